What follows belongs to an exercise in optimizing a design on an open flow for small area; a production flow would make more cautious choices. The RTL was checked by simulation tests, not by an equivalence proof against the original design. Order is by start time. A run may have started before the one above it ended, and the first run may already hold edits. Some runs may be left out. An edit can pass the tests and still lose a function that they never use.

--- design/flow/config.mk ---
export PLATFORM = sky130hd
export DESIGN_NAME = wideword_alu_top
export DESIGN_NICKNAME = wideword_alu_top
export VERILOG_FILES = /design/flow/design.v
export SDC_FILE = /design/flow/constraint.sdc
export NUM_CORES = 8
export LEC_CHECK = 0
export CAP_MARGIN = 20
export CORE_MARGIN = 2
export CORE_UTILIZATION = 25
export PLACE_DENSITY = 0.35
export SLEW_MARGIN = 20
--- design/flow/constraint.sdc ---
create_clock -name core_clock -period 6.0 [get_ports {clk}]
set_input_delay 1.2000 -clock core_clock [delete_from_list [all_inputs] [get_ports {clk}]]
set_output_delay 1.2000 -clock core_clock [all_outputs]
set_load 0.01 [all_outputs]
--- design/flow/design.v ---
package wideword_pkg;
	localparam int WORD_BITS     = 128;             
	localparam int BYTES         = WORD_BITS / 8;   
	localparam int AXI_DATA_BITS = 32;              
	localparam int AXI_ADDR_BITS = 8;               
	typedef logic [0:WORD_BITS-1] wide_word_t;      
	typedef enum logic [2:0] {
		OP_ADD = 3'd0,   
		OP_AND = 3'd1,
		OP_NOT = 3'd2,   
		OP_OR  = 3'd3,
		OP_XOR = 3'd4,
		OP_SUB = 3'd5,   
		OP_PRM = 3'd6    
	} alu_op_e;
	typedef enum logic [1:0] {
		W8  = 2'd0,
		W16 = 2'd1,
		W32 = 2'd2       
	} lane_width_e;
	localparam logic [AXI_ADDR_BITS-1:0] ADDR_A0     = 8'h00;   
	localparam logic [AXI_ADDR_BITS-1:0] ADDR_B0     = 8'h10;   
	localparam logic [AXI_ADDR_BITS-1:0] ADDR_CTRL   = 8'h20;   
	localparam logic [AXI_ADDR_BITS-1:0] ADDR_STATUS = 8'h24;   
	localparam logic [AXI_ADDR_BITS-1:0] ADDR_RES0   = 8'h30;   
	localparam logic [1:0] RESP_OKAY   = 2'b00;
	localparam logic [1:0] RESP_SLVERR = 2'b10;
endpackage
`timescale 1ns/1ps
module lane_alu (
	input  wideword_pkg::wide_word_t  a,
	input  wideword_pkg::wide_word_t  b,
	input  wideword_pkg::alu_op_e     op,
	input  wideword_pkg::lane_width_e width,
	output wideword_pkg::wide_word_t  result
);
	function automatic logic [31:0] lane_fn(input logic [2:0] code, input logic [31:0] x,
		input logic [31:0] y);
		case (code)
			wideword_pkg::OP_ADD:  lane_fn = x + y;
			wideword_pkg::OP_SUB:  lane_fn = x - y;    
			wideword_pkg::OP_AND:  lane_fn = x & y;
			wideword_pkg::OP_OR:   lane_fn = x | y;
			wideword_pkg::OP_XOR:  lane_fn = x ^ y;
			wideword_pkg::OP_NOT:  lane_fn = ~x;       
			default: lane_fn = '0;       
		endcase
	endfunction
	always_comb
	begin : lane_mux
		logic [31:0] t;              
		t = '0;
		result = '0;                 
		case (width)
			wideword_pkg::W8:
			begin
				for (int i = 0; i < wideword_pkg::WORD_BITS / 8; i++)
				begin
					t = lane_fn(op, 32'(a[i*8 +: 8]), 32'(b[i*8 +: 8]));
					result[i*8 +: 8] = t[7:0];       
				end
			end
			wideword_pkg::W16:
			begin
				for (int i = 0; i < wideword_pkg::WORD_BITS / 16; i++)
				begin
					t = lane_fn(op, 32'(a[i*16 +: 16]), 32'(b[i*16 +: 16]));
					result[i*16 +: 16] = t[15:0];
				end
			end
			wideword_pkg::W32:
			begin
				for (int i = 0; i < wideword_pkg::WORD_BITS / 32; i++)
				begin
					t = lane_fn(op, a[i*32 +: 32], b[i*32 +: 32]);
					result[i*32 +: 32] = t;
				end
			end
			default:
			begin
				result = '0;
			end
		endcase
	end
endmodule
`timescale 1ns/1ps
module byte_permute (
	input  wideword_pkg::wide_word_t a,
	input  wideword_pkg::wide_word_t sel,
	output wideword_pkg::wide_word_t result
);
	logic [7:0] a_bytes [0:wideword_pkg::BYTES-1];   
	genvar i;
	generate
		for (i = 0; i < wideword_pkg::BYTES; i++)
		begin : g_byte
			logic [3:0] idx;              
			assign a_bytes[i] = a[i*8 +: 8];
			assign idx = sel[i*8+4 +: 4];   
			assign result[i*8 +: 8] = a_bytes[idx];   
		end
	endgenerate
endmodule
`timescale 1ns/1ps
module alu_core (
	input  logic                     clk,
	input  logic                     rst,
	input  wideword_pkg::wide_word_t  req_a,        
	input  wideword_pkg::wide_word_t  req_b,        
	input  wideword_pkg::alu_op_e     req_op,       
	input  wideword_pkg::lane_width_e req_width,    
	input  logic                     req_start,    
	output wideword_pkg::wide_word_t  req_result,   
	output logic                     req_done      
);
	wideword_pkg::wide_word_t lane_res;   
	wideword_pkg::wide_word_t prm_res;    
	wideword_pkg::wide_word_t next_res;   
	lane_alu u_lane (
		.a      (req_a),
		.b      (req_b),
		.op     (req_op),
		.width  (req_width),
		.result (lane_res)
	);
	byte_permute u_prm (
		.a      (req_a),
		.sel    (req_b),     
		.result (prm_res)
	);
	always_comb
	begin
		case (req_op)
			wideword_pkg::OP_PRM:
			begin
				next_res = prm_res;
			end
			wideword_pkg::OP_ADD, wideword_pkg::OP_AND, wideword_pkg::OP_NOT, wideword_pkg::OP_OR, wideword_pkg::OP_XOR, wideword_pkg::OP_SUB:
			begin
				next_res = lane_res;   
			end
			default:
			begin
				next_res = '0;         
			end
		endcase
	end
	always_ff @(posedge clk)
	begin
		if (rst)
		begin
			req_result <= '0;
			req_done   <= 1'b0;
		end
		else
		begin
			req_done <= req_start;   
			if (req_start)
			begin
				req_result <= next_res;   
			end
		end
	end
endmodule
`timescale 1ns/1ps
module axil_regs #(
	parameter int ADDR_BITS = wideword_pkg::AXI_ADDR_BITS
) (
	input  logic                                     clk,
	input  logic                                     rst,
	input  logic [ADDR_BITS-1:0]                     awaddr,
	input  logic                                     awvalid,
	output logic                                     awready,
	input  logic [wideword_pkg::AXI_DATA_BITS-1:0]   wdata,
	input  logic [wideword_pkg::AXI_DATA_BITS/8-1:0] wstrb,
	input  logic                                     wvalid,
	output logic                                     wready,
	output logic [1:0]                               bresp,
	output logic                                     bvalid,
	input  logic                                     bready,
	input  logic [ADDR_BITS-1:0]                     araddr,
	input  logic                                     arvalid,
	output logic                                     arready,
	output logic [wideword_pkg::AXI_DATA_BITS-1:0]   rdata,
	output logic [1:0]                               rresp,
	output logic                                     rvalid,
	input  logic                                     rready,
	output wideword_pkg::wide_word_t                 req_a,
	output wideword_pkg::wide_word_t                 req_b,
	output wideword_pkg::alu_op_e                    req_op,
	output wideword_pkg::lane_width_e                req_width,
	output logic                                     req_start,
	input  wideword_pkg::wide_word_t                 req_result,
	input  logic                                     req_done
);
	localparam int WORDS = wideword_pkg::WORD_BITS / wideword_pkg::AXI_DATA_BITS;   
	localparam int STRB  = wideword_pkg::AXI_DATA_BITS / 8;
	logic [wideword_pkg::AXI_DATA_BITS-1:0] a_q   [0:WORDS-1];   
	logic [wideword_pkg::AXI_DATA_BITS-1:0] b_q   [0:WORDS-1];
	logic [wideword_pkg::AXI_DATA_BITS-1:0] res_q [0:WORDS-1];   
	wideword_pkg::alu_op_e                  op_q;
	wideword_pkg::lane_width_e              width_q;
	logic                     done_q;              
	logic                     wr_ready_q;          
	logic                     rd_ready_q;
	logic                     wr_hs, wr_a, wr_b, wr_ctrl, wr_ro, start;
	logic                     rd_ok;
	logic [wideword_pkg::AXI_DATA_BITS-1:0] rd_val;
	logic                     ar_hs;
	function automatic logic hit_block(input logic [ADDR_BITS-1:0] addr,
		input logic [wideword_pkg::AXI_ADDR_BITS-1:0] base);
		hit_block = ({addr[ADDR_BITS-1:4], 4'h0} == ADDR_BITS'(base)) && (addr[1:0] == 2'b00);
	endfunction
	function automatic logic hit_word(input logic [ADDR_BITS-1:0] addr,
		input logic [wideword_pkg::AXI_ADDR_BITS-1:0] base);
		hit_word = addr == ADDR_BITS'(base);
	endfunction
	assign awready = wr_ready_q;
	assign wready  = wr_ready_q;
	assign wr_hs   = awvalid & wvalid & wr_ready_q;
	assign wr_a    = hit_block(awaddr, wideword_pkg::ADDR_A0);
	assign wr_b    = hit_block(awaddr, wideword_pkg::ADDR_B0);
	assign wr_ctrl = hit_word(awaddr, wideword_pkg::ADDR_CTRL);
	assign wr_ro   = hit_word(awaddr, wideword_pkg::ADDR_STATUS) | hit_block(awaddr, wideword_pkg::ADDR_RES0);   
	assign start   = wr_hs & wr_ctrl & (&wstrb);   
	assign req_start = start;
	assign req_op    = start ? wideword_pkg::alu_op_e'(wdata[2:0]) : op_q;
	assign req_width = start ? wideword_pkg::lane_width_e'(wdata[5:4]) : width_q;
	assign req_a     = {a_q[0], a_q[1], a_q[2], a_q[3]};
	assign req_b     = {b_q[0], b_q[1], b_q[2], b_q[3]};
	always_ff @(posedge clk)
	begin
		if (rst)
		begin
			wr_ready_q <= 1'b0;
			bvalid     <= 1'b0;
			bresp      <= wideword_pkg::RESP_OKAY;
		end
		else
		begin
			wr_ready_q <= awvalid & wvalid & ~wr_ready_q & ~bvalid;   
			if (wr_hs)
			begin
				bvalid <= 1'b1;
				bresp  <= (wr_a | wr_b | wr_ctrl | wr_ro) ? wideword_pkg::RESP_OKAY : wideword_pkg::RESP_SLVERR;
			end
			else if (bvalid & bready)
			begin
				bvalid <= 1'b0;
			end
		end
	end
	always_ff @(posedge clk)
	begin
		if (rst)
		begin
			for (int w = 0; w < WORDS; w++)
			begin
				a_q[w]   <= '0;
				b_q[w]   <= '0;
				res_q[w] <= '0;
			end
			op_q    <= wideword_pkg::OP_ADD;
			width_q <= wideword_pkg::W8;
			done_q  <= 1'b0;
		end
		else
		begin
			for (int k = 0; k < STRB; k++)
			begin
				if (wr_hs & wr_a & wstrb[k])
				begin
					a_q[awaddr[3:2]][k*8 +: 8] <= wdata[k*8 +: 8];   
				end
				if (wr_hs & wr_b & wstrb[k])
				begin
					b_q[awaddr[3:2]][k*8 +: 8] <= wdata[k*8 +: 8];
				end
			end
			if (start)
			begin
				op_q    <= wideword_pkg::alu_op_e'(wdata[2:0]);
				width_q <= wideword_pkg::lane_width_e'(wdata[5:4]);
				done_q  <= 1'b0;   
			end
			else if (req_done)
			begin
				done_q <= 1'b1;
			end
			if (req_done)
			begin
				for (int w = 0; w < WORDS; w++)
				begin
					res_q[w] <= req_result[w*wideword_pkg::AXI_DATA_BITS +: wideword_pkg::AXI_DATA_BITS];
				end
			end
		end
	end
	assign arready = rd_ready_q;
	assign ar_hs   = arvalid & rd_ready_q;
	always_comb
	begin
		rd_val = '0;
		rd_ok  = 1'b1;
		if (hit_block(araddr, wideword_pkg::ADDR_A0))
		begin
			rd_val = a_q[araddr[3:2]];
		end
		else if (hit_block(araddr, wideword_pkg::ADDR_B0))
		begin
			rd_val = b_q[araddr[3:2]];
		end
		else if (hit_word(araddr, wideword_pkg::ADDR_CTRL))
		begin
			rd_val[2:0] = op_q;
			rd_val[5:4] = width_q;
		end
		else if (hit_word(araddr, wideword_pkg::ADDR_STATUS))
		begin
			rd_val[0] = done_q;
		end
		else if (hit_block(araddr, wideword_pkg::ADDR_RES0))
		begin
			rd_val = res_q[araddr[3:2]];
		end
		else
		begin
			rd_ok = 1'b0;   
		end
	end
	always_ff @(posedge clk)
	begin
		if (rst)
		begin
			rd_ready_q <= 1'b0;
			rvalid     <= 1'b0;
			rdata      <= '0;
			rresp      <= wideword_pkg::RESP_OKAY;
		end
		else if (ar_hs)
		begin
			rd_ready_q <= 1'b0;     
			rvalid     <= 1'b1;
			rdata      <= rd_val;
			rresp      <= rd_ok ? wideword_pkg::RESP_OKAY : wideword_pkg::RESP_SLVERR;
		end
		else if (rvalid & rready)
		begin
			rd_ready_q <= 1'b1;
			rvalid     <= 1'b0;
		end
		else if (!rvalid)
		begin
			rd_ready_q <= 1'b1;     
		end
	end
endmodule
`timescale 1ns/1ps
module wideword_alu_top #(
	parameter int ADDR_BITS = wideword_pkg::AXI_ADDR_BITS
) (
	input  logic                                     clk,
	input  logic                                     rst,
	input  logic [ADDR_BITS-1:0]                     awaddr,
	input  logic                                     awvalid,
	output logic                                     awready,
	input  logic [wideword_pkg::AXI_DATA_BITS-1:0]   wdata,
	input  logic [wideword_pkg::AXI_DATA_BITS/8-1:0] wstrb,
	input  logic                                     wvalid,
	output logic                                     wready,
	output logic [1:0]                               bresp,
	output logic                                     bvalid,
	input  logic                                     bready,
	input  logic [ADDR_BITS-1:0]                     araddr,
	input  logic                                     arvalid,
	output logic                                     arready,
	output logic [wideword_pkg::AXI_DATA_BITS-1:0]   rdata,
	output logic [1:0]                               rresp,
	output logic                                     rvalid,
	input  logic                                     rready
);
	wideword_pkg::wide_word_t  req_a;
	wideword_pkg::wide_word_t  req_b;
	wideword_pkg::alu_op_e     req_op;
	wideword_pkg::lane_width_e req_width;
	logic                      req_start;
	wideword_pkg::wide_word_t  req_result;
	logic                      req_done;
	axil_regs #(
		.ADDR_BITS (ADDR_BITS)
	) u_regs (
		.clk     (clk),
		.rst     (rst),
		.awaddr  (awaddr),
		.awvalid (awvalid),
		.awready (awready),
		.wdata   (wdata),
		.wstrb   (wstrb),
		.wvalid  (wvalid),
		.wready  (wready),
		.bresp   (bresp),
		.bvalid  (bvalid),
		.bready  (bready),
		.araddr  (araddr),
		.arvalid (arvalid),
		.arready (arready),
		.rdata   (rdata),
		.rresp   (rresp),
		.rvalid  (rvalid),
		.rready  (rready),
		.req_a      (req_a),
		.req_b      (req_b),
		.req_op     (req_op),
		.req_width  (req_width),
		.req_start  (req_start),
		.req_result (req_result),
		.req_done   (req_done)
	);
	alu_core u_core (
		.clk (clk),
		.rst (rst),
		.req_a      (req_a),
		.req_b      (req_b),
		.req_op     (req_op),
		.req_width  (req_width),
		.req_start  (req_start),
		.req_result (req_result),
		.req_done   (req_done)
	);
endmodule
--- design/flow/run.sh ---
#!/bin/bash
# synth_recipe.tcl (not shown) runs the flow's synth.tcl, then flattens the netlist and writes it again
# the make line also repeats each setting of config.mk as NAME=value (left out here)
make -C /OpenROAD-flow-scripts/flow DESIGN_CONFIG=/design/flow/config.mk WORK_HOME=/design/flow/orfs CLKGATE_MAP_FILE= SYNTH_SCRIPT=/design/flow/synth_recipe.tcl finish
==> impl_metrics.tcl, run 1 <==
set metrics [dict create \
    yosysTopAreaCellShare_pct 12.0 \
    arrival_ns 6.29 \
    insertion_delay_ns 0.78 \
    maxCapViolations 0 \
    startpoint "wstrb[3]" \
    antenna_found_initial 83 \
    gp_congestion 1.04 \
    htree_levels 3 \
    relSlewSlack_pct 10.8 \
    synthTopCellsByArea "edfxtp_1, ha_1, dfxtp_1" \
    cts_tree "built" \
    period_minus_slack_ns 5.65 \
    async_reset_ff_share_pct 0 \
    worstPathMaxFanout 26 \
    status "finished clean" \
    cpMostUsedCell "buf_12" \
    final_area_um2 77400 \
    cts_hold_buf 0 \
    ctsResizeCount 0 \
    ys_types 98 \
    rsz0062_at_grt "no" \
    grt_util_all_layers_pct 37.3 \
    timing.rr.start "u_regs.op_q[0]" \
    skew_ns 0.0618 \
    period_share_pct 94.2 \
    post_cts_buffers 0 \
    drive_gt1_share_pct 16.5 \
    crit_required_ns 6.64 \
    rows 186 \
    first_global_vias 71200 \
    grt-ovfl-total 0 \
    die-area_um2 261000 \
    syn_avg_cell_area_um2 7.94 \
    wl_per_cell_um 42.7 \
    core_um2 256000 \
    cts_root_buffer "clkbuf_16" \
    cts_num_sinks 557 \
    crit_type "in -> reg" \
    slowest_delay_ns 0.51 \
    cp_top_family "compound AO/OA/AOI/OAI gates" \
    numCtsBuffers 81 \
    ant_nets 0 \
    grt_first_pass_wirelength_mm 667 \
    vias 77900 \
    yosysSeqAreaShare_pct 21.3 \
    die_w_um 511 \
    hp-class "reg -> reg" \
    path_clk_slew_ns 0.06 \
    synthFlopType "dfxtp_1" \
    yosys.area.top_type "edfxtp_1" \
    fmax_mhz 177 \
    final_net_count 9071 \
    hp-start "u_regs.rdata[24]" \
    critPathCaptureType "flip-flop" \
    placement.cell_area_um2 74500 \
    worst_pin_slew_ns 1.34 \
    clock_path_buffers 3 \
    drt_iter0_markers 14300 \
    firstDrtPassIters 15 \
    io_buffers 97 \
    path_cells "clkdlybuf4s50_1, buf_12, and4_1, nand4_1, buf_4, mux2i_4, buf_12, buf_4, buf_12, nor2_1, xnor2_1, ha_1, a211oi_1, o21bai_1, a211oi_1, o21ai_0, a41oi_1, xnor2_1, a211o_1, o211ai_1, o31ai_1" \
    dp_hpwl_mm 360 \
    setup_tns_ns 0 \
    crit_buf_inv 6 \
    fp.dieH_um 511 \
    syn_to_final_growth_pct 20.4 \
    io_pins 100 \
    finalHoldViolCount 0 \
    finalMaxSlewViolations 0 \
    yosys_warnings 6 \
    grt_start_max_net_pins 91 \
    syn_inst 8095 \
    start_kind "primary input" \
    synth_edf_count 256 \
    syn_area_um2 64300 \
    drc 0 \
    routed_wirelength_mm 509 \
    slowest_stage "clkdlybuf4s50_1" \
    avgViaCountPerCell 6.53 \
    start_util_pct 25.1 \
    synth-seq-cells 557 \
    setup_violations 0 \
]
-- synth_stat cells (96+ instances only) --
library cell,count
and2_1,219
nand2_1,636
and3_1,122
buf_1,127
a21oi_1,553
a22oi_1,261
xnor2_1,329
a222oi_1,179
mux2i_1,210
a31oi_1,105
nor2_1,624
a22o_1,96
edfxtp_1,256
a221oi_1,204
inv_1,321
clkbuf_1,663
dfxtp_1,301
ha_1,560
a21o_1,108
o21ai_0,486
mux4_2,140
nand3_1,257
nor3_1,153
-- sequential cells by signal, summed over array words and instances (netlist names), 2 cells and up --
name,cells
u_regs.width_q,2
u_regs.op_q,3
u_regs.a_q,128
u_core.req_result,128
u_regs.res_q,128
u_regs.rdata,32
u_regs.b_q,128
-- path summary, 6_finish.rpt --
path	cells past startpoint	endpoint	slack, ns
worst max-delay path	21	u_core.req_result[33]	0.35
worst min-delay path	2	u_regs.rdata[24]	0.45
worst max register to register	18	u_core.req_result[1]	0.45
worst min register to register	2	u_regs.rdata[24]	0.45
-- layout make-up --
class	count	area, µm²
Inverter	333	1250
Tap cell	3384	4230
Clock inverter	38	452
Timing Repair Buffer	1124	9200
Clock buffer	111	2350
Fill cell	27400	179000
Antenna cell	42	105
Multi-Input combinational cell	6339	46100
Sequential cell	557	13700
-- placed cells by master, fill, tap and decap left out, types with 122 or more instances in the layout --
master | synthesis | layout
nor3_1 | 153 | 151
xnor2_1 | 329 | 329
nand2_1 | 636 | 632
and3_1 | 122 | 122
ha_1 | 560 | 560
a221oi_1 | 204 | 204
edfxtp_1 | 256 | 256
nor2_1 | 624 | 621
mux4_2 | 140 | 140
a222oi_1 | 179 | 179
buf_4 | 10 | 983
inv_1 | 321 | 320
mux2i_1 | 210 | 205
and2_1 | 219 | 218
a22oi_1 | 261 | 261
o21ai_0 | 486 | 485
nand3_1 | 257 | 257
a21oi_1 | 553 | 549
dfxtp_1 | 301 | 300
-- layer usage --
metal,part of all wire (%),track usage [%],vias up
li1,-,-,31200
met1,40,47.9,38800
met2,39,51.2,6191
met3,14,15.9,1649
met4,7.3,21.9,42
met5,0.12,1.24,-
-- worst reg2reg max path: cells and delay by family, from the launching register on --
family          cells  cell delay, ns
compound gates      5            1.32
fa+ha+maj           1            0.28
buf+inv             4            0.80
flops               1            0.88
mux                 1            0.47
simple gates        7            1.70
-- cells by family (layout without fill, tap and decap cells) --
group | Yosys count | in the layout | share of synthesized area [%]
fa+ha+maj | 576 | 576 | 11.4
flops | 557 | 557 | 21.3
mux | 363 | 363 | 8.43
compound gates | 2707 | 2707 | 29.3
simple gates | 2294 | 2294 | 16.9
other cells | 1 | 44 | 0.00583
xor+xnor | 397 | 397 | 5.41
buf+inv | 1200 | 1606 | 7.22
-- per-stage QoR --
step / setup slack (ns) / cells / utilization [%] / hold slack, ns
2_1_floorplan: 0.268 / 8096 / - / 0.427
4_1_cts: 0.367 / 11900 / 30.2 / 0.456
5_1_grt: 0.0973 / 11900 / 30.2 / 0.474
3_3_place_gp: -0.408 / 11700 / 29.1 / 0.435
6_report: 0.345 / 11900 / 30.2 / 0.448
3_5_place_dp: -0.465 / 11700 / 29.1 / 0.443
Power of run 1 is not shown: the default activity estimate is doubtful for this run.
==> run 2, diff against run 1 <==
==> design/flow/design.v (replaced) <==
package wideword_pkg;
	localparam int WORD_BITS     = 128;             
	localparam int BYTES         = WORD_BITS / 8;   
	localparam int AXI_DATA_BITS = 32;              
	localparam int AXI_ADDR_BITS = 8;               
	typedef logic [0:WORD_BITS-1] wide_word_t;      
	typedef enum logic [2:0] {
		OP_ADD = 3'd0,   
		OP_AND = 3'd1,
		OP_NOT = 3'd2,   
		OP_OR  = 3'd3,
		OP_XOR = 3'd4,
		OP_SUB = 3'd5,   
		OP_PRM = 3'd6    
	} alu_op_e;
	typedef enum logic [1:0] {
		W8  = 2'd0,
		W16 = 2'd1,
		W32 = 2'd2       
	} lane_width_e;
	localparam logic [AXI_ADDR_BITS-1:0] ADDR_A0     = 8'h00;   
	localparam logic [AXI_ADDR_BITS-1:0] ADDR_B0     = 8'h10;   
	localparam logic [AXI_ADDR_BITS-1:0] ADDR_CTRL   = 8'h20;   
	localparam logic [AXI_ADDR_BITS-1:0] ADDR_STATUS = 8'h24;   
	localparam logic [AXI_ADDR_BITS-1:0] ADDR_RES0   = 8'h30;   
	localparam logic [1:0] RESP_OKAY   = 2'b00;
	localparam logic [1:0] RESP_SLVERR = 2'b10;
endpackage
`timescale 1ns/1ps
module wideword_alu_top #(
	parameter int ADDR_BITS = wideword_pkg::AXI_ADDR_BITS
) (
	input  logic                                     clk,
	input  logic                                     rst,
	input  logic [ADDR_BITS-1:0]                     awaddr,
	input  logic                                     awvalid,
	output logic                                     awready,
	input  logic [wideword_pkg::AXI_DATA_BITS-1:0]   wdata,
	input  logic [wideword_pkg::AXI_DATA_BITS/8-1:0] wstrb,
	input  logic                                     wvalid,
	output logic                                     wready,
	output logic [1:0]                               bresp,
	output logic                                     bvalid,
	input  logic                                     bready,
	input  logic [ADDR_BITS-1:0]                     araddr,
	input  logic                                     arvalid,
	output logic                                     arready,
	output logic [wideword_pkg::AXI_DATA_BITS-1:0]   rdata,
	output logic [1:0]                               rresp,
	output logic                                     rvalid,
	input  logic                                     rready
);
	logic [31:0] a_q [0:3];    
	logic [31:0] b_q [0:3];
	logic [31:0] r_q [0:3];
	logic [2:0]  op_q;
	logic [1:0]  wd_q;
	logic        done_q;
	logic        ph1_q;        
	logic        ph2_q;        
	logic        wr_rdy_q;
	logic        berr_q;
	logic        rd_rdy_q;
	logic        rerr_q;
	function automatic logic hit_block(input logic [ADDR_BITS-1:0] addr, input logic [1:0] blk);
		hit_block = (addr[ADDR_BITS-1:6] == '0) && (addr[5:4] == blk) && (addr[1:0] == 2'b00);
	endfunction
	function automatic logic hit_word(input logic [ADDR_BITS-1:0] addr, input logic [5:0] a);
		hit_word = (addr[ADDR_BITS-1:6] == '0) && (addr[5:0] == a);
	endfunction
	logic wr_hs, wr_a, wr_b, wr_ctrl, wr_ro, start;
	assign wr_hs   = awvalid & wvalid & wr_rdy_q;
	assign wr_a    = hit_block(awaddr, 2'd0);
	assign wr_b    = hit_block(awaddr, 2'd1);
	assign wr_ctrl = hit_word(awaddr, 6'h20);
	assign wr_ro   = hit_word(awaddr, 6'h24) | hit_block(awaddr, 2'd3);
	assign start   = wr_hs & wr_ctrl & (&wstrb);
	assign awready = wr_rdy_q;
	assign wready  = wr_rdy_q;
	assign bresp   = {berr_q, 1'b0};
	always_ff @(posedge clk)
	begin
		if (rst)
		begin
			wr_rdy_q <= 1'b0;
			bvalid   <= 1'b0;
		end
		else
		begin
			wr_rdy_q <= awvalid & wvalid & ~wr_rdy_q & ~bvalid;
			if (wr_hs)
				bvalid <= 1'b1;
			else if (bready)
				bvalid <= 1'b0;
		end
	end
	always_ff @(posedge clk)
	begin
		if (!bvalid)
			berr_q <= ~(wr_a | wr_b | wr_ctrl | wr_ro);
	end
	always_ff @(posedge clk)
	begin
		for (int w = 0; w < 4; w++)
		begin
			for (int k = 0; k < 4; k++)
			begin
				if (rst)
				begin
					a_q[w][k*8 +: 8] <= '0;
					b_q[w][k*8 +: 8] <= '0;
				end
				else
				begin
					if (wr_hs & wr_a & (awaddr[3:2] == 2'(w)) & wstrb[k])
						a_q[w][k*8 +: 8] <= wdata[k*8 +: 8];
					if (wr_hs & wr_b & (awaddr[3:2] == 2'(w)) & wstrb[k])
						b_q[w][k*8 +: 8] <= wdata[k*8 +: 8];
				end
			end
		end
	end
	always_ff @(posedge clk)
	begin
		if (rst)
		begin
			op_q   <= '0;
			wd_q   <= '0;
			done_q <= 1'b0;
			ph1_q  <= 1'b0;
			ph2_q  <= 1'b0;
		end
		else
		begin
			ph1_q <= start;
			ph2_q <= ph1_q;
			if (start)
			begin
				op_q   <= wdata[2:0];
				wd_q   <= wdata[5:4];
				done_q <= 1'b0;
			end
			else if (ph1_q)
			begin
				done_q <= 1'b1;
			end
		end
	end
	logic [7:0]  a_byte [0:15];    
	logic [63:0] bh;               
	logic [63:0] ah;               
	logic [63:0] prm;
	logic [63:0] lane;
	logic [63:0] alu;
	logic        is_prm;
	always_comb
	begin
		for (int i = 0; i < 16; i++)
			a_byte[i] = a_q[i / 4][31 - 8 * (i % 4) -: 8];
	end
	assign bh     = ph2_q ? {b_q[2], b_q[3]} : {b_q[0], b_q[1]};
	assign is_prm = (op_q == 3'd6);
	always_comb
	begin
		for (int k = 0; k < 8; k++)
		begin
			logic [3:0] s;
			s = is_prm ? bh[63 - 8 * k - 4 -: 4] : {ph2_q, 3'(k)};
			prm[63 - 8 * k -: 8] = a_byte[s];
		end
	end
	assign ah = prm;
	logic        sub;
	logic [63:0] bx;
	logic [63:0] sum;
	logic [8:0]  cy;    
	assign sub = (op_q == 3'd5);
	assign bx  = bh ^ {64{sub}};
	always_comb
	begin
		logic [8:0] t;
		cy[0] = sub;
		for (int j = 0; j < 8; j++)
		begin
			logic brk;
			brk = (j % 4 == 0) || ((j % 2 == 0) && (wd_q == 2'd1)) || (wd_q == 2'd0);
			if (j == 0)
				cy[j] = sub;
			else
				cy[j] = brk ? sub : t[8];
			t = {1'b0, ah[j*8 +: 8]} + {1'b0, bx[j*8 +: 8]} + {8'd0, cy[j]};
			sum[j*8 +: 8] = t[7:0];
		end
		cy[8] = t[8];
	end
	always_comb
	begin
		case (op_q)
			3'd0, 3'd5: lane = sum;
			3'd1:       lane = ah & bh;
			3'd2:       lane = ~ah;
			3'd3:       lane = ah | bh;
			3'd4:       lane = ah ^ bh;
			default:    lane = '0;
		endcase
		if (is_prm)
			alu = prm;
		else if (wd_q == 2'd3)
			alu = '0;
		else
			alu = lane;
	end
	always_ff @(posedge clk)
	begin
		if (rst)
		begin
			for (int w = 0; w < 4; w++)
				r_q[w] <= '0;
		end
		else if (ph1_q)
		begin
			r_q[0] <= alu[63:32];
			r_q[1] <= alu[31:0];
		end
		else if (ph2_q)
		begin
			r_q[2] <= alu[63:32];
			r_q[3] <= alu[31:0];
		end
	end
	logic        ar_hs;
	logic        rd_ok;
	logic [31:0] rd_val;
	logic [1:0]  rw;
	assign rw      = araddr[3:2];
	assign arready = rd_rdy_q;
	assign ar_hs   = arvalid & rd_rdy_q;
	assign rresp   = {rerr_q, 1'b0};
	always_comb
	begin
		rd_val = '0;
		rd_ok  = 1'b1;
		if (hit_block(araddr, 2'd0))
			rd_val = a_q[rw];
		else if (hit_block(araddr, 2'd1))
			rd_val = b_q[rw];
		else if (hit_word(araddr, 6'h20))
			rd_val = {26'd0, wd_q, 1'b0, op_q};
		else if (hit_word(araddr, 6'h24))
			rd_val = {31'd0, done_q};
		else if (hit_block(araddr, 2'd3))
		begin
			if (ph2_q & rw[1])
				rd_val = rw[0] ? alu[31:0] : alu[63:32];
			else
				rd_val = r_q[rw];
		end
		else
			rd_ok = 1'b0;
	end
	always_ff @(posedge clk)
	begin
		if (rst)
		begin
			rd_rdy_q <= 1'b0;
			rvalid   <= 1'b0;
		end
		else if (ar_hs)
		begin
			rd_rdy_q <= 1'b0;
			rvalid   <= 1'b1;
		end
		else if (rvalid & rready)
		begin
			rd_rdy_q <= 1'b1;
			rvalid   <= 1'b0;
		end
		else if (!rvalid)
		begin
			rd_rdy_q <= 1'b1;
		end
	end
	always_ff @(posedge clk)
	begin
		if (ar_hs)
		begin
			rdata  <= rd_val;
			rerr_q <= ~rd_ok;
		end
	end
endmodule
==> run 2 against run 1 <==
  * Now fails the layout checks on setup timing
  * Synthesized cell count decreased by 41%
  * Fmax decreased by 40%
  * Hold slack improved by 0.022 ns
  * First-iteration DRC count decreased by 58%
==> impl_metrics.tcl, run 2 <==
set metrics [dict create \
    use_met3_pct 12.2 \
    final_net_count 5948 \
    rsz0062_at_grt "yes" \
    io_pins 100 \
    grt_util_all_layers_pct 36.0 \
    hp-class "reg -> reg" \
    gp_congestion 1.07 \
    arrival_ns 9.83 \
    maxCapViolations 0 \
    critPathCaptureType "flip-flop" \
    fillers 15900 \
    finalHoldViolCount 0 \
    first_global_vias 43600 \
    syn_to_final_growth_pct 39.6 \
    slowest_delay_ns 0.46 \
    instances_no_fill 7784 \
    clock_path_buffers 3 \
    period_minus_slack_ns 9.42 \
    status "failed layout checks" \
    ys_types 120 \
    syn_inst 4790 \
    worst_pin_slew_ns 1.27 \
    grt_first_pass_wirelength_mm 381 \
    yosys-top-cells-count "nand2_1, a21oi_1, nor2_1" \
    final_common_cell "buf_4" \
    firstDrtPassIters 8 \
    avgViaCountPerCell 5.95 \
    htree_levels 2 \
    drc 0 \
    so.violations "setup timing" \
    cts_root_buffer "clkbuf_16" \
    period_share_pct 157 \
    routed_wirelength_mm 283 \
    cts_num_sinks 430 \
    syn_avg_cell_area_um2 7.86 \
    finalMaxSlewViolations 0 \
    drt_iter0_markers 5989 \
    antenna_found_initial 41 \
    start_kind "flip-flop" \
    crit_type "reg -> reg" \
    synthTopCellsByArea "dfxtp_1, ha_1, mux4_2" \
    die_w_um 392 \
    post-place-cells 7536 \
    yosys.area.top_type "dfxtp_1" \
    multi_input_area_um2 27400 \
    numCtsBuffers 57 \
    crit_buf_inv 6 \
    cpMostUsedCell "fa_2" \
    syn_area_um2 37600 \
    synth_edf_count 34 \
    skew_ns 0.0589 \
    yosysMostFrequentCell "nand2_1" \
    register_area_um2 8960 \
    die-area_um2 154000 \
    fin_ws_ns -3.42 \
    grt-ovfl-total 0 \
    mostFrequentLayoutCells "buf_4, nand2_1, a21oi_1, dfxtp_1, nor2_1" \
    ant_nets 0 \
    fp.dieH_um 392 \
    cts_tree "built" \
    synth-seq-cells 430 \
    drive_gt1_share_pct 32.6 \
    hold_slack_ns 0.470 \
    io_buffers 97 \
    dp_hpwl_mm 212 \
    fmax_mhz 106 \
    slowest_stage "or3b_4" \
    worstPathMaxFanout 5 \
    yosys_warnings 5 \
    cts_hold_buf 0 \
    cp_top_family "compound AO/OA/AOI/OAI gates" \
    synthFlopType "dfxtp_1" \
    reg_top3 "a_q x128, b_q x128, r_q x128" \
    relSlewSlack_pct 13.1 \
    crit_required_ns 6.41 \
    grt_use_met2_pct 51.5 \
    wl_per_cell_um 36.4 \
    rows 142 \
    async_reset_ff_share_pct 0 \
    yosysSeqAreaShare_pct 23.8 \
    setup_violations 83 \
    path_clk_slew_ns 0.06 \
    insertion_delay_ns 0.71 \
    setup_tns_ns -183.35 \
    vias 46300 \
    use_met1_pct 46.8 \
    top_usage_layer "met2" \
    yosysTopAreaCellShare_pct 21.1 \
    core_um2 150000 \
    grt_start_max_net_pins 103 \
    start_util_pct 25.2 \
]
## run 2: cell types whose count changed in the layout (fill, tap and decap cells not counted), sizes merged, moves of 147 or more
cell    change
ha        -378
o21ai     -362
xnor2     -244
buf       +240
nor2      -227
edfxtp    -222
and2      -204
inv       -150
a221oi    -147
## run 2: logic make-up after synthesis
family,share of synthesized area (%)
buffers and inverters,7.46
xor gates and xnor gates,2.23
and+or+nand+nor,20.3
adders and majority gates,6.79
muxes,11.5
other,0.00996
AOI/OAI and AO/OA,28.0
DFF,23.8
## run 2: per-layer routing
layer  up-vias  part of all wire [%]
met3       783                    11
met1     23100                    41
met4        18                   6.7
met5         -                 0.085
li1      19700                     -
met2      2824                    41
## run 2: worst paths after layout
check               endpoint  startpoint  depth (start not counted)  slack (ns)
hold reg to reg   b_q[3][14]  b_q[3][14]                          2        0.47
hold / removal    b_q[3][14]  b_q[3][14]                          2        0.47
setup / recovery   rdata[28]       ph2_q                         52       -3.42
setup reg to reg   rdata[28]       ph2_q                         52       -3.42
## run 2: through the flow
step | instance area [µm²] | utilization (%) | setup slack, ns
floorplan | 38000 | - | -2.68
global placement | 48300 | 32.3 | -3.59
detailed placement | 48400 | 32.3 | -3.58
CTS | 52200 | 34.9 | -3.23
global route | 52500 | 35.1 | -3.75
finish | 52500 | 35.1 | -3.42
## run 2: tightest hold or removal path: stages, from the launching register on
cell and delay (ns):
dfxtp_1 0.32, nand2_1 0.05, a21oi_1 0.05
## run 2: layout make-up
class | count | area share, %
Antenna cell | 28 | 0.133
Clock buffer | 86 | 3.15
Clock inverter | 20 | 0.417
Inverter | 177 | 1.31
Multi-Input combinational cell | 3667 | 52.1
Sequential cell | 430 | 17.1
Tap cell | 2016 | 4.80
Timing Repair Buffer | 1360 | 21.0
## run 2: what timing repair did
action	in CTS	in global routing
cloned	2	0
resized for setup	165	118
hold endpoints to repair	0	0
pin swaps	106	145
endpoints found under the setup margin	100	110
setup buffers	157	38
Power of run 2 is not shown: the default activity estimate is doubtful for this run.
==> run 3, diff against run 2 <==
--- a/design/flow/design.v
+++ b/design/flow/design.v
@@ -58,6 +58,8 @@
 	logic        done_q;
 	logic        ph1_q;        
 	logic        ph2_q;        
+	logic [3:0]  pend_q;       
+	logic        stash_q;      
 	logic        wr_rdy_q;
 	logic        berr_q;
 	logic        rd_rdy_q;
@@ -99,27 +101,44 @@
 		if (!bvalid)
 			berr_q <= ~(wr_a | wr_b | wr_ctrl | wr_ro);
 	end
+	logic [31:0] wd_g;
+	assign wd_g = wdata & {32{~rst}};
 	always_ff @(posedge clk)
 	begin
 		for (int w = 0; w < 4; w++)
 		begin
 			for (int k = 0; k < 4; k++)
 			begin
-				if (rst)
-				begin
-					a_q[w][k*8 +: 8] <= '0;
-					b_q[w][k*8 +: 8] <= '0;
-				end
-				else
-				begin
-					if (wr_hs & wr_a & (awaddr[3:2] == 2'(w)) & wstrb[k])
-						a_q[w][k*8 +: 8] <= wdata[k*8 +: 8];
-					if (wr_hs & wr_b & (awaddr[3:2] == 2'(w)) & wstrb[k])
-						b_q[w][k*8 +: 8] <= wdata[k*8 +: 8];
-				end
+				if (rst | (wr_hs & wr_a & (awaddr[3:2] == 2'(w)) & wstrb[k]))
+					a_q[w][k*8 +: 8] <= wd_g[k*8 +: 8];
+				if (rst | (wr_hs & wr_b & (awaddr[3:2] == 2'(w)) & wstrb[k]))
+					b_q[w][k*8 +: 8] <= wd_g[k*8 +: 8];
 			end
 		end
 	end
+	logic is_prm, new_prm, fresh, pend_any, lane_wr1, lane_wr2, prm_act;
+	assign is_prm   = (op_q == 3'd6);
+	assign new_prm  = (wdata[2:0] == 3'd6);
+	assign pend_any = |pend_q;
+	assign fresh    = start & new_prm & ~pend_any;
+	assign prm_act  = fresh | pend_any;
+	assign lane_wr1 = ph1_q & ~is_prm;
+	assign lane_wr2 = ph2_q & ~is_prm;
+	logic sub_q, nota_q, enc_q, enp_q, eng_q, brk16_q, brk8_q;
+	always_ff @(posedge clk)
+	begin
+		if (start)
+		begin
+			sub_q   <= (wdata[2:0] == 3'd5);
+			nota_q  <= (wdata[2:0] == 3'd2);
+			enc_q   <= (wdata[5:4] != 2'd3) & ((wdata[2:0] == 3'd0) | (wdata[2:0] == 3'd5));
+			enp_q   <= (wdata[5:4] != 2'd3) & ((wdata[2:0] == 3'd0) | (wdata[2:0] == 3'd5) |
+				(wdata[2:0] == 3'd4) | (wdata[2:0] == 3'd2) | (wdata[2:0] == 3'd3));
+			eng_q   <= (wdata[5:4] != 2'd3) & ((wdata[2:0] == 3'd1) | (wdata[2:0] == 3'd3));
+			brk16_q <= (wdata[5:4] != 2'd2);
+			brk8_q  <= (wdata[5:4] == 2'd0);
+		end
+	end
 	always_ff @(posedge clk)
 	begin
 		if (rst)
@@ -146,113 +165,149 @@
 			end
 		end
 	end
+	logic       ar_hs, next_rvalid, stash_ld;
+	logic       rd_a, rd_b, rd_c, rd_s, rd_r;
+	logic [1:0] rw;
+	assign ar_hs       = arvalid & rd_rdy_q;
+	assign next_rvalid = ar_hs | (rvalid & ~rready);
+	assign stash_ld    = fresh & ~next_rvalid;
+	assign rd_a = hit_block(araddr, 2'd0) & ~stash_ld;
+	assign rd_b = hit_block(araddr, 2'd1) & ~stash_ld;
+	assign rd_c = hit_word(araddr, 6'h20) & ~stash_ld;
+	assign rd_s = hit_word(araddr, 6'h24) & ~stash_ld;
+	assign rd_r = hit_block(araddr, 2'd3) | stash_ld;
+	assign rw   = stash_ld ? 2'd0 : araddr[3:2];
+	logic [1:0] wsel;
+	logic       rd_pend;    
+	assign rd_pend = hit_block(araddr, 2'd3) & pend_q[araddr[3:2]] & ~ph1_q;
+	always_comb
+	begin
+		if (ar_hs & rd_pend)
+			wsel = araddr[3:2];
+		else if (pend_q[0])
+			wsel = 2'd0;
+		else if (pend_q[1])
+			wsel = 2'd1;
+		else if (pend_q[2])
+			wsel = 2'd2;
+		else if (pend_q[3])
+			wsel = 2'd3;
+		else
+			wsel = 2'd0;        
+	end
+	always_ff @(posedge clk)
+	begin
+		if (rst)
+		begin
+			pend_q  <= '0;
+			stash_q <= 1'b0;
+		end
+		else
+		begin
+			stash_q <= stash_ld;
+			if (fresh)
+				pend_q <= 4'b1110;
+			else
+				pend_q <= pend_q & ~(4'b0001 << wsel);
+		end
+	end
 	logic [7:0]  a_byte [0:15];    
-	logic [63:0] bh;               
-	logic [63:0] ah;               
-	logic [63:0] prm;
+	logic [31:0] bsel;
+	logic [31:0] prm;
+	logic [63:0] ah, bh;
 	logic [63:0] lane;
 	logic [63:0] alu;
-	logic        is_prm;
+	logic [7:0]  gbyte, pbyte;
 	always_comb
 	begin
 		for (int i = 0; i < 16; i++)
 			a_byte[i] = a_q[i / 4][31 - 8 * (i % 4) -: 8];
 	end
-	assign bh     = ph2_q ? {b_q[2], b_q[3]} : {b_q[0], b_q[1]};
-	assign is_prm = (op_q == 3'd6);
+	assign bsel = b_q[wsel];
 	always_comb
 	begin
-		for (int k = 0; k < 8; k++)
-		begin
-			logic [3:0] s;
-			s = is_prm ? bh[63 - 8 * k - 4 -: 4] : {ph2_q, 3'(k)};
-			prm[63 - 8 * k -: 8] = a_byte[s];
-		end
+		for (int j = 0; j < 4; j++)
+			prm[31 - 8 * j -: 8] = a_byte[bsel[27 - 8 * j -: 4]];
 	end
-	assign ah = prm;
-	logic        sub;
-	logic [63:0] bx;
-	logic [63:0] sum;
-	logic [8:0]  cy;    
-	assign sub = (op_q == 3'd5);
-	assign bx  = bh ^ {64{sub}};
+	assign ah = ph2_q ? {a_q[2], a_q[3]} : {a_q[0], a_q[1]};
+	assign bh = ph2_q ? {b_q[2], b_q[3]} : {b_q[0], b_q[1]};
+	logic [63:0] bx, p, g, c;
+	logic [8:0]  cb;       
+	assign bx = nota_q ? '1 : (bh ^ {64{sub_q}});
+	assign p  = ah ^ bx;
+	assign g  = ah & bx;
 	always_comb
 	begin
-		logic [8:0] t;
-		cy[0] = sub;
 		for (int j = 0; j < 8; j++)
 		begin
-			logic brk;
-			brk = (j % 4 == 0) || ((j % 2 == 0) && (wd_q == 2'd1)) || (wd_q == 2'd0);
-			if (j == 0)
-				cy[j] = sub;
+			logic gj, pj;
+			gj = 1'b0;
+			pj = 1'b1;
+			for (int i = 0; i < 8; i++)
+			begin
+				gj = g[8*j+i] | (p[8*j+i] & gj);
+				pj = pj & p[8*j+i];
+			end
+			if (j % 4 == 0)
+				cb[j] = sub_q;
+			else if (((j % 2 == 0) && brk16_q) || brk8_q)
+				cb[j] = sub_q;
 			else
-				cy[j] = brk ? sub : t[8];
-			t = {1'b0, ah[j*8 +: 8]} + {1'b0, bx[j*8 +: 8]} + {8'd0, cy[j]};
-			sum[j*8 +: 8] = t[7:0];
-		end
-		cy[8] = t[8];
+				cb[j] = gbyte[j-1] | (pbyte[j-1] & cb[j-1]);
+			gbyte[j] = gj;
+			pbyte[j] = pj;
+		end
+		for (int j = 0; j < 8; j++)
+		begin
+			c[8*j] = cb[j];
+			for (int i = 1; i < 8; i++)
+				c[8*j+i] = g[8*j+i-1] | (p[8*j+i-1] & c[8*j+i-1]);
+		end
 	end
+	assign lane = ((p & {64{enp_q}}) ^ (c & {64{enc_q}})) | (g & {64{eng_q}});
+	assign alu = prm_act ? {prm, prm} : lane;
+	logic [3:0] rz_q;
+	logic [3:0] r_we;
 	always_comb
 	begin
-		case (op_q)
-			3'd0, 3'd5: lane = sum;
-			3'd1:       lane = ah & bh;
-			3'd2:       lane = ~ah;
-			3'd3:       lane = ah | bh;
-			3'd4:       lane = ah ^ bh;
-			default:    lane = '0;
-		endcase
-		if (is_prm)
-			alu = prm;
-		else if (wd_q == 2'd3)
-			alu = '0;
-		else
-			alu = lane;
+		for (int w = 0; w < 4; w++)
+			r_we[w] = (prm_act & (wsel == 2'(w))) | (lane_wr1 & (w < 2)) | (lane_wr2 & (w >= 2));
 	end
 	always_ff @(posedge clk)
 	begin
-		if (rst)
-		begin
-			for (int w = 0; w < 4; w++)
-				r_q[w] <= '0;
-		end
-		else if (ph1_q)
-		begin
-			r_q[0] <= alu[63:32];
-			r_q[1] <= alu[31:0];
-		end
-		else if (ph2_q)
+		for (int w = 0; w < 4; w++)
 		begin
-			r_q[2] <= alu[63:32];
-			r_q[3] <= alu[31:0];
+			if (r_we[w])
+				r_q[w] <= (w % 2 == 0) ? alu[63:32] : alu[31:0];
 		end
+		if (rst)
+			rz_q <= '1;
+		else
+			rz_q <= rz_q & ~r_we;
 	end
-	logic        ar_hs;
 	logic        rd_ok;
+	logic        rd_alu;
 	logic [31:0] rd_val;
-	logic [1:0]  rw;
-	assign rw      = araddr[3:2];
 	assign arready = rd_rdy_q;
-	assign ar_hs   = arvalid & rd_rdy_q;
 	assign rresp   = {rerr_q, 1'b0};
+	assign rd_alu  = (pend_q[rw] & ~ph1_q) | (lane_wr2 & rw[1]);
 	always_comb
 	begin
 		rd_val = '0;
 		rd_ok  = 1'b1;
-		if (hit_block(araddr, 2'd0))
+		if (rd_a)
 			rd_val = a_q[rw];
-		else if (hit_block(araddr, 2'd1))
+		else if (rd_b)
 			rd_val = b_q[rw];
-		else if (hit_word(araddr, 6'h20))
+		else if (rd_c)
 			rd_val = {26'd0, wd_q, 1'b0, op_q};
-		else if (hit_word(araddr, 6'h24))
+		else if (rd_s)
 			rd_val = {31'd0, done_q};
-		else if (hit_block(araddr, 2'd3))
+		else if (rd_r)
 		begin
-			if (ph2_q & rw[1])
+			if (rd_alu)
 				rd_val = rw[0] ? alu[31:0] : alu[63:32];
-			else
+			else if (!rz_q[rw])
 				rd_val = r_q[rw];
 		end
 		else
@@ -282,10 +337,9 @@
 	end
 	always_ff @(posedge clk)
 	begin
+		if ((ar_hs & ~(stash_q & rd_r & (rw == 2'd0))) | stash_ld)
+			rdata <= rd_val;
 		if (ar_hs)
-		begin
-			rdata  <= rd_val;
 			rerr_q <= ~rd_ok;
-		end
 	end
 endmodule
--- a/design/flow/config.mk
+++ b/design/flow/config.mk
@@ -5,8 +5,9 @@
 export SDC_FILE = /design/flow/constraint.sdc
 export NUM_CORES = 8
 export LEC_CHECK = 0
+export ABC_AREA = 1
 export CAP_MARGIN = 20
 export CORE_MARGIN = 2
-export CORE_UTILIZATION = 25
-export PLACE_DENSITY = 0.35
+export CORE_UTILIZATION = 45
+export PLACE_DENSITY = 0.55
 export SLEW_MARGIN = 20
==> run 3 against run 2 <==
  * Now clean on timing, DRC and antenna
  * Count of clock-buffer cells in the layout decreased by 30
  * Highest routed layer unchanged
  * Fmax increased by 66%
  * Register-to-register slack improved by 3.9 ns
  * Synthesized area decreased by 24%
  * Global-route usage increased by 13 points
  * First-iteration DRC count increased by 6.5%
  * Hold slack improved by 0.014 ns
  * Final cell count decreased by 40%
  * Routed wire length decreased by 42%
  * Sequential cell count increased by 16
  * Synthesized cell count decreased by 26%
  * Cell area decreased by 36%
  * Largest cell class unchanged
==> impl_metrics.tcl, run 3 <==
set metrics [dict create \
    status "finished clean" \
    synth_fa_ha_area_share_pct 2.81 \
    fp.dieH_um 256 \
    rsz0062_at_grt "no" \
    grt_first_pass_wirelength_mm 225 \
    skew_ns 0.0353 \
    ys_types 62 \
    final_common_cell "nand2_1" \
    start_util_pct 45.3 \
    crit_buf_inv 6 \
    die-area_um2 65300 \
    crit_type "in -> reg" \
    slowest_delay_ns 0.41 \
    syn_avg_cell_area_um2 8.02 \
    multi_input_area_um2 13200 \
    yosys.area.top_type "edfxtp_1" \
    r2r_slack_ns 0.51 \
    routed_wirelength_mm 165 \
    first_global_vias 29100 \
    ant_nets 0 \
    path_clk_slew_ns 0.07 \
    grt_start_max_net_pins 74 \
    syn_area_um2 28500 \
    core_um2 62900 \
    die_w_um 256 \
    setup_tns_ns 0 \
    synth_edf_count 425 \
    post_cts_buffers 0 \
    yosys_warnings 5 \
    hold_end "pend_q[3]" \
    yosys-top-cells-count "nand2_1, edfxtp_1, inv_1" \
    grt_util_all_layers_pct 49.0 \
    register_area_um2 13200 \
    synthSimpleGateAreaFrac_pct 22.6 \
    gp_congestion 1.25 \
    insertion_delay_ns 0.64 \
    cts_hold_buf 0 \
    vias 31600 \
    period_share_pct 94.8 \
    synth-seq-cells 446 \
    fillers 5816 \
    cts_num_sinks 446 \
    hp-start "pend_q[3]" \
    slowest_stage "clkdlybuf4s50_1" \
    firstDrtPassIters 10 \
    io_pins 100 \
    worstPathMaxFanout 14 \
    avgViaCountPerCell 6.76 \
    min_path_cells 2 \
    hold_slack_ns 0.484 \
    maxCapViolations 0 \
    reg_top3 "a_q x128, b_q x128, r_q x128" \
    cp_top_family "simple AND/OR/NAND/NOR gates" \
    synthMuxAreaShare_pct 0.211 \
    synth_comb_area_leader "simple AND/OR/NAND/NOR gates" \
    finalMaxSlewViolations 0 \
    arrival_ns 6.04 \
    synthFlopType "edfxtp_1" \
    setup_violations 0 \
    syn_to_final_growth_pct 18.2 \
    r2r-end "rdata[30]" \
    yosysMostFrequentCell "nand2_1" \
    clock_path_buffers 3 \
    cpMostUsedCell "nand2_1" \
    yosysSeqAreaShare_pct 46.3 \
    r2r_cells 40 \
    mostFrequentLayoutCells "nand2_1, edfxtp_1, inv_1, o21ai_0, buf_4" \
    hp-class "reg -> reg" \
    htree_levels 2 \
    final_net_count 3903 \
    fmax_mhz 176 \
    drt_iter0_markers 6381 \
    antenna_found_initial 12 \
    io_buffers 97 \
    crit_required_ns 6.36 \
    rows 92 \
    synthXorXnorAreaFrac_pct 1.57 \
    start_kind "primary input" \
    syn_inst 3548 \
    cts_root_buffer "clkbuf_16" \
    wl_per_cell_um 35.3 \
    synth_compound_area_share_pct 18.8 \
    numCtsBuffers 49 \
    relSlewSlack_pct 14.7 \
    critPathCaptureType "flip-flop" \
    async_reset_ff_share_pct 0 \
    ctsResizeCount 0 \
    yosysTopAreaCellShare_pct 44.8 \
    cts_tree "built" \
    drive_gt1_share_pct 12.4 \
    finalHoldViolCount 0 \
    drc 0 \
    grt-ovfl-total 0 \
    worst_pin_slew_ns 1.27 \
    timing.rr.start "ph2_q" \
    synthTopCellsByArea "edfxtp_1, nand2_1, o21ai_0" \
    period_minus_slack_ns 5.69 \
    dp_hpwl_mm 125 \
]
-- run 3: through the flow --
| stage | utilization, % | std cells | worst slack, ns | area (µm²) |
|---|---|---|---|---|
| 4_1_cts | 53.4 | 4661 | 0.668 | 33600 |
| 6_report | 53.5 | 4674 | 0.311 | 33600 |
| 3_5_place_dp | 50.9 | 4573 | 0.0318 | 32000 |
| 3_3_place_gp | 50.9 | 4572 | 0.0208 | 32000 |
| 2_1_floorplan | - | 3549 | 0.347 | 28500 |
| 5_1_grt | 53.5 | 4663 | 0.267 | 33600 |
-- run 3: worst max-delay path by stage --
stage,to,start,depth (start not counted)
global placement,rdata[10],araddr[7],28
floorplan,r_q[0][0],awaddr[1],10
detailed placement,rdata[10],araddr[7],28
global route,rdata[30],ph2_q,35
CTS,rdata[19],araddr[7],26
finish,rdata[19],araddr[7],26
-- run 3: routing by layer --
metal / vias up / track usage (%) / wire length (µm)
met4: 16 / 34.2 / 15500
met5: - / 0.585 / 275
met2: 3180 / 68.3 / 65200
met3: 819 / 20.5 / 27300
li1: 12800 / - / -
met1: 14700 / 61.2 / 56700
-- run 3: layout make-up --
cell class | count | share of cell area (%)
Sequential cell | 446 | 39.2
Clock buffer | 56 | 3.72
Timing Repair Buffer | 350 | 9.22
Clock inverter | 32 | 0.963
Tap cell | 846 | 3.15
Antenna cell | 11 | 0.0818
Multi-Input combinational cell | 2538 | 39.2
Inverter | 395 | 4.42
-- run 3: tightest hold or removal path, cell delays in order (launching register included) --
cell and delay [ns]:
dfxtp_1 0.32, nand2_1 0.06, a21oi_1 0.05
-- run 3: cell families (layout without fill, tap and decap cells) --
logic type / after synthesis / count (layout)
other: 1 / 13
adders and majority gates: 64 / 64
buffers and inverters: 565 / 833
muxes: 6 / 6
DFF: 446 / 446
xor gates and xnor gates: 51 / 51
AOI/OAI and AO/OA: 870 / 870
and+or+nand+nor: 1545 / 1545
Power of run 3 is not shown: the default activity estimate is doubtful for this run.
==> run 4, diff against run 3 <==
--- a/design/flow/config.mk
+++ b/design/flow/config.mk
@@ -9,5 +9,6 @@
 export CAP_MARGIN = 20
 export CORE_MARGIN = 2
 export CORE_UTILIZATION = 45
+export GPL_TIMING_DRIVEN = 0
 export PLACE_DENSITY = 0.55
 export SLEW_MARGIN = 20
==> run 4 against run 3 <==
  * Critical path depth shrank 10
  * Core utilization shrank 1.3 points
  * Synthesized cell count is the same
  * First-iteration DRC count grew 3.7%
  * Register-to-register slack lost 0.39 ns
  * Critical path type unchanged
  * Via count shrank 0.25%
  * The layout now fails its checks (setup timing)
  * Fmax shrank 8.1%
  * Sequential cell count is the same
  * Critical endpoint is now rdata[18]
  * Largest cell class unchanged
  * Cell area shrank 2.5%
==> impl_metrics.tcl, run 4 <==
set metrics [dict create \
    cts_hold_buf 0 \
    finalMaxSlewViolations 0 \
    yosysMostFrequentCell "nand2_1" \
    avgViaCountPerCell 6.82 \
    vias 31500 \
    final_common_cell "nand2_1" \
    gp_congestion 1.16 \
    synth_comb_area_leader "simple AND/OR/NAND/NOR gates" \
    grt_util_all_layers_pct 51.4 \
    status "failed layout checks" \
    first_global_vias 29200 \
    cts_num_sinks 446 \
    critPathCaptureType "flip-flop" \
    yosys_warnings 5 \
    period_minus_slack_ns 6.19 \
    clock_path_buffers 3 \
    final_net_count 3848 \
    synth_edf_count 425 \
    path_cells "clkdlybuf4s50_1, inv_1, nor4_1, inv_1, nor4_4, buf_4, nand4_2, nor2_2, nor2_1, clkinv_1, nor2_2, inv_1, clkdlybuf4s15_1, o22ai_1, a221oi_1, o211ai_1" \
    synth_compound_area_share_pct 18.8 \
    yosysTopAreaCellShare_pct 44.8 \
    synthFlopType "edfxtp_1" \
    crit_type "in -> reg" \
    start_util_pct 45.3 \
    synth-seq-cells 446 \
    rows 92 \
    final_core_util_pct 52.2 \
    grt-ovfl-total 0 \
    synth_fa_ha_area_share_pct 2.81 \
    crit_required_ns 6.33 \
    io_buffers 96 \
    numCtsBuffers 50 \
    syn_area_um2 28500 \
    fmax_mhz 162 \
    syn_inst 3548 \
    relSlewSlack_pct 12.1 \
    mostFrequentLayoutCells "nand2_1, edfxtp_1, inv_1, nor2_1, o21ai_0" \
    cpMostUsedCell "inv_1" \
    cts_root_buffer "clkbuf_16" \
    path_clk_slew_ns 0.06 \
    yosysSeqAreaShare_pct 46.3 \
    hp-start "bvalid" \
    fin_ws_ns -0.188 \
    drive_gt1_share_pct 8.74 \
    worst_pin_slew_ns 1.32 \
    routed_wirelength_mm 172 \
    slowest_delay_ns 0.77 \
    core_um2 62900 \
    ys_types 62 \
    synthXorXnorAreaFrac_pct 1.57 \
    firstDrtPassIters 22 \
    hp-class "reg -> reg" \
    post-place-cells 4512 \
    wl_per_cell_um 37.3 \
    htree_levels 2 \
    io_pins 100 \
    antenna_found_initial 22 \
    insertion_delay_ns 0.65 \
    rsz0062_at_grt "yes" \
    drt_iter0_markers 6617 \
    cp_top_family "buffers and inverters" \
    finalHoldViolCount 0 \
    syn_to_final_growth_pct 15.2 \
    grt_start_max_net_pins 28 \
    arrival_ns 6.51 \
    worstPathMaxFanout 10 \
    post-place-ws_ns -1.40 \
    synthMuxAreaShare_pct 0.211 \
    die_w_um 256 \
    start_kind "primary input" \
    slowest_stage "o211ai_1" \
    period_share_pct 103 \
    ant_nets 0 \
    die-area_um2 65300 \
    startpoint "wstrb[1]" \
    timing.rr.start "a_q[0][1]" \
    yosys.area.top_type "edfxtp_1" \
    async_reset_ff_share_pct 0 \
    drc 0 \
    cts_tree "built" \
    dp_hpwl_mm 136 \
    instances_no_fill 4619 \
    synthSimpleGateAreaFrac_pct 22.6 \
    fp.dieH_um 256 \
    skew_ns 0.0475 \
    synthTopCellsByArea "edfxtp_1, nand2_1, o21ai_0" \
    yosys-top-cells-count "nand2_1, edfxtp_1, inv_1" \
    grt_first_pass_wirelength_mm 232 \
    setup_violations 6 \
    so.violations "setup timing" \
    maxCapViolations 0 \
    syn_avg_cell_area_um2 8.02 \
    reg_top3 "a_q x128, b_q x128, r_q x128" \
    crit_buf_inv 7 \
]
## run 4: cell counts after synthesis
No cell type changed its count.
## run 4: path summary, 6_finish.rpt
check                           slack, ns  depth (start not counted)   endpoint
worst min register to register       0.50                          1   wr_rdy_q
worst max-delay path                -0.19                         16  rdata[18]
worst min-delay path                 0.50                          1   wr_rdy_q
worst max register to register       0.12                         42  rdata[31]
## run 4: area by class of cell
class                   count  area (µm²)
plain buffers             167         716
diodes                     10        25.0
multi-input cells        2538       13400
flip-flops and latches    446       13200
inverters                 395        1490
clock buffers              57        1300
clock inverters            33         353
well taps                 846        1060
fillers                  5770       30100
repair buffers            127        1310
## run 4: repair_timing
item | 4_1_cts | 5_1_grt
endpoints found under the setup margin | 92 | 41
setup buffers | 5 | 4
gates resized for setup | 15 | 44
pin swaps | 2 | 7
## run 4: per-stage QoR
stage	setup TNS [ns]	area (µm²)	hold slack, ns
3_3_place_gp	-171.74	30500	0.446
4_1_cts	0	32600	0.495
3_5_place_dp	-54.47	30800	0.446
2_1_floorplan	0	28500	0.435
6_report	-0.390	32800	0.498
5_1_grt	-0.120	32800	0.518
## run 4: cells by family after synthesis
group | after synthesis
fa+ha+maj | 64
compound gates | 870
simple gates | 1545
mux | 6
buf+inv | 565
flops | 446
other cells | 1
xor+xnor | 51
## run 4: worst register-to-register path: cells and delay by family (launching register included)
family,cells,cell delay (ns)
DFF,1,0.52
buffers and inverters,2,0.66
AOI/OAI and AO/OA,1,0.49
adders and majority gates,1,0.47
and+or+nand+nor,38,3.36
## run 4: metal layers
| layer | track usage, % | wire length, µm |
|---|---|---|
| met5 | 1.61 | 434 |
| met4 | 46.7 | 20300 |
| met3 | 22.5 | 25400 |
| met2 | 74.8 | 70300 |
| met1 | 56.4 | 55700 |
Power of run 4 is not shown: the default activity estimate is doubtful for this run.
==> run 5, diff against run 4 <==
--- a/design/flow/design.v
+++ b/design/flow/design.v
@@ -76,7 +76,9 @@
 	assign wr_b    = hit_block(awaddr, 2'd1);
 	assign wr_ctrl = hit_word(awaddr, 6'h20);
 	assign wr_ro   = hit_word(awaddr, 6'h24) | hit_block(awaddr, 2'd3);
-	assign start   = wr_hs & wr_ctrl & (&wstrb);
+	logic wr_next, ctrl_next_q, prm_next_q;
+	assign wr_next = awvalid & wvalid & ~wr_rdy_q & ~bvalid;
+	assign start   = wr_hs & ctrl_next_q;
 	assign awready = wr_rdy_q;
 	assign wready  = wr_rdy_q;
 	assign bresp   = {berr_q, 1'b0};
@@ -89,7 +91,7 @@
 		end
 		else
 		begin
-			wr_rdy_q <= awvalid & wvalid & ~wr_rdy_q & ~bvalid;
+			wr_rdy_q <= wr_next;
 			if (wr_hs)
 				bvalid <= 1'b1;
 			else if (bready)
@@ -98,6 +100,11 @@
 	end
 	always_ff @(posedge clk)
 	begin
+		ctrl_next_q <= wr_ctrl & (&wstrb);
+		prm_next_q  <= wr_ctrl & (&wstrb) & (wdata[2:0] == 3'd6);
+	end
+	always_ff @(posedge clk)
+	begin
 		if (!bvalid)
 			berr_q <= ~(wr_a | wr_b | wr_ctrl | wr_ro);
 	end
@@ -116,11 +123,10 @@
 			end
 		end
 	end
-	logic is_prm, new_prm, fresh, pend_any, lane_wr1, lane_wr2, prm_act;
+	logic is_prm, fresh, pend_any, lane_wr1, lane_wr2, prm_act;
 	assign is_prm   = (op_q == 3'd6);
-	assign new_prm  = (wdata[2:0] == 3'd6);
 	assign pend_any = |pend_q;
-	assign fresh    = start & new_prm & ~pend_any;
+	assign fresh    = wr_hs & prm_next_q & ~pend_any;
 	assign prm_act  = fresh | pend_any;
 	assign lane_wr1 = ph1_q & ~is_prm;
 	assign lane_wr2 = ph2_q & ~is_prm;
==> design/flow/flow/run.sh (new file) <==
#!/bin/bash
# Own layout flow: the standard flow (standard.sh) with three changes, all output to layout.log:
# - the weakest cells (the _0 drive strengths) are added to the platform's don't-use list; they have
#   the footprint and area of the _1 cells but a far smaller load limit;
# - clock tree synthesis inserts no dummy loads;
# - the port buffers are buf_2.
set -euo pipefail
DONT_USE="sky130_fd_sc_hd__probe_p_8 sky130_fd_sc_hd__probec_p_8 sky130_fd_sc_hd__lpflow_bleeder_1
 sky130_fd_sc_hd__lpflow_clkbufkapwr_1 sky130_fd_sc_hd__lpflow_clkbufkapwr_16 sky130_fd_sc_hd__lpflow_clkbufkapwr_2
 sky130_fd_sc_hd__lpflow_clkbufkapwr_4 sky130_fd_sc_hd__lpflow_clkbufkapwr_8 sky130_fd_sc_hd__lpflow_clkinvkapwr_1
 sky130_fd_sc_hd__lpflow_clkinvkapwr_16 sky130_fd_sc_hd__lpflow_clkinvkapwr_2 sky130_fd_sc_hd__lpflow_clkinvkapwr_4
 sky130_fd_sc_hd__lpflow_clkinvkapwr_8 sky130_fd_sc_hd__lpflow_decapkapwr_12 sky130_fd_sc_hd__lpflow_decapkapwr_3
 sky130_fd_sc_hd__lpflow_decapkapwr_4 sky130_fd_sc_hd__lpflow_decapkapwr_6 sky130_fd_sc_hd__lpflow_decapkapwr_8
 sky130_fd_sc_hd__lpflow_inputiso0n_1 sky130_fd_sc_hd__lpflow_inputiso0p_1 sky130_fd_sc_hd__lpflow_inputiso1n_1
 sky130_fd_sc_hd__lpflow_inputiso1p_1 sky130_fd_sc_hd__lpflow_inputisolatch_1 sky130_fd_sc_hd__lpflow_isobufsrc_1
 sky130_fd_sc_hd__lpflow_isobufsrc_16 sky130_fd_sc_hd__lpflow_isobufsrc_2 sky130_fd_sc_hd__lpflow_isobufsrc_4
 sky130_fd_sc_hd__lpflow_isobufsrc_8 sky130_fd_sc_hd__lpflow_isobufsrckapwr_16
 sky130_fd_sc_hd__lpflow_lsbuf_lh_hl_isowell_tap_1 sky130_fd_sc_hd__lpflow_lsbuf_lh_hl_isowell_tap_2
 sky130_fd_sc_hd__lpflow_lsbuf_lh_hl_isowell_tap_4 sky130_fd_sc_hd__lpflow_lsbuf_lh_isowell_4
 sky130_fd_sc_hd__lpflow_lsbuf_lh_isowell_tap_1 sky130_fd_sc_hd__lpflow_lsbuf_lh_isowell_tap_2
 sky130_fd_sc_hd__lpflow_lsbuf_lh_isowell_tap_4
 sky130_fd_sc_hd__a2111oi_0 sky130_fd_sc_hd__a21boi_0 sky130_fd_sc_hd__and2_0 sky130_fd_sc_hd__einvn_0
 sky130_fd_sc_hd__o21ai_0 sky130_fd_sc_hd__o311ai_0 sky130_fd_sc_hd__or2_0"
bash standard.sh \
	DONT_USE_CELLS="$(echo $DONT_USE)" \
	CTS_ARGS="-sink_clustering_enable -repair_clock_nets -dont_use_dummy_load" \
	BUFFER_PORTS_ARGS="-buffer_cell sky130_fd_sc_hd__buf_2" \
	finish > layout.log 2>&1
==> design/flow/standard.sh (new file) <==
#!/bin/bash
# synth_recipe.tcl (not shown) runs the flow's synth.tcl, then flattens the netlist and writes it again
# the make line also repeats each setting of config.mk as NAME=value (left out here)
make -C /OpenROAD-flow-scripts/flow DESIGN_CONFIG=/design/flow/config.mk WORK_HOME=/design/flow/orfs CLKGATE_MAP_FILE= SYNTH_SCRIPT=/design/flow/synth_recipe.tcl "${@:-finish}"
--- a/design/flow/config.mk
+++ b/design/flow/config.mk
@@ -8,7 +8,6 @@
 export ABC_AREA = 1
 export CAP_MARGIN = 20
 export CORE_MARGIN = 2
-export CORE_UTILIZATION = 45
-export GPL_TIMING_DRIVEN = 0
-export PLACE_DENSITY = 0.55
+export CORE_UTILIZATION = 55
+export PLACE_DENSITY = 0.65
 export SLEW_MARGIN = 20
removed: design/flow/run.sh
==> run 5 against run 4 <==
  * Now clean on timing, DRC and antenna
  * Fmax up 7.2%
  * Via count shrank 3.4%
  * Routed wire length fell by 16%
  * Critical path depth rose by 6
  * Hold slack worse by 0.014 ns
  * First-iteration DRC count shrank 0.47%
  * Register-to-register slack better by 0.33 ns
  * Cell area is 5.3% lower
==> impl_metrics.tcl, run 5 <==
set metrics [dict create \
    status "finished clean" \
    cts_num_sinks 448 \
    vias 30400 \
    fin_ws_ns 0.227 \
    wl_per_cell_um 33.8 \
    finalHoldViolCount 0 \
    syn_inst 3518 \
    skew_ns 0.0571 \
    cpMostUsedCell "nand2_1" \
    final_net_count 3730 \
    yosys_warnings 5 \
    synthFlopType "edfxtp_1" \
    first_global_vias 27500 \
    cp_top_family "simple AND/OR/NAND/NOR gates" \
    finalMaxSlewViolations 0 \
    drt_iter0_markers 6586 \
    path_cells "buf_2, or2_1, nor3_2, nand2_1, nor2_2, nand2_2, o21ai_4, nand2_2, o211ai_1, o21a_1, nor2_1, nand2_1, buf_4, o22ai_1, nor4_2, nand4_1, o21ai_1, nand2_1, nand2_1, nor2_1, o21ai_1, nand3_1" \
    worstPathMaxFanout 12 \
    core_um2 51100 \
    grt_util_all_layers_pct 53.5 \
    rsz0062_at_grt "no" \
    antenna_found_initial 12 \
    start_kind "primary input" \
    post_cts_buffers 0 \
    async_reset_ff_share_pct 0 \
    insertion_delay_ns 0.62 \
    ant_nets 0 \
    cts_root_buffer "clkbuf_16" \
    syn_area_um2 28200 \
    mostFrequentLayoutCells "nand2_1, edfxtp_1, inv_1, o21ai_1, nor2_1" \
    cts_tree "built" \
    die-area_um2 53200 \
    firstDrtPassIters 13 \
    relSlewSlack_pct 18.4 \
    critPathCaptureType "flip-flop" \
    dp_hpwl_mm 111 \
    crit_buf_inv 2 \
    clock_path_buffers 3 \
    yosys-top-cells-count "nand2_1, edfxtp_1, inv_1" \
    drive_gt1_share_pct 10.7 \
    fillers 4399 \
    final_common_cell "nand2_1" \
    rows 83 \
    yosysMostFrequentCell "nand2_1" \
    gp_congestion 1.26 \
    yosysSeqAreaShare_pct 46.8 \
    drc 0 \
    setup_violations 0 \
    io_pins 100 \
    worst_pin_slew_ns 1.22 \
    crit_required_ns 6.27 \
    htree_levels 2 \
    slowest_delay_ns 0.60 \
    grt-ovfl-total 0 \
    io_buffers 97 \
    use_met1_pct 65.3 \
    grt_use_met2_pct 71.9 \
    top_usage_layer "met2" \
    die_w_um 231 \
    register_area_um2 13200 \
    syn_to_final_growth_pct 9.91 \
    grt_first_pass_wirelength_mm 200 \
    synth_edf_count 425 \
    grt_start_max_net_pins 69 \
    yosysTopAreaCellShare_pct 45.2 \
    maxCapViolations 0 \
    syn_avg_cell_area_um2 8.03 \
    ys_types 62 \
    crit_type "in -> reg" \
    post-place-ws_ns -0.130 \
    fmax_mhz 173 \
    use_met3_pct 31.3 \
    start_util_pct 55.3 \
    yosys.area.top_type "edfxtp_1" \
    hp-class "reg -> reg" \
    synth-seq-cells 448 \
    multi_input_area_um2 13000 \
    period_share_pct 96.2 \
    ctsResizeCount 0 \
    path_clk_slew_ns 0.06 \
    period_minus_slack_ns 5.77 \
    numCtsBuffers 45 \
    arrival_ns 6.05 \
    routed_wirelength_mm 145 \
    avgViaCountPerCell 7.09 \
    reg_top3 "a_q x128, b_q x128, r_q x128" \
    fp.dieH_um 231 \
    cts_hold_buf 0 \
    slowest_stage "nor4_2" \
    synthTopCellsByArea "edfxtp_1, nand2_1, o21ai_1" \
]
## run 5: cell families after synthesis
family	synth area share, %
and+or+nand+nor	22.3
AOI/OAI and AO/OA	19.3
buffers and inverters	7.52
DFF	46.8
adders and majority gates	2.83
xor gates and xnor gates	1.12
muxes	0.106
other	0.0133
## run 5: cell type report
cell class                 count  share of cell area, %
tap                          680                   2.74
timing repair buffer         209                   4.51
clock buffer                  45                   3.63
inverter                     385                   4.66
antenna                        7                 0.0564
sequential                   448                   42.6
multi-input combinational   2518                   41.8
## run 5: final timing paths
kind,start,end,slack (ns),cells after the start
setup / recovery,araddr[7],rdata[11],0.23,22
hold / removal,rz_q[0],rz_q[0],0.48,2
setup reg to reg,ph2_q,rdata[31],0.45,45
hold reg to reg,rz_q[0],rz_q[0],0.48,2
## run 5: metal layers
metal  routed length [µm]  part of all wire, %
met5                  295                 0.20
met1                49400                   34
met3                28200                   19
met4                11700                  8.1
met2                55600                   38
## run 5: worst register-to-register path: cells and delay by family, from the launching register on
kind	cells	cell delay (ns)
AOI/OAI and AO/OA	1	0.30
DFF	1	0.69
and+or+nand+nor	43	3.97
adders and majority gates	1	0.30
## run 5: through the flow
step	instance area [µm²]	std cells	setup TNS, ns	utilization [%]	hold WS, ns
2_1_floorplan	28300	3519	0	-	0.425
3_3_place_gp	29900	4236	-0.195	58.4	0.423
5_1_grt	31000	4286	0	60.7	0.488
4_1_cts	31000	4281	0	60.7	0.481
6_report	31000	4292	0	60.8	0.484
3_5_place_dp	29900	4236	-0.130	58.5	0.441
Power of run 5 is not shown: the default activity estimate is doubtful for this run.
==> run 6, diff against run 5 <==
--- a/design/flow/design.v
+++ b/design/flow/design.v
@@ -183,23 +183,22 @@
 	assign rd_s = hit_word(araddr, 6'h24) & ~stash_ld;
 	assign rd_r = hit_block(araddr, 2'd3) | stash_ld;
 	assign rw   = stash_ld ? 2'd0 : araddr[3:2];
-	logic [1:0] wsel;
+	logic [1:0] wsel, wfp;
 	logic       rd_pend;    
 	assign rd_pend = hit_block(araddr, 2'd3) & pend_q[araddr[3:2]] & ~ph1_q;
 	always_comb
 	begin
-		if (ar_hs & rd_pend)
-			wsel = araddr[3:2];
-		else if (pend_q[0])
-			wsel = 2'd0;
+		if (pend_q[0])
+			wfp = 2'd0;
 		else if (pend_q[1])
-			wsel = 2'd1;
+			wfp = 2'd1;
 		else if (pend_q[2])
-			wsel = 2'd2;
+			wfp = 2'd2;
 		else if (pend_q[3])
-			wsel = 2'd3;
+			wfp = 2'd3;
 		else
-			wsel = 2'd0;        
+			wfp = 2'd0;        
+		wsel = (ar_hs & rd_pend) ? araddr[3:2] : wfp;
 	end
 	always_ff @(posedge clk)
 	begin
@@ -229,7 +228,9 @@
 		for (int i = 0; i < 16; i++)
 			a_byte[i] = a_q[i / 4][31 - 8 * (i % 4) -: 8];
 	end
-	assign bsel = b_q[wsel];
+	logic [31:0] b_rd;
+	assign b_rd = b_q[araddr[3:2]];
+	assign bsel = (ar_hs & rd_pend) ? b_rd : b_q[wfp];
 	always_comb
 	begin
 		for (int j = 0; j < 4; j++)
@@ -304,7 +305,7 @@
 		if (rd_a)
 			rd_val = a_q[rw];
 		else if (rd_b)
-			rd_val = b_q[rw];
+			rd_val = b_rd;
 		else if (rd_c)
 			rd_val = {26'd0, wd_q, 1'b0, op_q};
 		else if (rd_s)
==> run 6 against run 5 <==
  * Clock skew decreased by 0.017 ns
  * Non-clock buffer count is 37 higher
  * Setup slack worse by 0.083 ns
  * Cell area grew 0.84%
  * Via count grew 5.0%
  * Global-route usage is 5.9 points higher
  * Still clean
  * Die area up 0.20%
  * First-iteration DRC count grew 12%
  * Critical path depth increased by 2
  * Sequential share of layout area decreased by 0.35 points
  * Routed wire length up 11%
  * Sequential cell count stayed put
==> impl_metrics.tcl, run 6 <==
set metrics [dict create \
    r2r_slack_ns 0.31 \
    cts_tree "built" \
    period_share_pct 97.6 \
    fp.dieH_um 231 \
    yosys.area.top_type "edfxtp_1" \
    drive_gt1_share_pct 12.3 \
    worst_pin_slew_ns 1.25 \
    rows 83 \
    synth-seq-cells 448 \
    crit_buf_inv 6 \
    arrival_ns 6.15 \
    path_cells "buf_2, nand2_2, inv_2, buf_4, nand2_1, o2111ai_1, o21ai_1, nand2_1, nand2_2, nand2_1, inv_2, nand2_2, buf_4, o21ai_1, nor4_1, nand3_1, o21ai_1, nand2_1, nand2_1, inv_1, nand2_1, o211ai_1, nand3_1, o221ai_1" \
    start_kind "primary input" \
    mostFrequentLayoutCells "nand2_1, edfxtp_1, inv_1, o21ai_1, nor2_1" \
    grt_first_pass_wirelength_mm 217 \
    register_area_um2 13200 \
    synth_comb_area_leader "simple AND/OR/NAND/NOR gates" \
    syn_inst 3486 \
    status "finished clean" \
    clock_path_buffers 3 \
    reg_top3 "a_q x128, b_q x128, r_q x128" \
    async_reset_ff_share_pct 0 \
    synthSimpleGateAreaFrac_pct 20.8 \
    relSlewSlack_pct 16.1 \
    dp_hpwl_mm 119 \
    syn_area_um2 28300 \
    start_util_pct 55.4 \
    core_um2 51100 \
    worstPathMaxFanout 12 \
    cpMostUsedCell "nand2_1" \
    yosys-top-cells-count "nand2_1, edfxtp_1, inv_1" \
    die_w_um 231 \
    fillers 4332 \
    drt_iter0_markers 7389 \
    insertion_delay_ns 0.62 \
    io_pins 100 \
    cts_num_sinks 448 \
    io_buffers 97 \
    final_common_cell "nand2_1" \
    hp-class "reg -> reg" \
    cp_top_family "simple AND/OR/NAND/NOR gates" \
    yosysSeqAreaShare_pct 46.7 \
    finalHoldViolCount 0 \
    crit_required_ns 6.29 \
    final_net_count 3737 \
    wl_per_cell_um 37.6 \
    synth_edf_count 425 \
    slowest_delay_ns 0.57 \
    ys_types 61 \
    syn_to_final_growth_pct 10.6 \
    grt_util_all_layers_pct 59.3 \
    multi_input_area_um2 12900 \
    skew_ns 0.0404 \
    setup_violations 0 \
    critPathCaptureType "flip-flop" \
    first_global_vias 29000 \
    ant_nets 0 \
    grt-ovfl-total 0 \
    maxCapViolations 0 \
    post_cts_buffers 0 \
    antenna_found_initial 18 \
    crit_type "in -> reg" \
    cts_hold_buf 0 \
    synthTopCellsByArea "edfxtp_1, nand2_1, o21ai_1" \
    syn_avg_cell_area_um2 8.12 \
    yosysMostFrequentCell "nand2_1" \
    die-area_um2 53300 \
    routed_wirelength_mm 161 \
    synthMuxAreaShare_pct 0.212 \
    synth_fa_ha_area_share_pct 2.83 \
    synthFlopType "edfxtp_1" \
    grt_start_max_net_pins 100 \
    fmax_mhz 171 \
    finalMaxSlewViolations 0 \
    synthXorXnorAreaFrac_pct 1.08 \
    yosys_warnings 5 \
    drc 0 \
    gp_congestion 1.27 \
    slowest_stage "nor4_1" \
    numCtsBuffers 46 \
    rsz0062_at_grt "no" \
    synth_compound_area_share_pct 20.6 \
    cts_root_buffer "clkbuf_16" \
    path_clk_slew_ns 0.06 \
    htree_levels 2 \
    period_minus_slack_ns 5.86 \
    ctsResizeCount 0 \
    setup_tns_ns 0 \
    vias 31900 \
    avgViaCountPerCell 7.43 \
    yosysTopAreaCellShare_pct 45.1 \
    firstDrtPassIters 15 \
]
-- run 6: cell types whose count changed in the layout (fill, tap and decap cells not counted), sizes merged, moves of 8 or more --
| cell | delta |
|---|---|
| a21boi | -29 |
| a221oi | +23 |
| a22oi | +14 |
| buf | +37 |
| nand2 | -15 |
| nand3 | -56 |
| nand4 | -39 |
| nor2 | +20 |
| o2111ai | +32 |
| o211ai | -8 |
| o21ai | +26 |
| o22ai | -10 |
-- run 6: cell families after synthesis --
kind of cell,after synthesis
AO/OA/AOI/OAI,941
XOR/XNOR,35
adder cells (fa/ha/maj),64
buffers and inverters,562
flip-flops,448
multiplexers,6
other,1
AND/OR/NAND/NOR,1429
-- run 6: worst register-to-register path: cells and delay by family, from the launching register on --
kind	cells	cell delay, ns
DFF	1	0.81
buffers and inverters	1	0.32
and+or+nand+nor	32	3.17
adders and majority gates	1	0.35
AOI/OAI and AO/OA	3	0.73
-- run 6: path summary, 6_finish.rpt --
kind,start,end,cells after the start
worst min register to register,ctrl_next_q,ph1_q,2
worst max register to register,ph2_q,rdata[31],37
worst max-delay path,araddr[2],rdata[10],24
worst min-delay path,ctrl_next_q,ph1_q,2
-- run 6: layer usage --
metal	global-route usage, %	routed length [µm]	part of all wire [%]	up-vias
met5	10.8	1090	0.68	-
met4	39.7	16000	9.9	50
met3	38.2	32800	20	1131
met2	78.4	59800	37	3729
met1	68.9	51700	32	14600
li1	-	-	-	12500
-- run 6: per-stage QoR --
stage               hold slack (ns)  cell area [µm²]  instances  utilization (%)  setup WS, ns
finish                        0.469            31300       4296             61.3         0.144
detailed placement            0.455            30100       4246             59.0         0.142
global placement              0.431            30100       4246             59.0        0.0445
CTS                           0.466            31300       4292             61.2         0.418
global route                  0.482            31300       4292             61.3         0.144
floorplan                     0.425            28300       3487                -          1.72
-- run 6: area by class of cell --
class	count	area share, %
Sequential cell	448	42.2
Multi-Input combinational cell	2477	41.3
Timing Repair Buffer	246	5.26
Inverter	395	4.74
Clock buffer	46	3.68
Tap cell	680	2.72
Antenna cell	4	0.0320
Power of run 6 is not shown: the default activity estimate is doubtful for this run.
==> run 7, diff against run 6 <==
--- a/design/flow/design.v
+++ b/design/flow/design.v
@@ -183,22 +183,23 @@
 	assign rd_s = hit_word(araddr, 6'h24) & ~stash_ld;
 	assign rd_r = hit_block(araddr, 2'd3) | stash_ld;
 	assign rw   = stash_ld ? 2'd0 : araddr[3:2];
-	logic [1:0] wsel, wfp;
+	logic [1:0] wsel;
 	logic       rd_pend;    
 	assign rd_pend = hit_block(araddr, 2'd3) & pend_q[araddr[3:2]] & ~ph1_q;
 	always_comb
 	begin
-		if (pend_q[0])
-			wfp = 2'd0;
+		if (ar_hs & rd_pend)
+			wsel = araddr[3:2];
+		else if (pend_q[0])
+			wsel = 2'd0;
 		else if (pend_q[1])
-			wfp = 2'd1;
+			wsel = 2'd1;
 		else if (pend_q[2])
-			wfp = 2'd2;
+			wsel = 2'd2;
 		else if (pend_q[3])
-			wfp = 2'd3;
+			wsel = 2'd3;
 		else
-			wfp = 2'd0;        
-		wsel = (ar_hs & rd_pend) ? araddr[3:2] : wfp;
+			wsel = 2'd0;        
 	end
 	always_ff @(posedge clk)
 	begin
@@ -228,9 +229,7 @@
 		for (int i = 0; i < 16; i++)
 			a_byte[i] = a_q[i / 4][31 - 8 * (i % 4) -: 8];
 	end
-	logic [31:0] b_rd;
-	assign b_rd = b_q[araddr[3:2]];
-	assign bsel = (ar_hs & rd_pend) ? b_rd : b_q[wfp];
+	assign bsel = b_q[wsel];
 	always_comb
 	begin
 		for (int j = 0; j < 4; j++)
@@ -305,7 +304,7 @@
 		if (rd_a)
 			rd_val = a_q[rw];
 		else if (rd_b)
-			rd_val = b_rd;
+			rd_val = b_q[rw];
 		else if (rd_c)
 			rd_val = {26'd0, wd_q, 1'b0, op_q};
 		else if (rd_s)
--- a/design/flow/flow/run.sh
+++ b/design/flow/flow/run.sh
@@ -2,7 +2,7 @@
 # Own layout flow: the standard flow (standard.sh) with three changes, all output to layout.log:
 # - the weakest cells (the _0 drive strengths) are added to the platform's don't-use list; they have
 #   the footprint and area of the _1 cells but a far smaller load limit;
-# - clock tree synthesis inserts no dummy loads;
+# - clock tree synthesis inserts no dummy loads and clusters up to 20 sinks per buffer;
 # - the port buffers are buf_2.
 set -euo pipefail
 DONT_USE="sky130_fd_sc_hd__probe_p_8 sky130_fd_sc_hd__probec_p_8 sky130_fd_sc_hd__lpflow_bleeder_1
@@ -23,6 +23,6 @@
  sky130_fd_sc_hd__o21ai_0 sky130_fd_sc_hd__o311ai_0 sky130_fd_sc_hd__or2_0"
 bash standard.sh \
 	DONT_USE_CELLS="$(echo $DONT_USE)" \
-	CTS_ARGS="-sink_clustering_enable -repair_clock_nets -dont_use_dummy_load" \
+	CTS_ARGS="-sink_clustering_enable -repair_clock_nets -dont_use_dummy_load -sink_clustering_size 20 -sink_clustering_max_diameter 100" \
 	BUFFER_PORTS_ARGS="-buffer_cell sky130_fd_sc_hd__buf_2" \
 	finish > layout.log 2>&1
--- a/design/flow/config.mk
+++ b/design/flow/config.mk
@@ -6,8 +6,8 @@
 export NUM_CORES = 8
 export LEC_CHECK = 0
 export ABC_AREA = 1
-export CAP_MARGIN = 20
+export CAP_MARGIN = 35
 export CORE_MARGIN = 2
-export CORE_UTILIZATION = 55
-export PLACE_DENSITY = 0.65
-export SLEW_MARGIN = 20
+export CORE_UTILIZATION = 65
+export PLACE_DENSITY = 0.75
+export SLEW_MARGIN = 35
==> run 7 against run 6 <==
  * Critical path type unchanged
  * Setup slack better by 0.27 ns
  * Via count shrank 4.1%
  * Cell area down 3.5%
  * Sequential cell count stayed put
  * Core utilization rose by 9.0 points
  * First-iteration DRC count fell by 9.2%
  * Fmax increased by 4.8%
  * Hold slack got worse by 0.020 ns
  * Count of clock-buffer cells in the layout shrank 20
  * Routed wire length is 16% lower
  * Critical path depth unchanged
  * Global-route usage down 0.87 points
==> impl_metrics.tcl, run 7 <==
set metrics [dict create \
    relSlewSlack_pct 25.4 \
    worstPathMaxFanout 10 \
    async_reset_ff_share_pct 0 \
    io_buffers 97 \
    yosys-top-cells-count "nand2_1, edfxtp_1, inv_1" \
    synth-seq-cells 448 \
    cpMostUsedCell "nand2_1" \
    drt_iter0_markers 6711 \
    ant_nets 0 \
    yosysSeqAreaShare_pct 46.8 \
    startpoint "araddr[7]" \
    top_usage_layer "met2" \
    routed_wirelength_mm 135 \
    cts_hold_buf 0 \
    yosys.area.top_type "edfxtp_1" \
    skew_ns 0.0575 \
    slowest_stage "o21ai_1" \
    setup_tns_ns 0 \
    grt-ovfl-total 0 \
    instances_no_fill 4122 \
    status "finished clean" \
    post-place-cells 4090 \
    hp-class "reg -> reg" \
    syn_avg_cell_area_um2 8.03 \
    numCtsBuffers 26 \
    fmax_mhz 179 \
    synthTopCellsByArea "edfxtp_1, nand2_1, o21ai_1" \
    drive_gt1_share_pct 9.29 \
    vias 30600 \
    first_global_vias 27300 \
    syn_area_um2 28200 \
    finalHoldViolCount 0 \
    grt_use_met2_pct 77.9 \
    ys_types 62 \
    critPathCaptureType "flip-flop" \
    final_common_cell "nand2_1" \
    yosysTopAreaCellShare_pct 45.2 \
    dp_hpwl_mm 99.1 \
    mostFrequentLayoutCells "nand2_1, edfxtp_1, inv_1, o21ai_1, nor2_1" \
    clock_path_buffers 3 \
    maxCapViolations 0 \
    drc 0 \
    slowest_delay_ns 0.55 \
    fp.dieH_um 212 \
    ctsResizeCount 0 \
    syn_inst 3518 \
    crit_required_ns 6.31 \
    yosys_warnings 5 \
    setup_violations 0 \
    core_um2 43000 \
    path_cells "buf_2, or2_1, nor3_2, nand2_1, nor2_2, nand2_2, o21ai_4, inv_4, nor2_4, inv_2, o21ai_1, o21ai_2, nand2_2, inv_2, nand2_1, o22ai_1, nor4_1, nand4_1, o21ai_1, nand2_1, nand2_1, nor2_1, o21ai_1, nand3_1" \
    yosysMostFrequentCell "nand2_1" \
    synth_edf_count 425 \
    worst_pin_slew_ns 1.12 \
    grt_first_pass_wirelength_mm 186 \
    period_share_pct 93.2 \
    avgViaCountPerCell 7.43 \
    die-area_um2 45100 \
    rows 76 \
    period_minus_slack_ns 5.59 \
    syn_to_final_growth_pct 6.91 \
    io_pins 100 \
    cts_tree "built" \
    use_met3_pct 36.5 \
    die_w_um 212 \
    insertion_delay_ns 0.62 \
    start_util_pct 65.7 \
    grt_util_all_layers_pct 58.5 \
    cts_num_sinks 448 \
    firstDrtPassIters 21 \
    gp_congestion 1.47 \
    reg_top3 "a_q x128, b_q x128, r_q x128" \
    htree_levels 1 \
    path_clk_slew_ns 0.09 \
    crit_type "in -> reg" \
    rsz0062_at_grt "no" \
    start_kind "primary input" \
    synthFlopType "edfxtp_1" \
    arrival_ns 5.89 \
    antenna_found_initial 9 \
    timing.rr.start "ph2_q" \
    grt_start_max_net_pins 90 \
    use_met1_pct 70.2 \
    final_net_count 3657 \
    hp-start "bvalid" \
    wl_per_cell_um 32.7 \
    finalMaxSlewViolations 0 \
    cts_root_buffer "clkbuf_16" \
    post_cts_buffers 0 \
]
[run 7: cell types whose count changed after synthesis, moves of 11 or more]
cell       change
buf_1         +11
o2111ai_1     -32
inv_1         -12
o21ai_1       -29
a22oi_1       -14
nand3_1       +57
a21boi_1      +29
nor2_1        -24
a221oi_1      -23
nand2_2       -31
nand4_1       +40
nand2_1       +48
[run 7: cells by family (layout without fill, tap and decap cells)]
| kind of cell | after synthesis | in the layout | share of synthesized area [%] |
|---|---|---|---|
| adders and majority gates | 64 | 64 | 2.83 |
| other | 1 | 7 | 0.0133 |
| muxes | 3 | 3 | 0.106 |
| and+or+nand+nor | 1520 | 1520 | 22.3 |
| AOI/OAI and AO/OA | 893 | 893 | 19.3 |
| xor gates and xnor gates | 36 | 36 | 1.12 |
| buffers and inverters | 553 | 566 | 7.52 |
| DFF | 448 | 448 | 46.8 |
[run 7: path summary, 6_finish.rpt]
kind          endpoint  slack (ns)  cells past startpoint
max          rdata[11]        0.41                     24
min           wr_rdy_q        0.45                      1
max reg2reg  rdata[31]        0.56                     37
min reg2reg   wr_rdy_q        0.45                      1
[run 7: critical path, delay by kind of cell]
kind	cells	cell delay (ns)
AND/OR/NAND/NOR	14	2.58
AO/OA/AOI/OAI	6	1.63
buffers and inverters	4	0.46
[run 7: area by class of cell]
class	instances	area, µm²
Timing Repair Buffer	155	1090
Tap cell	585	732
Sequential cell	448	13200
Fill cell	3231	12800
Antenna cell	5	12.5
Clock buffer	26	651
Multi-Input combinational cell	2518	13000
Inverter	385	1450
[run 7: per-stage QoR]
step                area [µm²]  worst slack, ns  utilization [%]  hold slack [ns]
finish                   30200            0.411             70.3            0.448
global placement         29400            0.263             68.4            0.420
floorplan                28300             1.54                -            0.425
global route             30200            0.150             70.2            0.459
CTS                      30100            0.756             70.1            0.448
detailed placement       29500            0.157             68.6            0.436
[run 7: per-layer routing]
metal | up-vias | part of all wire, %
met3 | 986 | 21
met4 | 30 | 9.0
met2 | 3415 | 38
met1 | 13900 | 32
li1 | 12300 | -
met5 | - | 0.57
Power of run 7 is not shown: the default activity estimate is doubtful for this run.
==> run 8, diff against run 7 <==
--- a/design/flow/design.v
+++ b/design/flow/design.v
@@ -183,23 +183,22 @@
 	assign rd_s = hit_word(araddr, 6'h24) & ~stash_ld;
 	assign rd_r = hit_block(araddr, 2'd3) | stash_ld;
 	assign rw   = stash_ld ? 2'd0 : araddr[3:2];
-	logic [1:0] wsel;
+	logic [1:0] wsel, wfp;
 	logic       rd_pend;    
 	assign rd_pend = hit_block(araddr, 2'd3) & pend_q[araddr[3:2]] & ~ph1_q;
 	always_comb
 	begin
-		if (ar_hs & rd_pend)
-			wsel = araddr[3:2];
-		else if (pend_q[0])
-			wsel = 2'd0;
+		if (pend_q[0])
+			wfp = 2'd0;
 		else if (pend_q[1])
-			wsel = 2'd1;
+			wfp = 2'd1;
 		else if (pend_q[2])
-			wsel = 2'd2;
+			wfp = 2'd2;
 		else if (pend_q[3])
-			wsel = 2'd3;
+			wfp = 2'd3;
 		else
-			wsel = 2'd0;        
+			wfp = 2'd0;        
+		wsel = (ar_hs & rd_pend) ? araddr[3:2] : wfp;
 	end
 	always_ff @(posedge clk)
 	begin
@@ -229,7 +228,9 @@
 		for (int i = 0; i < 16; i++)
 			a_byte[i] = a_q[i / 4][31 - 8 * (i % 4) -: 8];
 	end
-	assign bsel = b_q[wsel];
+	logic [31:0] b_rd;
+	assign b_rd = b_q[araddr[3:2]];
+	assign bsel = (ar_hs & rd_pend) ? b_rd : b_q[wfp];
 	always_comb
 	begin
 		for (int j = 0; j < 4; j++)
@@ -304,7 +305,7 @@
 		if (rd_a)
 			rd_val = a_q[rw];
 		else if (rd_b)
-			rd_val = b_q[rw];
+			rd_val = b_rd;
 		else if (rd_c)
 			rd_val = {26'd0, wd_q, 1'b0, op_q};
 		else if (rd_s)
--- a/design/flow/flow/run.sh
+++ b/design/flow/flow/run.sh
@@ -1,5 +1,8 @@
 #!/bin/bash
-# Own layout flow: the standard flow (standard.sh) with three changes, all output to layout.log:
+# Own layout flow: the standard flow (standard.sh) with these changes. Each tool writes its own
+# log here: synth.log (standard synthesis), remap.log (Yosys/ABC remap), layout.log (the rest).
+# - after the standard synthesis, its combinational logic is mapped again with ABC (remap.ys,
+#   remap.abc); registers and their names and cells stay as the standard synthesis made them;
 # - the weakest cells (the _0 drive strengths) are added to the platform's don't-use list; they have
 #   the footprint and area of the _1 cells but a far smaller load limit;
 # - clock tree synthesis inserts no dummy loads and clusters up to 20 sinks per buffer;
@@ -21,6 +24,16 @@
  sky130_fd_sc_hd__lpflow_lsbuf_lh_isowell_tap_4
  sky130_fd_sc_hd__a2111oi_0 sky130_fd_sc_hd__a21boi_0 sky130_fd_sc_hd__and2_0 sky130_fd_sc_hd__einvn_0
  sky130_fd_sc_hd__o21ai_0 sky130_fd_sc_hd__o311ai_0 sky130_fd_sc_hd__or2_0"
+W=$PWD
+R=$W/orfs/results/$FLOW_PLATFORM/wideword_alu_top/base
+YOSYS=$FLOW_HOME/../tools/install/yosys/bin/yosys
+[[ -x $YOSYS ]] || YOSYS=yosys
+bash standard.sh DONT_USE_CELLS="$(echo $DONT_USE)" synth > $W/synth.log 2>&1
+cp $R/1_2_yosys.v $W/std_synth.v
+sed -e "s#@IN@#$W/std_synth.v#; s#@OUT@#$R/1_2_yosys.v#; s#@ABC@#$W/flow/remap.abc#; s#@CONSTR@#$W/flow/abc.constr#; s#@LIB@#$FLOW_HOME/platforms/$FLOW_PLATFORM/lib/sky130_fd_sc_hd__tt_025C_1v80.lib#g" \
+	$W/flow/remap.ys > $W/remap.ys
+$YOSYS -s $W/remap.ys > $W/remap.log 2>&1
+rm -f $R/1_synth.odb $R/1_synth.sdc
 bash standard.sh \
 	DONT_USE_CELLS="$(echo $DONT_USE)" \
 	CTS_ARGS="-sink_clustering_enable -repair_clock_nets -dont_use_dummy_load -sink_clustering_size 20 -sink_clustering_max_diameter 100" \
==> design/flow/flow/abc.constr (new file) <==
set_driving_cell sky130_fd_sc_hd__buf_1
set_load 5
==> design/flow/flow/remap.abc (new file) <==
&get -n
&st
&dch
&nf
&put
topo
stime -c
buffer -c -p -N 8
upsize -c {D}
dnsize -c {D}
==> design/flow/flow/remap.ys (new file) <==
# Map the combinational logic of the standard synthesis again; registers and tie cells stay.
read_liberty -overwrite -ignore_miss_func -setattr liberty_cell @LIB@
read_verilog @IN@
hierarchy -top wideword_alu_top
setattr -mod -set keep_hierarchy 1 sky130_fd_sc_hd__df* sky130_fd_sc_hd__edf* sky130_fd_sc_hd__sdf* sky130_fd_sc_hd__conb*
flatten
opt_clean -purge
abc -script @ABC@ -constr @CONSTR@ -liberty @LIB@ -dont_use sky130_fd_sc_hd__lpflow_bleeder_1 -dont_use sky130_fd_sc_hd__lpflow_clkbufkapwr_1 -dont_use sky130_fd_sc_hd__lpflow_clkbufkapwr_16 -dont_use sky130_fd_sc_hd__lpflow_clkbufkapwr_2 -dont_use sky130_fd_sc_hd__lpflow_clkbufkapwr_4 -dont_use sky130_fd_sc_hd__lpflow_clkbufkapwr_8 -dont_use sky130_fd_sc_hd__lpflow_clkinvkapwr_1 -dont_use sky130_fd_sc_hd__lpflow_clkinvkapwr_16 -dont_use sky130_fd_sc_hd__lpflow_clkinvkapwr_2 -dont_use sky130_fd_sc_hd__lpflow_clkinvkapwr_4 -dont_use sky130_fd_sc_hd__lpflow_clkinvkapwr_8 -dont_use sky130_fd_sc_hd__lpflow_decapkapwr_12 -dont_use sky130_fd_sc_hd__lpflow_decapkapwr_3 -dont_use sky130_fd_sc_hd__lpflow_decapkapwr_4 -dont_use sky130_fd_sc_hd__lpflow_decapkapwr_6 -dont_use sky130_fd_sc_hd__lpflow_decapkapwr_8 -dont_use sky130_fd_sc_hd__lpflow_inputiso0n_1 -dont_use sky130_fd_sc_hd__lpflow_inputiso0p_1 -dont_use sky130_fd_sc_hd__lpflow_inputiso1n_1 -dont_use sky130_fd_sc_hd__lpflow_inputiso1p_1 -dont_use sky130_fd_sc_hd__lpflow_inputisolatch_1 -dont_use sky130_fd_sc_hd__lpflow_isobufsrc_1 -dont_use sky130_fd_sc_hd__lpflow_isobufsrc_16 -dont_use sky130_fd_sc_hd__lpflow_isobufsrc_2 -dont_use sky130_fd_sc_hd__lpflow_isobufsrc_4 -dont_use sky130_fd_sc_hd__lpflow_isobufsrc_8 -dont_use sky130_fd_sc_hd__lpflow_isobufsrckapwr_16 -dont_use sky130_fd_sc_hd__lpflow_lsbuf_lh_hl_isowell_tap_1 -dont_use sky130_fd_sc_hd__lpflow_lsbuf_lh_hl_isowell_tap_2 -dont_use sky130_fd_sc_hd__lpflow_lsbuf_lh_hl_isowell_tap_4 -dont_use sky130_fd_sc_hd__lpflow_lsbuf_lh_isowell_4 -dont_use sky130_fd_sc_hd__lpflow_lsbuf_lh_isowell_tap_1 -dont_use sky130_fd_sc_hd__lpflow_lsbuf_lh_isowell_tap_2 -dont_use sky130_fd_sc_hd__lpflow_lsbuf_lh_isowell_tap_4 -dont_use sky130_fd_sc_hd__probe_p_8 -dont_use sky130_fd_sc_hd__probec_p_8 -dont_use sky130_fd_sc_hd__a2111oi_0 -dont_use sky130_fd_sc_hd__a21boi_0 -dont_use sky130_fd_sc_hd__and2_0 -dont_use sky130_fd_sc_hd__einvn_0 -dont_use sky130_fd_sc_hd__o21ai_0 -dont_use sky130_fd_sc_hd__o311ai_0 -dont_use sky130_fd_sc_hd__or2_0 -D 6000
opt_clean -purge
hilomap -singleton -hicell sky130_fd_sc_hd__conb_1 HI -locell sky130_fd_sc_hd__conb_1 LO
setattr -mod -unset keep_hierarchy
delete sky130_fd_sc_hd__*
write_verilog -noattr -noexpr -nohex -nodec @OUT@
--- a/design/flow/config.mk
+++ b/design/flow/config.mk
@@ -8,6 +8,7 @@
 export ABC_AREA = 1
 export CAP_MARGIN = 35
 export CORE_MARGIN = 2
-export CORE_UTILIZATION = 65
-export PLACE_DENSITY = 0.75
+export CORE_UTILIZATION = 60
+export PLACE_DENSITY = 0.7
+export SETUP_SLACK_MARGIN = 0.1
 export SLEW_MARGIN = 35
==> run 8 against run 7 <==
  * Via count down 7.1%
  * Still clean on timing, DRC and antenna
  * Sequential cell count did not move
  * Count of clock-buffer cells in the layout is 1 higher
  * Fmax down 4.9%
  * Highest routed layer unchanged
  * Register-to-register slack worse by 0.44 ns
  * Clock skew fell by 0.020 ns
  * Die area rose by 5.1%
  * Critical endpoint is now rdata[15]
  * Setup slack worse by 0.29 ns
  * Hold slack better by 0.040 ns
  * Core utilization is 3.5 points lower
  * Critical path depth fell by 2
==> impl_metrics.tcl, run 8 <==
set metrics [dict create \
    r2r_slack_ns 0.12 \
    grt_start_max_net_pins 76 \
    cts_root_buffer "clkbuf_16" \
    r2r_cells 22 \
    antenna_found_initial 9 \
    htree_levels 1 \
    finalMaxSlewViolations 0 \
    timing.rr.start "ph2_q" \
    cts_tree "built" \
    avgViaCountPerCell 8.08 \
    placement.cell_area_um2 29400 \
    vias 28400 \
    firstDrtPassIters 17 \
    mostFrequentLayoutCells "edfxtp_1, a21oi_1, nand2_1, nor2_1, buf_4" \
    arrival_ns 6.23 \
    final_common_cell "edfxtp_1" \
    fmax_mhz 170 \
    status "finished clean" \
    r2r-end "rdata[15]" \
    gp_congestion 1.25 \
    cts_hold_buf 0 \
    maxCapViolations 0 \
    syn_inst 2796 \
    drive_gt1_share_pct 14.1 \
    die_w_um 218 \
    cts_num_sinks 448 \
    period_share_pct 97.9 \
    start_kind "flip-flop" \
    hold_end "wr_rdy_q" \
    numCtsBuffers 27 \
    crit_buf_inv 1 \
    slowest_delay_ns 0.57 \
    hp-start "bvalid" \
    yosys_warnings 5 \
    syn_to_final_growth_pct 10.1 \
    routed_wirelength_mm 137 \
    grt_first_pass_wirelength_mm 187 \
    insertion_delay_ns 0.61 \
    rows 78 \
    worstPathMaxFanout 5 \
    worst_pin_slew_ns 1.07 \
    final_net_count 2972 \
    fp.dieH_um 218 \
    drc 0 \
    ant_nets 0 \
    setup_violations 0 \
    hp-class "reg -> reg" \
    slowest_stage "mux2i_1" \
    start_util_pct 60.6 \
    path_cells "buf_12, mux2i_1, nand3_1, nor2b_1, a311o_1, a21o_1, maj3_2, a21o_1, a21o_1, a21bo_1, a32o_1, a22o_1, a22o_1, a22o_1, a22o_1, a22oi_4, o21ai_2, xor2_2, nand3_2, o211ai_2, a221oi_2, or3_1" \
    period_minus_slack_ns 5.88 \
    clock_path_buffers 3 \
    relSlewSlack_pct 28.8 \
    first_global_vias 25700 \
    dp_hpwl_mm 94.2 \
    die-area_um2 47500 \
    io_pins 100 \
    syn_avg_cell_area_um2 9.81 \
    path_clk_slew_ns 0.09 \
    io_buffers 97 \
    rsz0062_at_grt "yes" \
    finalHoldViolCount 0 \
    cpMostUsedCell "a22o_1" \
    grt-ovfl-total 0 \
    core_um2 45300 \
    final_area_um2 30200 \
    critPathCaptureType "flip-flop" \
    grt_util_all_layers_pct 56.1 \
    setup_tns_ns 0 \
    wl_per_cell_um 38.9 \
    skew_ns 0.0374 \
    drt_iter0_markers 7729 \
    syn_area_um2 27400 \
    crit_required_ns 6.35 \
    crit_type "reg -> reg" \
    cp_top_family "compound AO/OA/AOI/OAI gates" \
    min_path_cells 1 \
    reg_top3 "a_q x128, b_q x128, r_q x128" \
]
-- run 8: how the worst max path moves through the flow --
stage          cells after the start   endpoint  slack (ns)  start
2_1_floorplan                     22  rdata[15]        1.07  ph2_q
3_3_place_gp                      23  rdata[23]        0.25  ph2_q
3_5_place_dp                      23  rdata[23]        0.10  ph2_q
4_1_cts                           23  rdata[23]        0.16  ph2_q
5_1_grt                           22  rdata[15]        0.04  ph2_q
6_report                          22  rdata[15]        0.12  ph2_q
-- run 8: per-layer routing --
layer  part of all wire, %  global-route usage [%]  up-vias
met5                  0.65                    10.9        -
met4                   9.3                    34.1       30
met3                    20                    33.3      972
met2                    37                    73.5     3283
met1                    33                    69.1    13200
li1                      -                       -    11000
-- run 8: layout make-up --
cell class              count  area (µm²)
well taps                 600         751
fillers                  3399       15100
inverters                  36         135
repair buffers            296        2060
flip-flops and latches    448       13200
clock buffers              27         676
diodes                      7        17.5
multi-input cells        2104       13400
-- run 8: stage by stage --
step | utilization (%) | setup slack [ns] | cells | hold WS (ns)
after floorplan | - | 1.07 | 2797 | 0.445
after global placement | 64.8 | 0.248 | 3474 | 0.454
after detailed placement | 64.9 | 0.102 | 3475 | 0.472
after CTS | 66.4 | 0.161 | 3502 | 0.485
after global routing | 66.7 | 0.0353 | 3513 | 0.499
final | 66.7 | 0.124 | 3518 | 0.488
-- run 8: what timing repair did --
item | 4_1_cts | 5_1_grt
setup endpoints to repair | 1 | 5
resized for setup | 1 | 12
setup buffers | 0 | 9
pin swaps | 0 | 2
Power of run 8 is not shown: the default activity estimate is doubtful for this run.

-- what the ideal ports hide --
The results above use ideal ports. As a check the final layouts listed here were re-extracted and re-timed, cells and wires unchanged.
Step 1 (the two cells are an assumption about what drives the block):
set clk [get_ports {clk}]
set_driving_cell -lib_cell sky130_fd_sc_hd__clkbuf_16 $clk
set_driving_cell -lib_cell sky130_fd_sc_hd__buf_2 [delete_from_list [all_inputs] $clk]
Step 2 adds t to the input delays and takes it off the output delays; t is the mean of the earliest and latest rising clock arrival at the registers after step 1. Input paths then give back, and output paths get back, about the clock's delay inside the block.
Three values: ideal ports, drivers, drivers and shift; two values: the first two.
run | t (ns) | setup slack, ns | hold slack, ns | worst setup path after step 2
run 1 | 0.863 | 0.345 / 0.397 / -0.466 | 0.448 / 0.448 / 0.448 | input to register
run 2 | 0.763 | -3.417 / -3.417 / -3.417 | 0.470 / 0.470 / 0.470 | register to register
run 3 | 0.694 | 0.311 / 0.355 / -0.338 | 0.484 / 0.484 / 0.484 | input to register
run 4 | 0.694 | -0.188 / -0.149 / -0.843 | 0.498 / 0.498 / 0.498 | input to register
run 5 | 0.655 | 0.227 / 0.269 / -0.386 | 0.484 / 0.484 / 0.484 | input to register
run 6 | 0.661 | 0.144 / 0.177 / -0.483 | 0.469 / 0.469 / 0.469 | input to register
run 7 | 0.658 | 0.411 / 0.455 / -0.203 | 0.448 / 0.448 / 0.448 | input to register
run 8 | 0.655 | 0.124 / 0.124 / -0.074 | 0.488 / 0.488 / 0.488 | input to register
Met with ideal ports but missed after step 2: setup timing in 6 of these runs. For run 1, which loses most, drivers alone change the setup slack by +0.052 ns; drivers and shift together by -0.811 ns.
